What follows belongs to an exercise in optimizing a design on an open flow for small area and few clock cycles; a production flow would make more cautious choices.
Function was checked by simulation only, so behaviour that the tests miss may differ from the original.
Runs are listed by start time; runs that overlapped did not see each other's results, and the first one shown may already differ from the original design.
Some runs may be left out. An edit can pass the tests and still lose a function that they never use.
Power is estimated from default activity; no workload was simulated.

## design/flow/run.sh

```bash
#!/bin/bash
# synth_recipe.tcl (not shown) runs the flow's synth.tcl, then flattens the netlist and writes it again
# the make line also repeats each setting of config.mk as NAME=value (left out here)
make -C /OpenROAD-flow-scripts/flow DESIGN_CONFIG=/design/flow/config.mk WORK_HOME=/design/flow/orfs CLKGATE_MAP_FILE= SYNTH_SCRIPT=/design/flow/synth_recipe.tcl finish
```

## design/flow/config.mk

```make
export PLATFORM = sky130hd
export DESIGN_NAME = stepper_shift_frame_composer
export DESIGN_NICKNAME = stepper_shift_frame_composer
export VERILOG_FILES = /design/flow/design.v
export SDC_FILE = /design/flow/constraint.sdc
export NUM_CORES = 4
export LEC_CHECK = 0
export CAP_MARGIN = 20
export CORE_MARGIN = 2
export CORE_UTILIZATION = 40
export SLEW_MARGIN = 20
```

## design/flow/constraint.sdc

```tcl
create_clock -name core_clock -period 5.0 [get_ports {clk}]
set_input_delay 1.0000 -clock core_clock [delete_from_list [all_inputs] [get_ports {clk}]]
set_output_delay 1.0000 -clock core_clock [all_outputs]
set_load 0.01 [all_outputs]
```

## design/flow/design.v

```verilog
package sfc_pkg;
	localparam int NUM_MOTORS_DEF = 64;
	localparam int MOTOR_W = 6;
	localparam int CMD_W = 3;
	localparam int WORD_W = 64;
	localparam int WIDX_W = 2;
	localparam int STORE_BITS = 192;
	localparam int FRAME_CNT_W = 3;
	localparam logic [WORD_W-1:0] MASK_RESET = 64'hFFFF_FFFF_FFFF_0000;
	localparam logic KIND_FULL = 1'b0;
	localparam logic KIND_NOCLK = 1'b1;
	typedef enum logic [CMD_W-1:0] {
		CMD_STORE = 3'd0,
		CMD_CLR_ONE = 3'd1,
		CMD_CLR_ALL = 3'd2,
		CMD_SEND = 3'd3,
		CMD_SEND_AUTO = 3'd4,
		CMD_SEND_CHG = 3'd5,
		CMD_SEND_CHG_AUTO = 3'd6
	} cmd_t;
	typedef enum logic {
		ST_IDLE,
		ST_EMIT
	} state_t;
	typedef struct packed {
		logic store;
		logic clr_one;
		logic clr_all;
		logic sent_full;
		logic sent_noclk;
		logic sel_noclk;
		logic [WIDX_W-1:0] word_idx;
	} dp_cmd_t;
	typedef struct packed {
		logic rise;
		logic changed;
	} dp_sts_t;
endpackage
module sfc_ctrl #(
	parameter int NUM_MOTORS = sfc_pkg::NUM_MOTORS_DEF
) (
	input  logic                        clk,
	input  logic                        arst_n,
	input  logic                        in_valid,
	output logic                        in_ready,
	input  logic [sfc_pkg::CMD_W-1:0]   in_command,
	output logic                        out_valid,
	input  logic                        out_ready,
	output logic [sfc_pkg::WIDX_W-1:0]  out_word_index,
	output logic                        out_end_of_frame,
	output logic                        out_last,
	output sfc_pkg::dp_cmd_t            ctl,
	input  sfc_pkg::dp_sts_t            sts
);
	localparam int FRAME_BYTES = (3 * NUM_MOTORS + 7) / 8;
	localparam int FRAME_WORDS = (FRAME_BYTES + 7) / 8;
	localparam logic [sfc_pkg::WIDX_W-1:0] LAST_WORD = sfc_pkg::WIDX_W'(FRAME_WORDS - 1);
	sfc_pkg::state_t                 state_q;
	sfc_pkg::state_t                 state_d;
	logic [3:0]             kinds_q;
	logic [sfc_pkg::FRAME_CNT_W-1:0] frames_q;
	logic [sfc_pkg::WIDX_W-1:0]      word_q;
	logic                   accept;
	logic                   out_acc;
	logic                   go;
	logic [3:0]             plan_kinds;
	logic [sfc_pkg::FRAME_CNT_W-1:0] plan_frames;
	logic                   plan_full;
	logic                   plan_noclk;
	assign accept = in_valid && in_ready;
	assign out_acc = out_valid && out_ready;
	always_comb begin
		go = 1'b0;
		plan_kinds = {sfc_pkg::KIND_FULL, sfc_pkg::KIND_FULL, sfc_pkg::KIND_FULL, sfc_pkg::KIND_FULL};
		plan_frames = sfc_pkg::FRAME_CNT_W'(1);
		plan_full = 1'b0;
		plan_noclk = 1'b0;
		case (in_command)
			sfc_pkg::CMD_SEND, sfc_pkg::CMD_SEND_CHG: begin
				go = (in_command == sfc_pkg::CMD_SEND) || sts.changed;
				plan_full = go;
			end
			sfc_pkg::CMD_SEND_AUTO, sfc_pkg::CMD_SEND_CHG_AUTO: begin
				go = (in_command == sfc_pkg::CMD_SEND_AUTO) || sts.changed;
				plan_noclk = go;
				if (!sts.rise) begin
					plan_kinds = {sfc_pkg::KIND_FULL, sfc_pkg::KIND_NOCLK, sfc_pkg::KIND_FULL, sfc_pkg::KIND_FULL};
					plan_frames = sfc_pkg::FRAME_CNT_W'(2);
				end else if (in_command == sfc_pkg::CMD_SEND_AUTO) begin
					plan_kinds = {sfc_pkg::KIND_NOCLK, sfc_pkg::KIND_FULL, sfc_pkg::KIND_FULL, sfc_pkg::KIND_NOCLK};
					plan_frames = sfc_pkg::FRAME_CNT_W'(4);
				end else begin
					plan_kinds = {sfc_pkg::KIND_NOCLK, sfc_pkg::KIND_FULL, sfc_pkg::KIND_NOCLK, sfc_pkg::KIND_FULL};
					plan_frames = sfc_pkg::FRAME_CNT_W'(3);
				end
			end
			default: begin
				go = 1'b0;
			end
		endcase
	end
	always_comb begin
		state_d = state_q;
		case (state_q)
			sfc_pkg::ST_IDLE: begin
				if (accept && go) state_d = sfc_pkg::ST_EMIT;
			end
			sfc_pkg::ST_EMIT: begin
				if (out_acc && out_last) state_d = sfc_pkg::ST_IDLE;
			end
			default: state_d = sfc_pkg::ST_IDLE;
		endcase
	end
	always_comb begin
		in_ready = (state_q == sfc_pkg::ST_IDLE);
		out_valid = (state_q == sfc_pkg::ST_EMIT);
		out_word_index = word_q;
		out_end_of_frame = (word_q == LAST_WORD);
		out_last = out_end_of_frame && (frames_q == sfc_pkg::FRAME_CNT_W'(1));
		ctl.store = accept && (in_command == sfc_pkg::CMD_STORE);
		ctl.clr_one = accept && (in_command == sfc_pkg::CMD_CLR_ONE);
		ctl.clr_all = accept && (in_command == sfc_pkg::CMD_CLR_ALL);
		ctl.sent_full = accept && plan_full;
		ctl.sent_noclk = accept && plan_noclk;
		ctl.sel_noclk = (kinds_q[3] == sfc_pkg::KIND_NOCLK);
		ctl.word_idx = word_q;
	end
	always_ff @(posedge clk or negedge arst_n) begin
		if (!arst_n) begin
			state_q <= sfc_pkg::ST_IDLE;
			kinds_q <= '0;
			frames_q <= '0;
			word_q <= '0;
		end else begin
			state_q <= state_d;
			if (accept) begin
				kinds_q <= plan_kinds;
				frames_q <= plan_frames;
				word_q <= '0;
			end else if (out_acc) begin
				if (out_end_of_frame) begin
					word_q <= '0;
					kinds_q <= {kinds_q[2:0], sfc_pkg::KIND_FULL};
					frames_q <= frames_q - sfc_pkg::FRAME_CNT_W'(1);
				end else begin
					word_q <= word_q + sfc_pkg::WIDX_W'(1);
				end
			end
		end
	end
endmodule
module sfc_datapath #(
	parameter int NUM_MOTORS = sfc_pkg::NUM_MOTORS_DEF
) (
	input  logic                          clk,
	input  logic                          arst_n,
	input  sfc_pkg::dp_cmd_t              ctl,
	output sfc_pkg::dp_sts_t              sts,
	input  logic [sfc_pkg::MOTOR_W-1:0]   motor,
	input  logic                          clk_bit,
	input  logic                          dir_bit,
	input  logic                          stby_bit,
	input  logic                          cfg_we,
	input  logic [sfc_pkg::WORD_W-1:0]    cfg_data,
	output logic [sfc_pkg::WORD_W-1:0]    frame_word
);
	function automatic logic [sfc_pkg::STORE_BITS-1:0] build_mask(int offset);
		logic [sfc_pkg::STORE_BITS-1:0] m;
		m = '0;
		for (int k = 0; k < NUM_MOTORS; k++)
			m[sfc_pkg::STORE_BITS-1-(3*k+offset)] = 1'b1;
		build_mask = m;
	endfunction
	localparam logic [sfc_pkg::STORE_BITS-1:0] CLK_MASK = build_mask(0);
	localparam logic [sfc_pkg::STORE_BITS-1:0] STBY_MASK = build_mask(2);
	logic [sfc_pkg::STORE_BITS-1:0] pending_q;
	logic [sfc_pkg::STORE_BITS-1:0] sent_q;
	logic [sfc_pkg::WORD_W-1:0]     mask_q;
	logic [sfc_pkg::STORE_BITS-1:0] pend_d;
	logic [sfc_pkg::STORE_BITS-1:0] noclk;
	logic [sfc_pkg::STORE_BITS-1:0] src;
	logic                  dir_eff;
	assign noclk = pending_q & ~CLK_MASK;
	assign dir_eff = dir_bit ^ mask_q[motor];
	assign sts.rise = |(pending_q & ~sent_q & STBY_MASK);
	assign sts.changed = (pending_q != sent_q);
	always_comb begin
		pend_d = pending_q;
		if (ctl.clr_all) begin
			pend_d = pending_q & ~(CLK_MASK | STBY_MASK);
		end
		for (int k = 0; k < NUM_MOTORS; k++) begin
			if (motor == sfc_pkg::MOTOR_W'(k)) begin
				if (ctl.store) begin
					pend_d[sfc_pkg::STORE_BITS-1-3*k] = clk_bit;
					pend_d[sfc_pkg::STORE_BITS-2-3*k] = dir_eff;
					pend_d[sfc_pkg::STORE_BITS-3-3*k] = stby_bit;
				end
				if (ctl.clr_one) begin
					pend_d[sfc_pkg::STORE_BITS-1-3*k] = 1'b0;
					pend_d[sfc_pkg::STORE_BITS-3-3*k] = 1'b0;
				end
			end
		end
	end
	always_ff @(posedge clk or negedge arst_n) begin
		if (!arst_n) begin
			pending_q <= '0;
			sent_q <= '0;
			mask_q <= sfc_pkg::MASK_RESET;
		end else begin
			pending_q <= pend_d;
			if (ctl.sent_full) begin
				sent_q <= pending_q;
			end else if (ctl.sent_noclk) begin
				sent_q <= noclk;
			end
			if (cfg_we) begin
				mask_q <= cfg_data;
			end
		end
	end
	assign src = ctl.sel_noclk ? noclk : pending_q;
	always_comb begin
		case (ctl.word_idx)
			2'd0: frame_word = src[sfc_pkg::STORE_BITS-1 -: sfc_pkg::WORD_W];
			2'd1: frame_word = src[sfc_pkg::STORE_BITS-1-sfc_pkg::WORD_W -: sfc_pkg::WORD_W];
			default: frame_word = src[sfc_pkg::WORD_W-1:0];
		endcase
	end
endmodule
module stepper_shift_frame_composer #(
	parameter int NUM_MOTORS = sfc_pkg::NUM_MOTORS_DEF
) (
	input  logic                          clk,
	input  logic                          arst_n,
	input  logic                          cmd_valid,
	output logic                          cmd_ready,
	input  logic [sfc_pkg::CMD_W-1:0]     cmd_command,
	input  logic [sfc_pkg::MOTOR_W-1:0]   cmd_motor_index,
	input  logic                          cmd_clk_bit,
	input  logic                          cmd_dir_bit,
	input  logic                          cmd_stby_bit,
	output logic                          frame_valid,
	input  logic                          frame_ready,
	output logic [sfc_pkg::WORD_W-1:0]    frame_word,
	output logic [sfc_pkg::WIDX_W-1:0]    frame_word_index,
	output logic                          frame_end_of_frame,
	output logic                          frame_last,
	input  logic                          cfg_valid,
	output logic                          cfg_ready,
	input  logic [sfc_pkg::WORD_W-1:0]    cfg_data
);
	sfc_pkg::dp_cmd_t ctl;
	sfc_pkg::dp_sts_t sts;
	assign cfg_ready = 1'b1;
	sfc_ctrl #(.NUM_MOTORS(NUM_MOTORS)) u_ctrl (
		.clk              (clk),
		.arst_n           (arst_n),
		.in_valid         (cmd_valid),
		.in_ready         (cmd_ready),
		.in_command       (cmd_command),
		.out_valid        (frame_valid),
		.out_ready        (frame_ready),
		.out_word_index   (frame_word_index),
		.out_end_of_frame (frame_end_of_frame),
		.out_last         (frame_last),
		.ctl              (ctl),
		.sts              (sts)
	);
	sfc_datapath #(.NUM_MOTORS(NUM_MOTORS)) u_datapath (
		.clk        (clk),
		.arst_n     (arst_n),
		.ctl        (ctl),
		.sts        (sts),
		.motor      (cmd_motor_index),
		.clk_bit    (cmd_clk_bit),
		.dir_bit    (cmd_dir_bit),
		.stby_bit   (cmd_stby_bit),
		.cfg_we     (cfg_valid),
		.cfg_data   (cfg_data),
		.frame_word (frame_word)
	);
endmodule
```

==> results of run 1 <==
-- sequential cells by signal, summed over array words and instances, names as in the netlist --
signal and cells:
u_datapath.mask_q 64, u_ctrl.word_q 2, u_datapath.pending_q 192, u_datapath.sent_q 192, u_ctrl.frames_q 3, u_ctrl.kinds_q 4
u_ctrl.state_q 1
-- logic make-up (layout without fill, tap and decap cells) --
family	after synthesis	in the layout
xor+xnor	128	128
fa+ha+maj	66	66
other cells	1	2
mux	300	300
flops	458	458
compound gates	387	387
buf+inv	206	356
simple gates	399	399
-- area by class of cell --
type / count / share of cell area [%]
flip-flops and latches: 458 / 43.1
multi-input cells: 1281 / 38.9
repair buffers: 189 / 7.13
clock buffers: 78 / 5.76
well taps: 756 / 3.54
inverters: 73 / 1.02
clock inverters: 16 / 0.580
diodes: 1 / 0.00935
-- placed cells by master, fill, tap and decap left out, types with 3 or more instances in the layout --
master	n
a32o_1	4
xnor2_1	17
mux2i_1	25
o31ai_1	9
nor3b_1	43
xor2_1	110
clkdlybuf4s50_1	148
dfstp_2	48
nand3_1	14
nor3_1	7
dfrtp_1	407
nor4_1	51
buf_12	9
clkbuf_1	13
clkbuf_8	12
nor2_1	71
dfrtp_4	3
nand3b_1	22
o211ai_1	4
clkinv_2	7
mux4_2	14
clkbuf_16	53
a21oi_1	103
nand4_1	34
nand2b_1	9
inv_1	72
nor2b_1	7
a22o_1	177
buf_4	30
mux2_2	253
ha_1	66
o21ai_0	73
o311ai_0	7
mux4_1	6
nand2_1	128
-- worst min-delay path by stage --
stage	from	end
6_report	arst_n	u_ctrl.kinds_q[1]
5_1_grt	arst_n	u_ctrl.frames_q[1]
4_1_cts	arst_n	u_ctrl.kinds_q[1]
3_5_place_dp	u_datapath.mask_q[3]	u_datapath.mask_q[3]
3_3_place_gp	u_ctrl.kinds_q[0]	u_ctrl.kinds_q[0]
2_1_floorplan	u_ctrl.kinds_q[0]	u_ctrl.kinds_q[0]
-- power by group --
group / internal, mW / switching [mW]
clock: 2.23 / 1.61
sequential: 3.90 / 0.300
combinational: 0.604 / 1.04
-- layer usage --
| layer | global-route usage [%] | wire length, um | vias to the layer above |
|---|---|---|---|
| met2 | 40.1 | 34900 | 762 |
| li1 | - | - | 7267 |
| met1 | 34.5 | 31900 | 8726 |
| met3 | 6.03 | 6180 | 157 |
| met5 | 0 | 20 | - |
| met4 | 10.7 | 3140 | 4 |
-- metrics by stage --
stage | std cells | util, % | power, mW | area, um^2 | setup WS (ps)
2_1_floorplan | 1945 | - | 5.11 | 22700 | 1680
3_3_place_gp | 2757 | 44.5 | 5.86 | 25100 | 571
3_5_place_dp | 2757 | 44.5 | 5.89 | 25100 | 535
4_1_cts | 2851 | 47.5 | 9.73 | 26700 | 579
5_1_grt | 2851 | 47.5 | 10.0 | 26700 | 504
6_report | 2852 | 47.5 | 9.68 | 26800 | 625
==> out/summary.txt, run 1 <==
post-synthesis mux area share - 15.8%
VDD IR max - 0.251 mV
# setup viols final - 0
Slew Limit Fails - 0
dpl hpwl - 52,300 um
Top Family by Delay on Critical Path - buffers and inverters
Yosys warning total - 2
Starting Density - 40.4%
Sinks on Clock Net - 458
Final ANT Viol Nets - 0
DRC - 0
Post-Syn Nets - 2,092
ys async rst share - 100%
I/O pins - 152
Worst path max stage delay - 660 ps
top cells by count, synth - dfrtp_1, mux2_2, a22o_1
top-count cell post-synth - dfrtp_1
worst-margin pin slew - 1060 ps
die width - 242 um
total congestion overflow - 0
Seq cells post-synth - 458
largest family of logic cells by synthesized area - multiplexers
vias in the first global route - 16,700
Hold Slack - 422 ps
total negative slack - 0 ps
First-pass DRT Iterations - 5
Row Count - 87
number of DRC markers in iteration 0 - 1,540
layout cell share with drive strength beyond 1 - 21.6%
Worst setup EP type - primary output
Routed Wire Length - 76,200 um
Syn Std Cell Area - 0.0227 mm^2
die area - 0.0588 mm^2
reg-to-reg startpoint - u_datapath.pending_q[54]
Multi-input gate area - 0.0104 mm^2
crit-path max FO - 44
cells after synthesis - 1,945
crit path capture - frame_word[34]
Req. time, crit path - 4000 ps
count of final hold-check violations - 0
post_cts resized - 0
slowest stage cell, crit path - dfrtp_4
Syn-to-layout area delta - 17.6%
Slew HR - 29.2%
fill count - 5,079
core area - 0.0563 mm^2
initial antenna violation count - 3
Final period util - 87.5%
clock root buffer - clkbuf_16
Post-synth EDFFs - 0
Max Fclk - 229 MHz
post-CTS setup buffer count - 0
DR WL/cell - 26.7 um
WP data arrival - 3370 ps
post-layout min period - 4370 ps
adder-cell area share of the yosys netlist - 3.63%
Final Skew - 35.9 ps
pwr/cell area - 362 mW/mm^2
Hold Buf Count CTS - 0
Buf+Inv Stages, Crit Path - 2
Synth area leader - dfrtp_1
crit-path cells - inv_2 -> nor3b_1 -> a21oi_1 -> o21ai_0 -> clkdlybuf4s50_1
sequential-to-total area share from yosys stat - 50.7%
Compound-Gate Fraction of Synth Area - 11.9%
RSZ-0062 raised after global routing - false
Critical Path Start - u_ctrl.word_q[0]
largest cells by area after synthesis - dfrtp_1, mux2_2, a22o_1, dfstp_2, xor2_1
hold crit path type - input pin to asynchronous set/reset pin
Unique masters post-synth - 52
all-layer global routing usage - 25.7%
CTS buffer count - 51
leakage - 12.4 nW
Main synth FF type - dfrtp_1
mean post-synth cell area - 11.7 um^2
reg2reg end - u_datapath.sent_q[3]
Vias per Instance - 5.93
IO buf count - 150
Max Root-Sink Buffers - 3
Clk Latency, worst-skew pair - 620 ps
max_cap viols - 0
first-pass GRT wire length - 113,000 um
largest net degree at the start of global routing - 118
GPL Wtd Cong - 0.951
Synth top area share - 45.1%
R2R cell count - 9
flop-to-flop setup slack - 1180 ps
Die Y - 242 um
vias - 16,900
Startpoint Class - register
Critical Path Stages - 5
H-tree depth reported by CTS - 2
final net count - 2,201
simple-gate share of the synthesized area - 9.08%
CP Class - register to primary output
CTS tree - built
status - complete, no violations
Worst-path clk slew - 60 ps
storage element area - 0.0115 mm^2
xor/xnor share of the synthesized area - 5.01%
Testbench counts, summed over its fixed seeds: cycles 13,779.
==> inputs of run 2 (changes only) <==
==> design/flow/design.v (replaced) <==
package sfc_pkg;
	localparam int NUM_MOTORS_DEF = 64;
	localparam int MOTOR_W = 6;
	localparam int CMD_W = 3;
	localparam int WORD_W = 64;
	localparam int WIDX_W = 2;
	localparam int STORE_BITS = 192;
	localparam int FRAME_CNT_W = 3;
	localparam logic [WORD_W-1:0] MASK_RESET = 64'hFFFF_FFFF_FFFF_0000;
	localparam logic KIND_FULL = 1'b0;
	localparam logic KIND_NOCLK = 1'b1;
	typedef enum logic [CMD_W-1:0] {
		CMD_STORE = 3'd0,
		CMD_CLR_ONE = 3'd1,
		CMD_CLR_ALL = 3'd2,
		CMD_SEND = 3'd3,
		CMD_SEND_AUTO = 3'd4,
		CMD_SEND_CHG = 3'd5,
		CMD_SEND_CHG_AUTO = 3'd6
	} cmd_t;
	typedef enum logic {
		ST_IDLE,
		ST_EMIT
	} state_t;
	typedef struct packed {
		logic store;
		logic clr_one;
		logic clr_all;
		logic sent_full;
		logic sent_noclk;
		logic sel_noclk;
		logic [WIDX_W-1:0] word_idx;
	} dp_cmd_t;
	typedef struct packed {
		logic rise;
		logic changed;
	} dp_sts_t;
endpackage
module stepper_shift_frame_composer #(
	parameter int NUM_MOTORS = sfc_pkg::NUM_MOTORS_DEF
) (
	input  logic                          clk,
	input  logic                          arst_n,
	input  logic                          cmd_valid,
	output logic                          cmd_ready,
	input  logic [sfc_pkg::CMD_W-1:0]     cmd_command,
	input  logic [sfc_pkg::MOTOR_W-1:0]   cmd_motor_index,
	input  logic                          cmd_clk_bit,
	input  logic                          cmd_dir_bit,
	input  logic                          cmd_stby_bit,
	output logic                          frame_valid,
	input  logic                          frame_ready,
	output logic [sfc_pkg::WORD_W-1:0]    frame_word,
	output logic [sfc_pkg::WIDX_W-1:0]    frame_word_index,
	output logic                          frame_end_of_frame,
	output logic                          frame_last,
	input  logic                          cfg_valid,
	output logic                          cfg_ready,
	input  logic [sfc_pkg::WORD_W-1:0]    cfg_data
);
	localparam int M = 64;
	localparam logic [1:0] P_F    = 2'd0;
	localparam logic [1:0] P_FN   = 2'd1;
	localparam logic [1:0] P_NFFN = 2'd2;
	localparam logic [1:0] P_NFN  = 2'd3;
	logic [M-1:0] c_clk, c_dir, c_stb;
	logic [M-1:0] s_clk, s_dir, s_stb;
	logic         s_nc;
	logic [M-1:0] mask_q;
	logic [1:0]   init_q;
	logic         busy_q;
	logic [1:0]   word_q;
	logic [1:0]   frm_q;
	logic [1:0]   plan_q;
	logic changed, rise, go, auto_cmd, acc, start, last_frame, last_xfer, nc_sel;
	logic is_store, is_clr1, is_clrall;
	logic [1:0] plan_d;
	logic dir_eff;
	assign cfg_ready = 1'b1;
	assign changed = |(c_dir ^ s_dir) | |(c_stb ^ s_stb) | |(c_clk ^ (s_clk & ~{M{s_nc}}));
	assign rise = |(c_stb & ~s_stb);
	assign is_store  = (cmd_command == sfc_pkg::CMD_STORE);
	assign is_clr1   = (cmd_command == sfc_pkg::CMD_CLR_ONE);
	assign is_clrall = (cmd_command == sfc_pkg::CMD_CLR_ALL);
	assign auto_cmd  = (cmd_command == sfc_pkg::CMD_SEND_AUTO) || (cmd_command == sfc_pkg::CMD_SEND_CHG_AUTO);
	always_comb begin
		case (cmd_command)
			sfc_pkg::CMD_SEND, sfc_pkg::CMD_SEND_AUTO: go = 1'b1;
			sfc_pkg::CMD_SEND_CHG, sfc_pkg::CMD_SEND_CHG_AUTO: go = changed;
			default: go = 1'b0;
		endcase
		if (!auto_cmd) plan_d = P_F;
		else if (!rise) plan_d = P_FN;
		else if (cmd_command == sfc_pkg::CMD_SEND_AUTO) plan_d = P_NFFN;
		else plan_d = P_NFN;
	end
	always_comb begin
		case (plan_q)
			P_F:    begin last_frame = (frm_q == 2'd0); nc_sel = 1'b0; end
			P_FN:   begin last_frame = (frm_q == 2'd1); nc_sel = (frm_q == 2'd1); end
			P_NFFN: begin last_frame = (frm_q == 2'd3); nc_sel = (frm_q == 2'd0) || (frm_q == 2'd3); end
			default: begin last_frame = (frm_q == 2'd2); nc_sel = (frm_q == 2'd0) || (frm_q == 2'd2); end
		endcase
	end
	assign last_xfer = busy_q && frame_ready && (word_q == 2'd2) && last_frame;
	assign cmd_ready = (init_q == 2'd0) && (!busy_q || !go || last_xfer);
	assign acc = cmd_valid && cmd_ready;
	assign start = acc && go;
	assign frame_valid = busy_q;
	assign frame_word_index = word_q;
	assign frame_end_of_frame = (word_q == 2'd2);
	assign frame_last = (word_q == 2'd2) && last_frame;
	assign dir_eff = cmd_dir_bit ^ mask_q[cmd_motor_index];
	always_ff @(posedge clk) begin
		for (int k = 0; k < M; k++) begin
			if (init_q == 2'd2) begin
				c_clk[k] <= 1'b0;
				c_dir[k] <= 1'b0;
				c_stb[k] <= 1'b0;
			end else if (acc && cmd_motor_index == 6'(k) && is_store) begin
				c_clk[k] <= cmd_clk_bit;
				c_dir[k] <= dir_eff;
				c_stb[k] <= cmd_stby_bit;
			end else if ((acc && cmd_motor_index == 6'(k) && is_clr1) || (acc && is_clrall)) begin
				c_clk[k] <= 1'b0;
				c_stb[k] <= 1'b0;
			end
		end
	end
	always_ff @(posedge clk) begin
		if (start || init_q == 2'd1) begin
			s_clk <= c_clk;
			s_dir <= c_dir;
			s_stb <= c_stb;
		end
	end
	always_ff @(posedge clk or negedge arst_n) begin
		if (!arst_n) begin
			init_q <= 2'd2;
			s_nc <= 1'b0;
			mask_q <= sfc_pkg::MASK_RESET;
			busy_q <= 1'b0;
			word_q <= 2'd0;
			frm_q <= 2'd0;
			plan_q <= P_F;
		end else begin
			if (init_q != 2'd0) init_q <= init_q - 2'd1;
			if (init_q == 2'd1) s_nc <= 1'b0;
			else if (start) s_nc <= auto_cmd;
			if (cfg_valid) mask_q <= cfg_data;
			if (start) begin
				busy_q <= 1'b1;
				word_q <= 2'd0;
				frm_q <= 2'd0;
				plan_q <= plan_d;
			end else begin
				if (last_xfer) busy_q <= 1'b0;
				if (busy_q && frame_ready) begin
					if (word_q == 2'd2) begin
						word_q <= 2'd0;
						frm_q <= frm_q + 2'd1;
					end else begin
						word_q <= word_q + 2'd1;
					end
				end
			end
		end
	end
	always_comb begin
		for (int j = 0; j < 64; j++) begin
			frame_word[63-j] = 1'b0;
			for (int w = 0; w < 3; w++) begin
				if (word_q == 2'(w)) begin
					case ((64*w + j) % 3)
						0: frame_word[63-j] = s_clk[(64*w + j) / 3] & ~nc_sel;
						1: frame_word[63-j] = s_dir[(64*w + j) / 3];
						default: frame_word[63-j] = s_stb[(64*w + j) / 3];
					endcase
				end
			end
		end
	end
endmodule
==> run 2 against run 1 <==
Against the previous run: final area fell by 3.1%; register-to-register slack got worse by 430 ps; clock-buffer cell count rose by 3; fmax fell by 11%; critical path depth rose by 7; total power rose by 17%; first-iteration DRC count rose by 62%; die area fell by 4.7%; non-clock buffer count rose by 40; global-route usage rose by 4.6 points; via count rose by 8.4%; clock skew fell by 5.7 ps; critical path type unchanged; critical endpoint is now cmd_ready.
==> out/summary.txt, run 2 <==
status - complete, no violations (unchanged)
# setup viols final - 0 (unchanged)
RSZ-0062 raised after global routing - false (unchanged)
all-layer global routing usage - 30.3% (was 25.7%)
sequential-to-total area share from yosys stat - 53.2% (was 50.7%)
slowest stage cell, crit path - dfrtp_4 (unchanged)
leakage - 9.56 nW (was 12.4 nW)
CTS tree - built (unchanged)
Worst setup EP type - primary output (unchanged)
WP data arrival - 3890 ps (was 3370 ps)
hold crit path type - register to register (was input pin to asynchronous set/reset pin)
crit-path max FO - 11 (was 44)
most common cell after layout, fill and taps aside - nor2_1 (was dfrtp_1)
Synth area leader - edfxtp_1 (was dfrtp_1)
highest metal used - met5 (unchanged)
top cells by count, synth - nor2_1, dfxtp_1, edfxtp_1 (was dfrtp_1, mux2_2, a22o_1)
cell area after layout - 0.0259 mm^2 (was 0.0268 mm^2)
first-pass GRT wire length - 123,000 um (was 113,000 um)
CTS buffer count - 50 (was 51)
max_cap viols - 0 (unchanged)
number of DRC markers in iteration 0 - 2,500 (was 1,540)
simple-gate share of the synthesized area - 12.3% (was 9.08%)
clock root buffer - clkbuf_16 (unchanged)
core area - 0.0537 mm^2 (was 0.0563 mm^2)
die width - 237 um (was 242 um)
Hold Buf Count CTS - 0 (unchanged)
Buf+Inv Stages, Crit Path - 5 (was 2)
VDD IR max - 0.236 mV (was 0.251 mV)
First-pass DRT Iterations - 6 (was 5)
count of final hold-check violations - 0 (unchanged)
die area - 0.0560 mm^2 (was 0.0588 mm^2)
storage element area - 0.0115 mm^2 (about the same)
Die Y - 237 um (was 242 um)
worst-margin pin slew - 1300 ps (was 1060 ps)
DR WL met2 - 36,700 um (was 34,900 um)
Final ANT Viol Nets - 0 (unchanged)
Req. time, crit path - 4000 ps (about the same)
Sinks on Clock Net - 458 (unchanged)
Post-synth EDFFs - 192 (was 0)
mean post-synth cell area - 10.3 um^2 (was 11.7 um^2)
total power - 11.3 mW (was 9.68 mW)
Multi-input gate area - 0.00920 mm^2 (was 0.0104 mm^2)
total congestion overflow - 0 (unchanged)
Clk Latency, worst-skew pair - 610 ps (was 620 ps)
vias in the first global route - 17,400 (was 16,700)
Startpoint Class - register (unchanged)
Post-Syn Nets - 2,249 (was 2,092)
Main synth FF type - edfxtp_1 (was dfrtp_1)
post-layout min period - 4890 ps (was 4370 ps)
Final Skew - 30.2 ps (was 35.9 ps)
DR WL/cell - 29.0 um (was 26.7 um)
vias - 18,300 (was 16,900)
ys async rst share - 16.2% (was 100%)
largest net degree at the start of global routing - 84 (was 118)
Starting Density - 40.3% (was 40.4%)
M1 WL - 35,200 um (was 31,900 um)
GPL Wtd Cong - 1.02 (was 0.951)
DRC - 0 (unchanged)
total negative slack - 0 ps (unchanged)
initial antenna violation count - 2 (was 3)
Seq cells post-synth - 458 (unchanged)
Unique masters post-synth - 64 (was 52)
Final period util - 97.9% (was 87.5%)
area post-placement - 0.0241 mm^2 (was 0.0251 mm^2)
post-layout util - 48.2% (was 47.5%)
Slew Limit Fails - 0 (unchanged)
Routed Wire Length - 86,000 um (was 76,200 um)
Syn Std Cell Area - 0.0217 mm^2 (was 0.0227 mm^2)
most used cell, CP - buf_4
IO buf count - 150 (unchanged)
post-synthesis mux area share - 6.63% (was 15.8%)
dpl hpwl - 61,700 um (was 52,300 um)
final net count - 2,380 (was 2,201)
Worst-path clk slew - 60 ps (about the same)
commonest non-fill, non-tap cells in the layout - nor2_1, dfxtp_1, edfxtp_1 (was dfrtp_1, mux2_2, a22o_1)
Row Count - 85 (was 87)
H-tree depth reported by CTS - 2 (unchanged)
Syn-to-layout area delta - 19.7% (was 17.6%)
xor/xnor share of the synthesized area - 2.31% (was 5.01%)
I/O pins - 152 (unchanged)
fill count - 4,945 (was 5,079)
Worst path max stage delay - 550 ps (was 660 ps)
Slew HR - 12.6% (was 29.2%)
Max Fclk - 204 MHz (was 229 MHz)
CP Class - register to primary output (unchanged)
top-count cell post-synth - nor2_1 (was dfrtp_1)
layout cell share with drive strength beyond 1 - 14.2% (was 21.6%)
largest family of logic cells by synthesized area - compound AO/OA/AOI/OAI gates (was multiplexers)
Vias per Instance - 6.18 (was 5.93)
Top Family by Delay on Critical Path - buffers and inverters (unchanged)
Synth top area share - 26.6% (was 45.1%)
WL met3 - 9910 um (was 6180 um)
adder-cell area share of the yosys netlist - 4.10% (was 3.63%)
Compound-Gate Fraction of Synth Area - 16.5% (was 11.9%)
Ant. Diodes - 0 (was 1)
Yosys warning total - 1 (was 2)
Max Root-Sink Buffers - 3 (unchanged)
cells after synthesis - 2,097 (was 1,945)
crit-path cells - buf_6 -> buf_4 -> nand2b_1 -> a21oi_2 -> nand4_1 -> nor4b_4 -> buf_4 -> nand4_1 -> nor4_2 -> buf_4 -> o211a_1 -> clkdlybuf4s50_1 (was inv_2 -> nor3b_1 -> a21oi_1 -> o21ai_0 -> clkdlybuf4s50_1)
largest cells by area after synthesis - edfxtp_1, dfxtp_1, dfstp_2, nor2_1, a22oi_1 (was dfrtp_1, mux2_2, a22o_1, dfstp_2, xor2_1)
pwr/cell area - 436 mW/mm^2 (was 362 mW/mm^2)
run 2: cell types whose count changed after synthesis, moves of 64 or more:
cell | previous run | this run
a22o_1 | 177 | 1
a22oi_1 | 0 | 132
a311oi_1 | 0 | 64
dfrtp_1 | 410 | 25
dfxtp_1 | 0 | 192
edfxtp_1 | 0 | 192
mux2_2 | 253 | 65
nor2_1 | 72 | 288
o21ai_0 | 73 | 152
xor2_1 | 110 | 24
run 2: repair_timing:
action                                  4_1_cts  5_1_grt
endpoints found under the setup margin        1        1
setup buffers                                 3        0
pin swaps                                     2        4
resized for setup                             9       10
run 2: path summary, 6_finish.rpt:
kind | slack, ps | endpoint | from | depth (start not counted)
setup / recovery | 110 | cmd_ready | s_nc | 12
hold / removal | 460 | s_dir[19] | c_dir[19] | 0
setup reg to reg | 750 | s_stb[10] | s_nc | 10
hold reg to reg | 460 | s_dir[19] | c_dir[19] | 0
max in group asynchronous | 3480 | mask_q[38] | arst_n | 2
min in group asynchronous | 520 | init_q[0] | arst_n | 1
run 2: through the flow:
stage | setup WS, ps | hold WS [ps] | std cells
final | 107 | 458 | 2966
after global routing | 2.19 | 473 | 2966
after CTS | 41.2 | 457 | 2965
after detailed placement | 371 | 444 | 2868
after global placement | 401 | 443 | 2868
after floorplan | 884 | 431 | 2097
run 2: cell families after synthesis:
| logic type | count (synthesis) |
|---|---|
| AOI/OAI and AO/OA | 550 |
| xor gates and xnor gates | 55 |
| adders and majority gates | 71 |
| buffers and inverters | 275 |
| DFF | 458 |
| muxes | 109 |
| other | 1 |
| and+or+nand+nor | 578 |
run 2: area by class of cell:
cell class                 instances  share of cell area (%)
multi-input combinational       1364                    35.5
timing repair buffer             229                    8.43
clock inverter                    13                   0.551
tap                              696                    3.36
sequential                       458                    44.5
clock buffer                      81                    5.83
inverter                         125                    1.81
run 2: layer usage:
metal,vias up,track usage (%)
li1,7930,-
met1,8969,42.5
met2,1200,44.7
met3,227,7.25
met4,4,12.9
met5,-,0
run 2: report_power, final:
| group | internal, mW | switching (mW) | total (mW) |
|---|---|---|---|
| logic | 1.21 | 1.83 | 3.04 |
| clock network | 2.18 | 1.58 | 3.76 |
| registers | 4.24 | 0.255 | 4.49 |
| total | 7.62 | 3.67 | 11.3 |
Testbench counts for the RTL of run 2, summed over its fixed seeds: cycles 9,728.
==> inputs of run 3 (changes only) <==
--- a/design/flow/design.v
+++ b/design/flow/design.v
@@ -67,17 +67,22 @@
 	logic [M-1:0] s_clk, s_dir, s_stb;
 	logic         s_nc;
 	logic [M-1:0] mask_q;
+	logic         mask_set_q;
 	logic [1:0]   init_q;
 	logic         busy_q;
-	logic [1:0]   word_q;
+	logic [2:0]   wsel_q;    
+	logic [2:0]   wselc_q;   
 	logic [1:0]   frm_q;
 	logic [1:0]   plan_q;
-	logic changed, rise, go, auto_cmd, acc, start, last_frame, last_xfer, nc_sel;
-	logic is_store, is_clr1, is_clrall;
-	logic [1:0] plan_d;
+	logic changed, rise, go, auto_cmd, acc, start, last_frame, last_xfer, adv;
+	logic is_store, is_clr1, is_clrall, init1, init2;
+	logic [1:0] plan_d, frm_nx;
+	logic nc_first, nc_nx;
 	logic dir_eff;
 	assign cfg_ready = 1'b1;
-	assign changed = |(c_dir ^ s_dir) | |(c_stb ^ s_stb) | |(c_clk ^ (s_clk & ~{M{s_nc}}));
+	assign init1 = (init_q == 2'd1);
+	assign init2 = (init_q == 2'd2);
+	assign changed = |(c_dir ^ s_dir) | |(c_stb ^ s_stb) | (s_nc ? |c_clk : |(c_clk ^ s_clk));
 	assign rise = |(c_stb & ~s_stb);
 	assign is_store  = (cmd_command == sfc_pkg::CMD_STORE);
 	assign is_clr1   = (cmd_command == sfc_pkg::CMD_CLR_ONE);
@@ -93,42 +98,55 @@
 		else if (!rise) plan_d = P_FN;
 		else if (cmd_command == sfc_pkg::CMD_SEND_AUTO) plan_d = P_NFFN;
 		else plan_d = P_NFN;
-	end
+		nc_first = auto_cmd && rise;
+	end
+	assign frm_nx = frm_q + 2'd1;
 	always_comb begin
 		case (plan_q)
-			P_F:    begin last_frame = (frm_q == 2'd0); nc_sel = 1'b0; end
-			P_FN:   begin last_frame = (frm_q == 2'd1); nc_sel = (frm_q == 2'd1); end
-			P_NFFN: begin last_frame = (frm_q == 2'd3); nc_sel = (frm_q == 2'd0) || (frm_q == 2'd3); end
-			default: begin last_frame = (frm_q == 2'd2); nc_sel = (frm_q == 2'd0) || (frm_q == 2'd2); end
+			P_F:    begin last_frame = (frm_q == 2'd0); nc_nx = 1'b0; end
+			P_FN:   begin last_frame = (frm_q == 2'd1); nc_nx = (frm_nx == 2'd1); end
+			P_NFFN: begin last_frame = (frm_q == 2'd3); nc_nx = (frm_nx == 2'd3); end
+			default: begin last_frame = (frm_q == 2'd2); nc_nx = (frm_nx == 2'd2); end
 		endcase
 	end
-	assign last_xfer = busy_q && frame_ready && (word_q == 2'd2) && last_frame;
+	assign adv = busy_q && frame_ready;
+	assign last_xfer = adv && wsel_q[2] && last_frame;
 	assign cmd_ready = (init_q == 2'd0) && (!busy_q || !go || last_xfer);
 	assign acc = cmd_valid && cmd_ready;
 	assign start = acc && go;
 	assign frame_valid = busy_q;
-	assign frame_word_index = word_q;
-	assign frame_end_of_frame = (word_q == 2'd2);
-	assign frame_last = (word_q == 2'd2) && last_frame;
-	assign dir_eff = cmd_dir_bit ^ mask_q[cmd_motor_index];
+	assign frame_word_index = {wsel_q[2], wsel_q[1]};
+	assign frame_end_of_frame = wsel_q[2];
+	assign frame_last = wsel_q[2] && last_frame;
+	assign dir_eff = cmd_dir_bit ^ (mask_set_q ? mask_q[cmd_motor_index] : (cmd_motor_index[5:4] != 2'd0));
+	always_ff @(posedge clk) begin
+		if (cfg_valid) mask_q <= cfg_data;
+	end
+	logic [M-1:0] en_cs, en_d;
+	logic clr_g, wr_cs, wr_d, st_c, st_d, st_s;
+	assign clr_g = init2 || (acc && is_clrall);
+	assign wr_cs = acc && (is_store || is_clr1);
+	assign wr_d = acc && is_store;
+	assign st_c = wr_d && cmd_clk_bit;
+	assign st_d = wr_d && dir_eff;
+	assign st_s = wr_d && cmd_stby_bit;
+	always_comb begin
+		for (int k = 0; k < M; k++) begin
+			en_cs[k] = clr_g || (wr_cs && cmd_motor_index == 6'(k));
+			en_d[k] = init2 || (wr_d && cmd_motor_index == 6'(k));
+		end
+	end
 	always_ff @(posedge clk) begin
 		for (int k = 0; k < M; k++) begin
-			if (init_q == 2'd2) begin
-				c_clk[k] <= 1'b0;
-				c_dir[k] <= 1'b0;
-				c_stb[k] <= 1'b0;
-			end else if (acc && cmd_motor_index == 6'(k) && is_store) begin
-				c_clk[k] <= cmd_clk_bit;
-				c_dir[k] <= dir_eff;
-				c_stb[k] <= cmd_stby_bit;
-			end else if ((acc && cmd_motor_index == 6'(k) && is_clr1) || (acc && is_clrall)) begin
-				c_clk[k] <= 1'b0;
-				c_stb[k] <= 1'b0;
+			if (en_cs[k]) begin
+				c_clk[k] <= st_c;
+				c_stb[k] <= st_s;
 			end
+			if (en_d[k]) c_dir[k] <= st_d;
 		end
 	end
 	always_ff @(posedge clk) begin
-		if (start || init_q == 2'd1) begin
+		if (start || init1) begin
 			s_clk <= c_clk;
 			s_dir <= c_dir;
 			s_stb <= c_stb;
@@ -138,29 +156,32 @@
 		if (!arst_n) begin
 			init_q <= 2'd2;
 			s_nc <= 1'b0;
-			mask_q <= sfc_pkg::MASK_RESET;
+			mask_set_q <= 1'b0;
 			busy_q <= 1'b0;
-			word_q <= 2'd0;
+			wsel_q <= 3'b001;
+			wselc_q <= 3'b001;
 			frm_q <= 2'd0;
 			plan_q <= P_F;
 		end else begin
 			if (init_q != 2'd0) init_q <= init_q - 2'd1;
-			if (init_q == 2'd1) s_nc <= 1'b0;
+			if (init1) s_nc <= 1'b0;
 			else if (start) s_nc <= auto_cmd;
-			if (cfg_valid) mask_q <= cfg_data;
+			if (cfg_valid) mask_set_q <= 1'b1;
 			if (start) begin
 				busy_q <= 1'b1;
-				word_q <= 2'd0;
+				wsel_q <= 3'b001;
+				wselc_q <= {2'b00, !nc_first};
 				frm_q <= 2'd0;
 				plan_q <= plan_d;
 			end else begin
 				if (last_xfer) busy_q <= 1'b0;
-				if (busy_q && frame_ready) begin
-					if (word_q == 2'd2) begin
-						word_q <= 2'd0;
-						frm_q <= frm_q + 2'd1;
+				if (adv) begin
+					wsel_q <= {wsel_q[1:0], wsel_q[2]};
+					if (wsel_q[2]) begin
+						frm_q <= frm_nx;
+						wselc_q <= {2'b00, !nc_nx};
 					end else begin
-						word_q <= word_q + 2'd1;
+						wselc_q <= {wselc_q[1:0], 1'b0};
 					end
 				end
 			end
@@ -170,13 +191,11 @@
 		for (int j = 0; j < 64; j++) begin
 			frame_word[63-j] = 1'b0;
 			for (int w = 0; w < 3; w++) begin
-				if (word_q == 2'(w)) begin
-					case ((64*w + j) % 3)
-						0: frame_word[63-j] = s_clk[(64*w + j) / 3] & ~nc_sel;
-						1: frame_word[63-j] = s_dir[(64*w + j) / 3];
-						default: frame_word[63-j] = s_stb[(64*w + j) / 3];
-					endcase
-				end
+				case ((64*w + j) % 3)
+					0: frame_word[63-j] = frame_word[63-j] | (s_clk[(64*w + j) / 3] & wselc_q[w]);
+					1: frame_word[63-j] = frame_word[63-j] | (s_dir[(64*w + j) / 3] & wsel_q[w]);
+					default: frame_word[63-j] = frame_word[63-j] | (s_stb[(64*w + j) / 3] & wsel_q[w]);
+				endcase
 			end
 		end
 	end
--- a/design/flow/config.mk
+++ b/design/flow/config.mk
@@ -7,5 +7,6 @@
 export LEC_CHECK = 0
 export CAP_MARGIN = 20
 export CORE_MARGIN = 2
-export CORE_UTILIZATION = 40
+export CORE_UTILIZATION = 60
+export CTS_BUF_LIST = sky130_fd_sc_hd__clkbuf_4 sky130_fd_sc_hd__clkbuf_8
 export SLEW_MARGIN = 20
==> run 3 against run 2 <==
Against the previous run: utilization is 24 points higher; via count is 27% lower; hold slack got worse by 18 ps; clock-buffer cell count is 27 higher; largest power group unchanged.
==> out/summary.txt, run 3 <==
status - complete, no violations (unchanged)
Clk Latency, worst-skew pair - 630 ps (was 610 ps)
total congestion overflow - 0 (unchanged)
vias - 13,300 (was 18,300)
First-pass DRT Iterations - 9 (was 6)
Hold Buf Count CTS - 0 (unchanged)
hold crit path type - register to register (unchanged)
Max Fclk - 206 MHz (was 204 MHz)
ys async rst share - 3.24% (was 16.2%)
count of final hold-check violations - 0 (unchanged)
I/O pins - 152 (unchanged)
sequential-to-total area share from yosys stat - 69.1% (was 53.2%)
dpl hpwl - 46,800 um (was 61,700 um)
Unique masters post-synth - 54 (was 64)
RSZ-0062 raised after global routing - false (unchanged)
crit-path max FO - 2 (was 11)
Final period util - 97.1% (was 97.9%)
Final Skew - 25.6 ps (was 30.2 ps)
commonest non-fill, non-tap cells in the layout - edfxtp_1, inv_1, clkdlybuf4s50_1 (was nor2_1, dfxtp_1, edfxtp_1)
Row Count - 66 (was 85)
largest cells by area after synthesis - edfxtp_1, xor2_1, ha_1, a222oi_1, inv_1 (was edfxtp_1, dfxtp_1, dfstp_2, nor2_1, a22oi_1)
Syn-to-layout area delta - 18.2% (was 19.7%)
Hold Slack - 441 ps (was 458 ps)
Startpoint Class - register (unchanged)
worst-margin pin slew - 1120 ps (was 1300 ps)
Final ANT Viol Nets - 0 (unchanged)
Worst setup EP type - primary output (unchanged)
switch share - 29.8% (was 32.5%)
GPL Wtd Cong - 0.996 (was 1.02)
P_int - 7.50 mW (was 7.62 mW)
most common cell after layout, fill and taps aside - edfxtp_1 (was nor2_1)
Post-synth EDFFs - 448 (was 192)
top cells by count, synth - edfxtp_1, inv_1, xor2_1 (was nor2_1, dfxtp_1, edfxtp_1)
Logic pwr share - 20.8% (was 26.9%)
cells after synthesis - 1,338 (was 2,097)
Die Y - 187 um (was 237 um)
fill count - 2,213 (was 4,945)
Max Root-Sink Buffers - 3 (unchanged)
first-pass GRT wire length - 89,400 um (was 123,000 um)
Starting Density - 61.2% (was 40.3%)
mean post-synth cell area - 15.0 um^2 (was 10.3 um^2)
DR WL/cell - 31.1 um (was 29.0 um)
total negative slack - 0 ps (unchanged)
Slew Limit Fails - 0 (unchanged)
initial antenna violation count - 2 (unchanged)
Ant. Diodes - 0 (unchanged)
final net count - 1,688 (was 2,380)
die area - 0.0348 mm^2 (was 0.0560 mm^2)
die width - 187 um (was 237 um)
leakage - 9.96 nW (was 9.56 nW)
clock root buffer - clkbuf_8 (was clkbuf_16)
CP Class - register to primary output (unchanged)
Multi-input gate area - 0.00543 mm^2 (was 0.00920 mm^2)
# setup viols final - 0 (unchanged)
Syn Std Cell Area - 0.0200 mm^2 (was 0.0217 mm^2)
Main synth FF type - edfxtp_1 (unchanged)
max_cap viols - 0 (unchanged)
Vias per Instance - 6.54 (was 6.18)
vias in the first global route - 12,700 (was 17,400)
sw power - 3.19 mW (was 3.67 mW)
CTS buffer count - 75 (was 50)
pwr/cell area - 452 mW/mm^2 (was 436 mW/mm^2)
Routed Wire Length - 63,200 um (was 86,000 um)
number of DRC markers in iteration 0 - 2,440 (was 2,500)
DRC - 0 (unchanged)
top-count cell post-synth - edfxtp_1 (was nor2_1)
Seq cells post-synth - 463 (was 458)
Req. time, crit path - 4000 ps (about the same)
Synth area leader - edfxtp_1 (unchanged)
Post-Syn Nets - 1,489 (was 2,249)
Slew HR - 25.0% (was 12.6%)
Sinks on Clock Net - 463 (was 458)
post-layout min period - 4850 ps (was 4890 ps)
H-tree depth reported by CTS - 3 (was 2)
VDD IR max - 0.344 mV (was 0.236 mV)
clock share of power - 30.5% (was 33.3%)
layout cell share with drive strength beyond 1 - 12.4% (was 14.2%)
IO buf count - 150 (unchanged)
Synth top area share - 67.2% (was 26.6%)
CTS tree - built (unchanged)
all-layer global routing usage - 36.4% (was 30.3%)
WP data arrival - 3850 ps (was 3890 ps)
storage element area - 0.0138 mm^2 (was 0.0115 mm^2)
Seq pwr share - 48.7% (was 39.8%)
Worst-path clk slew - 60 ps (about the same)
Yosys warning total - 1 (unchanged)
core area - 0.0327 mm^2 (was 0.0537 mm^2)
largest net degree at the start of global routing - 72 (was 84)
==> run 3: cell types whose count changed after synthesis, sizes merged, moves of 87 or more <==
cell and change:
a21oi -96, a22oi -127, dfxtp -192, edfxtp +256, nand2 -87, nor2 -267, o21ai -88
==> run 3: stage by stage <==
step / setup slack [ps] / instance area [um^2] / cells / power (mW) / utilization [%]
5_1_grt: 20.3 / 23700 / 2033 / 11.0 / 72.3
3_5_place_dp: 472 / 22100 / 1901 / 7.44 / 67.7
4_1_cts: 16.5 / 23600 / 2032 / 10.7 / 72.2
6_report: 146 / 23700 / 2033 / 10.7 / 72.3
3_3_place_gp: 532 / 22100 / 1900 / 7.41 / 67.6
2_1_floorplan: 390 / 20000 / 1338 / 6.09 / -
==> run 3: cells by family (layout without fill, tap and decap cells) <==
logic type | after synthesis | in the layout | synth area share (%)
other cells | 1 | 1 | 0.0187
mux | 27 | 27 | 2.38
fa+ha+maj | 70 | 70 | 4.38
xor+xnor | 115 | 115 | 5.03
compound gates | 232 | 232 | 8.83
flops | 463 | 463 | 69.1
simple gates | 213 | 213 | 6.10
buf+inv | 217 | 470 | 4.15
==> run 3: path summary, 6_finish.rpt <==
kind,cells after the start,from,to,slack [ps]
worst max-delay path,11,s_stb[28],cmd_ready,150
worst min-delay path,0,c_dir[41],s_dir[41],440
worst max register to register,11,s_stb[28],s_clk[36],1140
worst min register to register,0,c_dir[41],s_dir[41],440
max in group asynchronous,1,arst_n,wsel_q[2],3450
min in group asynchronous,1,arst_n,wsel_q[2],910
==> run 3: layout make-up <==
class,count,area share [%]
repair buffers,184,7.60
flip-flops and latches,463,58.5
inverters,155,2.46
well taps,442,2.34
clock buffers,108,5.49
multi-input cells,658,23.0
clock inverters,23,0.666
==> run 3: metal layers <==
layer / GRT usage (%) / vias to the layer above / share of wire (%)
met3: 12.5 / 153 / 14
met5: 0 / - / 0.027
met1: 51.8 / 6502 / 38
met4: 18.2 / 2 / 5.5
met2: 50.2 / 1063 / 42
li1: - / 5579 / -
==> run 3: worst max-delay path, cell delays in order, from the launching register on <==
cell and delay, ps:
edfxtp_1 490, inv_1 80, ha_1 270, nand4_1 340, nor4_2 420, buf_4 180
nand4_1 140, a211oi_4 290, nand3_1 120, a31oi_1 230, o21a_1 130, clkdlybuf4s50_1 530
==> run 3: power groups by stage <==
stage,clock network (mW),logic [mW],registers [mW]
floorplan,0,1.22,4.87
global placement,0,2.17,5.24
detailed placement,0,2.19,5.24
CTS,3.29,2.21,5.17
global route,3.44,2.36,5.21
finish,3.26,2.22,5.20
==> run 3: what timing repair did <==
action | in CTS | in global routing
cloned | 0 | 0
setup buffers | 0 | 1
setup endpoints to repair | 1 | 1
gates resized for setup | 3 | 5
pin swaps | 0 | 2
Testbench counts for the RTL of run 3, summed over its fixed seeds: cycles 9,728.
==> inputs of run 4 (changes only) <==
==> design/flow/flow/run.sh (new file) <==
#!/bin/bash
# Standard layout with smaller port buffers and a clock tree without dummy loads.
set -euo pipefail
export BUFFER_PORTS_ARGS="-buffer_cell sky130_fd_sc_hd__buf_1"
export CTS_ARGS="-sink_clustering_enable -repair_clock_nets -dont_use_dummy_load -buf_list {sky130_fd_sc_hd__clkbuf_4 sky130_fd_sc_hd__clkbuf_8}"
bash standard.sh > make_finish.log 2>&1
==> design/flow/standard.sh (new file) <==
#!/bin/bash
# synth_recipe.tcl (not shown) runs the flow's synth.tcl, then flattens the netlist and writes it again
# the make line also repeats each setting of config.mk as NAME=value (left out here)
make -C /OpenROAD-flow-scripts/flow DESIGN_CONFIG=/design/flow/config.mk WORK_HOME=/design/flow/orfs CLKGATE_MAP_FILE= SYNTH_SCRIPT=/design/flow/synth_recipe.tcl "${@:-finish}"
--- a/design/flow/config.mk
+++ b/design/flow/config.mk
@@ -8,5 +8,4 @@
 export CAP_MARGIN = 20
 export CORE_MARGIN = 2
 export CORE_UTILIZATION = 60
-export CTS_BUF_LIST = sky130_fd_sc_hd__clkbuf_4 sky130_fd_sc_hd__clkbuf_8
 export SLEW_MARGIN = 20
removed: design/flow/run.sh
==> run 4 against run 3 <==
Against the previous run: still clean on timing, DRC and antenna; area after synthesis unchanged; via count down 2.4%; cell count fell by 3.5%; critical path type unchanged.
==> out/summary.txt, run 4 <==
Top Family by Delay on Critical Path - simple AND/OR/NAND/NOR gates (unchanged)
mean post-synth cell area - 15.0 um^2 (unchanged)
dpl ws - 827 ps (was 472 ps)
# setup viols final - 0 (unchanged)
vias - 13,000 (was 13,300)
Routed Wire Length - 60,800 um (was 63,200 um)
top-count cell post-synth - edfxtp_1 (unchanged)
final net count - 1,673 (was 1,688)
Post-synth EDFFs - 448 (unchanged)
Syn-to-layout area delta - 10.5% (was 18.2%)
Synth top area share - 67.2% (unchanged)
Worst setup EP type - primary output (unchanged)
Syn Std Cell Area - 0.0200 mm^2 (unchanged)
leakage - 9.25 nW (was 9.96 nW)
Slew Limit Fails - 0 (unchanged)
Unique masters post-synth - 54 (unchanged)
DRC - 0 (unchanged)
Seq cells post-synth - 463 (unchanged)
Post-Syn Nets - 1,489 (unchanged)
cells after synthesis - 1,338 (unchanged)
top cells by count, synth - edfxtp_1, inv_1, xor2_1 (unchanged)
Buf+Inv Stages, Crit Path - 1 (was 3)
total power - 9.65 mW (was 10.7 mW)
Main synth FF type - edfxtp_1 (unchanged)
placed insts - 1,886 (was 1,901)
I/O pins - 152 (unchanged)
max_cap viols - 0 (unchanged)
First-pass DRT Iterations - 8 (was 9)
Vias per Instance - 6.62 (was 6.54)
number of DRC markers in iteration 0 - 2,161 (was 2,440)
VDD IR max - 0.367 mV (was 0.344 mV)
ys async rst share - 3.24% (unchanged)
Sinks on Clock Net - 463 (unchanged)
CTS buffer count - 76 (was 75)
fin cells - 1,962 (was 2,033)
Hold Buf Count CTS - 0 (unchanged)
sequential-to-total area share from yosys stat - 69.1% (unchanged)
worst-margin pin slew - 1100 ps (was 1120 ps)
Die Y - 187 um (unchanged)
post_cts resized - 0 (was 3)
pwr/cell area - 436 mW/mm^2 (was 452 mW/mm^2)
layout cell share with drive strength beyond 1 - 8.82% (was 12.4%)
total negative slack - 0 ps (unchanged)
Ant. Diodes - 0 (unchanged)
fill count - 2,385 (was 2,213)
most common cell after layout, fill and taps aside - edfxtp_1 (unchanged)
crit-path cells - nor4_1 -> nand4_1 -> or4_1 -> a211oi_2 -> nand3_1 -> a31oi_1 -> o21a_1 -> buf_1 (was inv_1 -> ha_1 -> nand4_1 -> nor4_2 -> buf_4 -> nand4_1 -> a211oi_4 -> nand3_1 -> a31oi_1 -> o21a_1 -> clkdlybuf4s50_1)
total congestion overflow - 0 (unchanged)
initial antenna violation count - 0 (was 2)
dpl hpwl - 44,500 um (was 46,800 um)
CP Class - register to primary output (unchanged)
Final Skew - 62.8 ps (was 25.6 ps)
largest net degree at the start of global routing - 92 (was 72)
commonest non-fill, non-tap cells in the layout - edfxtp_1, inv_1, buf_1 (was edfxtp_1, inv_1, clkdlybuf4s50_1)
CTS tree - built (unchanged)
core area - 0.0327 mm^2 (unchanged)
crit-path max FO - 3 (was 2)
vias in the first global route - 12,400 (was 12,700)
Startpoint Class - register (unchanged)
Final period util - 96.1% (was 97.1%)
Row Count - 66 (unchanged)
Clk Latency, worst-skew pair - 620 ps (was 630 ps)
Max Root-Sink Buffers - 3 (unchanged)
RSZ-0062 raised after global routing - false (unchanged)
Slew HR - 26.5% (was 25.0%)
clock root buffer - clkbuf_8 (unchanged)
Worst path max stage delay - 850 ps (was 530 ps)
Synth area leader - edfxtp_1 (unchanged)
largest cells by area after synthesis - edfxtp_1, xor2_1, ha_1, a222oi_1, inv_1 (unchanged)
post-CTS setup buffer count - 0 (unchanged)
Worst-path clk slew - 60 ps (about the same)
H-tree depth reported by CTS - 3 (unchanged)
Yosys warning total - 1 (unchanged)
Req. time, crit path - 4000 ps (about the same)
GPL Wtd Cong - 1.03 (was 0.996)
die area - 0.0348 mm^2 (unchanged)
die width - 187 um (unchanged)
post-layout min period - 4800 ps (was 4850 ps)
DR WL/cell - 31.0 um (was 31.1 um)
Starting Density - 61.2% (unchanged)
status - complete, no violations (unchanged)
Max Fclk - 208 MHz (was 206 MHz)
Final ANT Viol Nets - 0 (unchanged)
count of final hold-check violations - 0 (unchanged)
slowest stage cell, crit path - nor4_1 (was clkdlybuf4s50_1)
final worst setup slack - 196 ps (was 146 ps)
WP data arrival - 3800 ps (was 3850 ps)
first-pass GRT wire length - 86,300 um (was 89,400 um)
hold crit path type - input pin to asynchronous set/reset pin (was register to register)
IO buf count - 150 (unchanged)
all-layer global routing usage - 34.9% (was 36.4%)
## run 4: per-stage QoR
| step | util (%) | hold WS, ps | area (um^2) |
|---|---|---|---|
| after detailed placement | 64.4 | 446 | 21100 |
| after floorplan | - | 426 | 20000 |
| final | 67.6 | 384 | 22100 |
| after CTS | 67.6 | 442 | 22100 |
| after global placement | 64.4 | 433 | 21100 |
| after global routing | 67.6 | 393 | 22100 |
## run 4: path summary, 6_finish.rpt
kind | from | end | slack (ps) | cells past startpoint
min | arst_n | s_nc | 380 | 1
max in group asynchronous | arst_n | wsel_q[2] | 4230 | 1
max reg2reg | c_clk[27] | s_clk[4] | 680 | 7
min in group core_clock | c_dir[51] | s_dir[51] | 440 | 0
max | c_clk[27] | cmd_ready | 200 | 8
min reg2reg | c_dir[51] | s_dir[51] | 440 | 0
## run 4: power breakdown
group          internal, mW  total [mW]  switching, mW
Sequential             4.66        5.16          0.503
Combinational         0.627        1.80           1.18
Clock                  1.34        2.68           1.34
## run 4: cell type report
cell class	count	area, um^2	share of cell area (%)
clock buffer	76	1050	4.73
inverter	155	582	2.63
multi-input combinational	658	5380	24.3
sequential	463	13800	62.6
tap	442	553	2.50
timing repair buffer	168	716	3.24
## run 4: worst register-to-register path: cells and delay by family, from the launching register on
| kind | cells | cell delay (ps) |
|---|---|---|
| AO/OA/AOI/OAI | 2 | 660 |
| flip-flops | 1 | 420 |
| buffers and inverters | 1 | 390 |
| AND/OR/NAND/NOR | 4 | 2440 |
## run 4: metal layers
layer	routed length (um)	vias up	GRT usage, %	part of all wire (%)
li1	-	5480	-	-
met3	7880	127	8.29	13
met4	3140	0	17.3	5.2
met5	0	-	0	0
met1	24200	6346	52.1	40
met2	25600	1030	48.4	42
## run 4: cells by family after synthesis
logic type / after synthesis / share of synthesized area, %
multiplexers: 27 / 2.38
flip-flops: 463 / 69.1
XOR/XNOR: 115 / 5.03
AO/OA/AOI/OAI: 232 / 8.83
AND/OR/NAND/NOR: 213 / 6.10
adder cells (fa/ha/maj): 70 / 4.38
other: 1 / 0.0187
buffers and inverters: 217 / 4.15
==> inputs of run 5 (changes only) <==
--- a/design/flow/design.v
+++ b/design/flow/design.v
@@ -74,7 +74,7 @@
 	logic [2:0]   wselc_q;   
 	logic [1:0]   frm_q;
 	logic [1:0]   plan_q;
-	logic changed, rise, go, auto_cmd, acc, start, last_frame, last_xfer, adv;
+	logic changed, rise, go, auto_cmd, acc, start, start_idle, last_frame, last_xfer, adv;
 	logic is_store, is_clr1, is_clrall, init1, init2;
 	logic [1:0] plan_d, frm_nx;
 	logic nc_first, nc_nx;
@@ -114,7 +114,8 @@
 	assign cmd_ready = (init_q == 2'd0) && (!busy_q || !go || last_xfer);
 	assign acc = cmd_valid && cmd_ready;
 	assign start = acc && go;
-	assign frame_valid = busy_q;
+	assign start_idle = start && !busy_q;
+	assign frame_valid = busy_q || start_idle;
 	assign frame_word_index = {wsel_q[2], wsel_q[1]};
 	assign frame_end_of_frame = wsel_q[2];
 	assign frame_last = wsel_q[2] && last_frame;
@@ -158,8 +159,8 @@
 			s_nc <= 1'b0;
 			mask_set_q <= 1'b0;
 			busy_q <= 1'b0;
-			wsel_q <= 3'b001;
-			wselc_q <= 3'b001;
+			wsel_q <= 3'b000;
+			wselc_q <= 3'b000;
 			frm_q <= 2'd0;
 			plan_q <= P_F;
 		end else begin
@@ -169,13 +170,21 @@
 			if (cfg_valid) mask_set_q <= 1'b1;
 			if (start) begin
 				busy_q <= 1'b1;
-				wsel_q <= 3'b001;
-				wselc_q <= {2'b00, !nc_first};
 				frm_q <= 2'd0;
 				plan_q <= plan_d;
+				if (start_idle && frame_ready) begin
+					wsel_q <= 3'b010;
+					wselc_q <= {1'b0, !nc_first, 1'b0};
+				end else begin
+					wsel_q <= 3'b001;
+					wselc_q <= {2'b00, !nc_first};
+				end
 			end else begin
-				if (last_xfer) busy_q <= 1'b0;
-				if (adv) begin
+				if (last_xfer) begin
+					busy_q <= 1'b0;
+					wsel_q <= 3'b000;
+					wselc_q <= 3'b000;
+				end else if (adv) begin
 					wsel_q <= {wsel_q[1:0], wsel_q[2]};
 					if (wsel_q[2]) begin
 						frm_q <= frm_nx;
@@ -187,9 +196,16 @@
 			end
 		end
 	end
+	logic idle_sel, idle_selc;
+	assign idle_sel = !busy_q;
+	assign idle_selc = !busy_q && !nc_first;
 	always_comb begin
 		for (int j = 0; j < 64; j++) begin
-			frame_word[63-j] = 1'b0;
+			case (j % 3)
+				0: frame_word[63-j] = c_clk[j / 3] & idle_selc;
+				1: frame_word[63-j] = c_dir[j / 3] & idle_sel;
+				default: frame_word[63-j] = c_stb[j / 3] & idle_sel;
+			endcase
 			for (int w = 0; w < 3; w++) begin
 				case ((64*w + j) % 3)
 					0: frame_word[63-j] = frame_word[63-j] | (s_clk[(64*w + j) / 3] & wselc_q[w]);
==> design/flow/flow/run.sh (replaced) <==
#!/bin/bash
# Standard layout with smaller port buffers and a clock tree with larger
# sink clusters and no dummy loads.
set -euo pipefail
export BUFFER_PORTS_ARGS="-buffer_cell sky130_fd_sc_hd__buf_1"
export CTS_ARGS="-sink_clustering_enable -repair_clock_nets -dont_use_dummy_load -sink_clustering_size 25 -sink_clustering_max_diameter 70 -buf_list {sky130_fd_sc_hd__clkbuf_8 sky130_fd_sc_hd__clkbuf_16}"
bash standard.sh > make_finish.log 2>&1
--- a/design/flow/config.mk
+++ b/design/flow/config.mk
@@ -8,4 +8,5 @@
 export CAP_MARGIN = 20
 export CORE_MARGIN = 2
 export CORE_UTILIZATION = 60
+export SETUP_SLACK_MARGIN = 0.1
 export SLEW_MARGIN = 20
==> run 5 against run 4 <==
Against the previous run: sequential power decreased by 5.6%; largest power group unchanged; sequential cell count unchanged; clock power decreased by 13%.
==> out/summary.txt, run 5 <==
status - complete, no violations (unchanged)
Main synth FF type - edfxtp_1 (unchanged)
Worst setup EP type - primary output (unchanged)
Post-Syn Nets - 1,500 (was 1,489)
I/O pins - 152 (unchanged)
Row Count - 67 (was 66)
Synth area leader - edfxtp_1 (unchanged)
Req. time, crit path - 4000 ps (about the same)
commonest non-fill, non-tap cells in the layout - edfxtp_1, buf_1, xnor2_1 (was edfxtp_1, inv_1, buf_1)
Startpoint Class - register (unchanged)
CTS buffer count - 31 (was 76)
top cells by count, synth - edfxtp_1, xnor2_1, inv_1 (was edfxtp_1, inv_1, xor2_1)
Seq cells post-synth - 463 (unchanged)
Clk Latency, worst-skew pair - 610 ps (was 620 ps)
Max Root-Sink Buffers - 3 (unchanged)
Sinks on Clock Net - 463 (unchanged)
ys async rst share - 3.24% (unchanged)
Routed Wire Length - 62,800 um (was 60,800 um)
Unique masters post-synth - 55 (was 54)
VDD IR max - 0.365 mV (was 0.367 mV)
post-layout min period - 4820 ps (was 4800 ps)
RSZ-0062 raised after global routing - false (unchanged)
die width - 188 um (was 187 um)
Yosys warning total - 1 (unchanged)
Slew Limit Fails - 0 (unchanged)
DRC - 0 (unchanged)
sequential-to-total area share from yosys stat - 68.3% (was 69.1%)
total negative slack - 0 ps (unchanged)
vias in the first global route - 12,400 (about the same)
Slew HR - 21.9% (was 26.5%)
First-pass DRT Iterations - 10 (was 8)
DR WL/cell - 32.3 um (was 31.0 um)
total congestion overflow - 0 (unchanged)
all-layer global routing usage - 35.8% (was 34.9%)
crit-path max FO - 22 (was 3)
pwr/cell area - 415 mW/mm^2 (was 436 mW/mm^2)
mean post-synth cell area - 15.0 um^2 (about the same)
Final Skew - 53.4 ps (was 62.8 ps)
max_cap viols - 0 (unchanged)
leakage - 8.55 nW (was 9.25 nW)
Syn Std Cell Area - 0.0202 mm^2 (was 0.0200 mm^2)
dpl ws - 471 ps (was 827 ps)
Max Fclk - 207 MHz (was 208 MHz)
post_cts resized - 1 (was 0)
IO buf count - 150 (unchanged)
GPL Wtd Cong - 1.01 (was 1.03)
post-CTS setup buffer count - 0 (unchanged)
count of final hold-check violations - 0 (unchanged)
layout cell share with drive strength beyond 1 - 6.64% (was 8.82%)
Final period util - 96.4% (was 96.1%)
core area - 0.0334 mm^2 (was 0.0327 mm^2)
vias - 13,000 (about the same)
Vias per Instance - 6.69 (was 6.62)
Die Y - 188 um (was 187 um)
top-count cell post-synth - edfxtp_1 (unchanged)
cells after synthesis - 1,349 (was 1,338)
hold crit path type - input pin to asynchronous set/reset pin (unchanged)
dpl hpwl - 46,100 um (was 44,500 um)
final net count - 1,644 (was 1,673)
Starting Density - 60.7% (was 61.2%)
# setup viols final - 0 (unchanged)
H-tree depth reported by CTS - 1 (was 3)
worst-margin pin slew - 1170 ps (was 1100 ps)
Worst-path clk slew - 80 ps (was 60 ps)
CTS tree - built (unchanged)
Final ANT Viol Nets - 0 (unchanged)
die area - 0.0352 mm^2 (was 0.0348 mm^2)
Syn-to-layout area delta - 9.38% (was 10.5%)
final worst setup slack - 179 ps (was 196 ps)
largest net degree at the start of global routing - 115 (was 92)
initial antenna violation count - 3 (was 0)
number of DRC markers in iteration 0 - 2,168 (was 2,161)
Hold Buf Count CTS - 0 (unchanged)
clock root buffer - clkbuf_16 (was clkbuf_8)
WP data arrival - 3820 ps (was 3800 ps)
first-pass GRT wire length - 89,200 um (was 86,300 um)
Post-synth EDFFs - 448 (unchanged)
largest cells by area after synthesis - edfxtp_1, ha_1, xnor2_1, mux4_2, a221o_1 (was edfxtp_1, xor2_1, ha_1, a222oi_1, inv_1)
Synth top area share - 66.4% (was 67.2%)
CP Class - register to primary output (unchanged)
most common cell after layout, fill and taps aside - edfxtp_1 (unchanged)
[run 5: area by class of cell]
type,instances,area [um^2]
Sequential cell,463,13800
Inverter,84,315
Fill cell,2540,11200
Tap cell,448,561
Clock buffer,31,776
Timing Repair Buffer,177,778
Multi-Input combinational cell,736,5870
Antenna cell,6,15.0
[run 5: through the flow]
stage	utilization, %	power (mW)	instance area, um^2	instances	hold slack (ps)
finish	66.4	9.19	22100	1945	375
global route	66.3	9.46	22100	1939	400
CTS	66.3	9.16	22100	1939	447
detailed placement	64.0	6.91	21300	1908	444
global placement	64.0	6.90	21300	1907	439
floorplan	-	5.99	20300	1349	426
[run 5: per-layer routing]
layer / part of all wire [%] / global-route usage, % / wire length [um]
met1: 39 / 52.5 / 24800
met2: 44 / 53.4 / 27800
met3: 12 / 7.99 / 7590
met4: 4.2 / 12.7 / 2630
met5: 0 / 0 / 0
[run 5: final timing paths]
check,to,startpoint,cells past startpoint,slack [ps]
worst max-delay path,frame_word[6],s_stb[44],12,180
worst min-delay path,frm_q[1],arst_n,1,370
worst max register to register,s_clk[48],s_stb[44],10,850
worst min register to register,s_stb[44],c_stb[44],0,440
max in group asynchronous,wsel_q[2],arst_n,1,4240
min in group core_clock,s_stb[44],c_stb[44],0,440
[run 5: logic make-up after synthesis]
group,count (synthesis),share of synthesized area (%)
mux,26,2.53
other cells,1,0.0185
flops,463,68.3
xor+xnor,126,5.45
fa+ha+maj,70,4.33
simple gates,249,6.54
compound gates,264,9.94
buf+inv,150,2.89
[run 5: report_power, final]
group	switching (mW)	internal (mW)
Combinational	1.26	0.736
Sequential	0.366	4.50
Clock	1.24	1.09
[run 5: worst max-delay path, cell delays in order, from the launching register on]
cell      delay, ps
edfxtp_1        450
inv_1            70
ha_1            190
nor4_1          490
nand4_1         390
nor4_1          480
buf_4           190
nor3_1           90
nor2_1          150
buf_4           330
nand2_1          90
nand2_1         130
buf_1           180
Testbench counts for the RTL of run 5, summed over its fixed seeds: cycles 9,472.
==> inputs of run 6 (changes only) <==
==> design/flow/flow/run.sh (replaced) <==
#!/bin/bash
# Standard layout with smaller port buffers and a clock tree with larger
# sink clusters and no dummy loads.
set -euo pipefail
export BUFFER_PORTS_ARGS="-buffer_cell sky130_fd_sc_hd__buf_1"
export CTS_ARGS="-sink_clustering_enable -repair_clock_nets -dont_use_dummy_load -sink_clustering_size 16 -sink_clustering_max_diameter 50 -buf_list {sky130_fd_sc_hd__clkbuf_8}"
bash standard.sh > make_finish.log 2>&1
==> run 6 against run 5 <==
Against the previous run: still clean on timing, DRC and antenna; cell count up 0.51%; sequential power about the same; non-clock buffer count up 1; register-to-register slack worse by 200 ps; combinational power about the same; sequential share of layout area up 0.50 points; critical path type unchanged; critical endpoint unchanged.
==> out/summary.txt, run 6 <==
die area - 0.0352 mm^2 (unchanged)
commonest non-fill, non-tap cells in the layout - edfxtp_1, buf_1, xnor2_1 (unchanged)
Vias per Instance - 6.68 (was 6.69)
VDD IR max - 0.358 mV (was 0.365 mV)
post-layout util - 65.8% (was 66.4%)
I/O pins - 152 (unchanged)
Multi-input gate area - 0.00588 mm^2 (was 0.00587 mm^2)
crit-path cells - inv_1 -> ha_1 -> nor4_2 -> nand4_1 -> nor4_1 -> buf_4 -> nor3_1 -> nor2_1 -> buf_4 -> nand2_1 -> nand2_1 -> buf_1 (was inv_1 -> ha_1 -> nor4_1 -> nand4_1 -> nor4_1 -> buf_4 -> nor3_1 -> nor2_1 -> buf_4 -> nand2_1 -> nand2_1 -> buf_1)
status - complete, no violations (unchanged)
layout cell share with drive strength beyond 1 - 7.51% (was 6.64%)
largest net degree at the start of global routing - 115 (unchanged)
vias - 13,100 (was 13,000)
DRC - 0 (unchanged)
fin cells - 1,955 (was 1,945)
all-layer global routing usage - 36.3% (was 35.8%)
Synth area leader - edfxtp_1 (unchanged)
Syn Std Cell Area - 0.0202 mm^2 (unchanged)
crit-path max FO - 22 (unchanged)
RSZ-0062 raised after global routing - true (was false)
Seq cells post-synth - 463 (unchanged)
final net count - 1,657 (was 1,644)
# setup viols final - 0 (unchanged)
sequential-to-total area share from yosys stat - 68.3% (unchanged)
total power - 8.84 mW (was 9.19 mW)
CP Class - register to primary output (unchanged)
fill count - 2,568 (was 2,540)
Sinks on Clock Net - 463 (unchanged)
storage element area - 0.0138 mm^2 (unchanged)
Post-Syn Nets - 1,500 (unchanged)
GPL Wtd Cong - 1.01 (unchanged)
Req. time, crit path - 4000 ps (about the same)
worst-margin pin slew - 1150 ps (was 1170 ps)
top cells by count, synth - edfxtp_1, xnor2_1, inv_1 (unchanged)
placed insts - 1,908 (unchanged)
largest cells by area after synthesis - edfxtp_1, ha_1, xnor2_1, mux4_2, a221o_1 (unchanged)
Slew HR - 23.4% (was 21.9%)
Synth top area share - 66.4% (unchanged)
mean post-synth cell area - 15.0 um^2 (unchanged)
Post-synth EDFFs - 448 (unchanged)
vias in the first global route - 12,500 (was 12,400)
Startpoint Class - register (unchanged)
die width - 188 um (unchanged)
total negative slack - 0 ps (unchanged)
Die Y - 188 um (unchanged)
Worst path max stage delay - 490 ps (about the same)
Hold Slack - 356 ps (was 375 ps)
H-tree depth reported by CTS - 2 (was 1)
post-layout min period - 4810 ps (was 4820 ps)
Slew Limit Fails - 0 (unchanged)
Final Skew - 67.4 ps (was 53.4 ps)
cells after synthesis - 1,349 (unchanged)
Starting Density - 60.7% (unchanged)
clock root buffer - clkbuf_8 (was clkbuf_16)
most common cell after layout, fill and taps aside - edfxtp_1 (unchanged)
Final period util - 96.3% (was 96.4%)
Row Count - 67 (unchanged)
ys async rst share - 3.24% (unchanged)
DR WL/cell - 32.2 um (was 32.3 um)
max_cap viols - 0 (unchanged)
Unique masters post-synth - 55 (unchanged)
slowest stage cell, crit path - nor4_1 (unchanged)
Main synth FF type - edfxtp_1 (unchanged)
hold crit path type - input pin to asynchronous set/reset pin (unchanged)
First-pass DRT Iterations - 10 (unchanged)
number of DRC markers in iteration 0 - 2,213 (was 2,168)
leakage - 8.48 nW (was 8.55 nW)
WP data arrival - 3810 ps (was 3820 ps)
CTS tree - built (unchanged)
CTS buffer count - 43 (was 31)
Yosys warning total - 1 (unchanged)
Max Root-Sink Buffers - 3 (unchanged)
first-pass GRT wire length - 89,600 um (was 89,200 um)
IO buf count - 150 (unchanged)
Routed Wire Length - 63,000 um (was 62,800 um)
total congestion overflow - 0 (unchanged)
count of final hold-check violations - 0 (unchanged)
top-count cell post-synth - edfxtp_1 (unchanged)
core area - 0.0334 mm^2 (unchanged)
Syn-to-layout area delta - 8.50% (was 9.38%)
Clk Latency, worst-skew pair - 640 ps (was 610 ps)
initial antenna violation count - 2 (was 3)
Worst setup EP type - primary output (unchanged)
dpl hpwl - 46,100 um (unchanged)
Final ANT Viol Nets - 0 (unchanged)
Worst-path clk slew - 80 ps (about the same)
pwr/cell area - 403 mW/mm^2 (was 415 mW/mm^2)
Max Fclk - 208 MHz (was 207 MHz)
[run 6: cell counts after synthesis]
No cell type changed its count.
[run 6: kinds of logic (layout without fill, tap and decap cells)]
logic type                 count (synthesis)  in the layout  synth area share [%]
xor gates and xnor gates                 126            126                  5.45
muxes                                     26             26                  2.53
and+or+nand+nor                          249            249                  6.54
other                                      1              4                0.0185
adders and majority gates                 70             70                  4.33
AOI/OAI and AO/OA                        264            264                  9.94
buffers and inverters                    150            305                  2.89
DFF                                      463            463                  68.3
[run 6: worst max-delay path, delay by kind of cell, from the launching register on]
kind                       cells  cell delay (ps)
adders and majority gates      1              190
buffers and inverters          4              760
DFF                            1              440
and+or+nand+nor                7             1790
[run 6: repair_timing]
item	in CTS	in global routing
setup endpoints to repair	22	19
hold buffers	0	0
endpoints found under the hold margin	0	0
resized for setup	1	2
setup buffers	0	1
pin swaps	0	1
[run 6: through the flow]
| step | instance area, um^2 | setup WS (ps) |
|---|---|---|
| 2_1_floorplan | 20300 | 585 |
| 5_1_grt | 22000 | 78.6 |
| 6_report | 22000 | 187 |
| 3_5_place_dp | 21300 | 471 |
| 3_3_place_gp | 21300 | 527 |
| 4_1_cts | 21900 | 219 |
[run 6: per-layer routing]
metal	share of wire [%]	global-route usage [%]	up-vias
li1	-	-	5539
met1	39	52.1	6464
met2	43	53.0	916
met3	12	9.04	133
met4	5.0	16.2	0
met5	0	0	-
[run 6: path summary, 6_finish.rpt]
kind / cells after the start / from / end / slack, ps
worst max-delay path: 12 / s_stb[48] / frame_word[6] / 190
worst min-delay path: 1 / arst_n / wsel_q[1] / 360
worst max register to register: 11 / s_stb[60] / s_clk[5] / 650
worst min register to register: 0 / c_stb[52] / s_stb[52] / 410
max in group asynchronous: 1 / arst_n / init_q[0] / 4260
min in group core_clock: 0 / c_stb[52] / s_stb[52] / 410
[run 6: layout make-up]
class,instances,share of cell area (%)
flip-flops and latches,463,63.0
diodes,3,0.0342
clock buffers,43,2.69
multi-input cells,736,26.8
well taps,448,2.55
repair buffers,178,3.58
inverters,84,1.44
[run 6: report_power, final]
part | switching, mW | internal, mW
sequential | 0.363 | 4.50
clock | 1.22 | 0.769
combinational | 1.26 | 0.738
==> inputs of run 7 (changes only) <==
--- a/design/flow/design.v
+++ b/design/flow/design.v
@@ -71,13 +71,12 @@
 	logic [1:0]   init_q;
 	logic         busy_q;
 	logic [2:0]   wsel_q;    
-	logic [2:0]   wselc_q;   
 	logic [1:0]   frm_q;
 	logic [1:0]   plan_q;
 	logic changed, rise, go, auto_cmd, acc, start, start_idle, last_frame, last_xfer, adv;
 	logic is_store, is_clr1, is_clrall, init1, init2;
 	logic [1:0] plan_d, frm_nx;
-	logic nc_first, nc_nx;
+	logic nc_first, nc_sel;
 	logic dir_eff;
 	assign cfg_ready = 1'b1;
 	assign init1 = (init_q == 2'd1);
@@ -103,10 +102,10 @@
 	assign frm_nx = frm_q + 2'd1;
 	always_comb begin
 		case (plan_q)
-			P_F:    begin last_frame = (frm_q == 2'd0); nc_nx = 1'b0; end
-			P_FN:   begin last_frame = (frm_q == 2'd1); nc_nx = (frm_nx == 2'd1); end
-			P_NFFN: begin last_frame = (frm_q == 2'd3); nc_nx = (frm_nx == 2'd3); end
-			default: begin last_frame = (frm_q == 2'd2); nc_nx = (frm_nx == 2'd2); end
+			P_F:    begin last_frame = (frm_q == 2'd0); nc_sel = 1'b0; end
+			P_FN:   begin last_frame = (frm_q == 2'd1); nc_sel = (frm_q == 2'd1); end
+			P_NFFN: begin last_frame = (frm_q == 2'd3); nc_sel = (frm_q == 2'd0) || (frm_q == 2'd3); end
+			default: begin last_frame = (frm_q == 2'd2); nc_sel = (frm_q == 2'd0) || (frm_q == 2'd2); end
 		endcase
 	end
 	assign adv = busy_q && frame_ready;
@@ -160,7 +159,6 @@
 			mask_set_q <= 1'b0;
 			busy_q <= 1'b0;
 			wsel_q <= 3'b000;
-			wselc_q <= 3'b000;
 			frm_q <= 2'd0;
 			plan_q <= P_F;
 		end else begin
@@ -172,26 +170,15 @@
 				busy_q <= 1'b1;
 				frm_q <= 2'd0;
 				plan_q <= plan_d;
-				if (start_idle && frame_ready) begin
-					wsel_q <= 3'b010;
-					wselc_q <= {1'b0, !nc_first, 1'b0};
-				end else begin
-					wsel_q <= 3'b001;
-					wselc_q <= {2'b00, !nc_first};
-				end
+				if (start_idle && frame_ready) wsel_q <= 3'b010;
+				else wsel_q <= 3'b001;
 			end else begin
 				if (last_xfer) begin
 					busy_q <= 1'b0;
 					wsel_q <= 3'b000;
-					wselc_q <= 3'b000;
 				end else if (adv) begin
 					wsel_q <= {wsel_q[1:0], wsel_q[2]};
-					if (wsel_q[2]) begin
-						frm_q <= frm_nx;
-						wselc_q <= {2'b00, !nc_nx};
-					end else begin
-						wselc_q <= {wselc_q[1:0], 1'b0};
-					end
+					if (wsel_q[2]) frm_q <= frm_nx;
 				end
 			end
 		end
@@ -208,7 +195,7 @@
 			endcase
 			for (int w = 0; w < 3; w++) begin
 				case ((64*w + j) % 3)
-					0: frame_word[63-j] = frame_word[63-j] | (s_clk[(64*w + j) / 3] & wselc_q[w]);
+					0: frame_word[63-j] = frame_word[63-j] | (s_clk[(64*w + j) / 3] & wsel_q[w] & !nc_sel);
 					1: frame_word[63-j] = frame_word[63-j] | (s_dir[(64*w + j) / 3] & wsel_q[w]);
 					default: frame_word[63-j] = frame_word[63-j] | (s_stb[(64*w + j) / 3] & wsel_q[w]);
 				endcase
==> run 7 against run 6 <==
Against the previous run: highest routed layer is now met5; setup slack lost 120 ps; critical path type unchanged; hold slack gained 88 ps; critical endpoint is now frame_valid; combinational power grew 6%; area after synthesis shrank 0.72%; cell count grew 2.3%; sequential share of layout area shrank 0.066 points; total power grew 0.20%.
==> out/summary.txt, run 7 <==
Synth top area share - 66.9% (was 66.4%)
I/O pins - 152 (unchanged)
final worst setup slack - 66.6 ps (was 187 ps)
final net count - 1,705 (was 1,657)
vias in the first global route - 13,000 (was 12,500)
total power - 8.86 mW (was 8.84 mW)
number of DRC markers in iteration 0 - 2,383 (was 2,213)
fin cells - 2,000 (was 1,955)
Startpoint Class - register (unchanged)
DR WL/cell - 31.8 um (was 32.2 um)
dpl hpwl - 46,900 um (was 46,100 um)
Post-Syn Nets - 1,542 (was 1,500)
Hold Crit Endpoint - s_stb[48]
first-pass GRT wire length - 90,100 um (was 89,600 um)
Hold Path Origin - c_stb[48]
hold crit path type - register to register (was input pin to asynchronous set/reset pin)
crit-path cells - ha_1 -> nand4_1 -> nor2_1 -> or4b_1 -> nor4_1 -> nand4_1 -> o21ai_2 -> nand2_1 -> buf_1 (was inv_1 -> ha_1 -> nor4_2 -> nand4_1 -> nor4_1 -> buf_4 -> nor3_1 -> nor2_1 -> buf_4 -> nand2_1 -> nand2_1 -> buf_1)
Hold Crit Depth - 0
reg2reg end - s_dir[6] (was s_clk[5])
WP data arrival - 3930 ps (was 3810 ps)
Final Skew - 64.0 ps (was 67.4 ps)
flop-to-flop setup slack - 640 ps (was 650 ps)
Synth area leader - edfxtp_1 (unchanged)
Slew Limit Fails - 0 (unchanged)
post-layout min period - 4930 ps (was 4810 ps)
post-layout util - 65.7% (was 65.8%)
post_cts resized - 0 (was 1)
Post-synth EDFFs - 448 (unchanged)
leakage - 8.91 nW (was 8.48 nW)
worst-margin pin slew - 1130 ps (was 1150 ps)
pwr/cell area - 405 mW/mm^2 (was 403 mW/mm^2)
Worst path max stage delay - 930 ps (was 490 ps)
Syn-to-layout area delta - 8.81% (was 8.50%)
Die Y - 187 um (was 188 um)
dpl ws - 275 ps (was 471 ps)
initial antenna violation count - 2 (unchanged)
all-layer global routing usage - 36.7% (was 36.3%)
die width - 187 um (was 188 um)
Row Count - 67 (unchanged)
vias - 13,300 (was 13,100)
Sinks on Clock Net - 460 (was 463)
most common cell after layout, fill and taps aside - edfxtp_1 (unchanged)
IO buf count - 150 (unchanged)
crit-path max FO - 3 (was 22)
total negative slack - 0 ps (unchanged)
Final ANT Viol Nets - 0 (unchanged)
max_cap viols - 0 (unchanged)
most used cell, CP - nand4_1
Hold Buf Count CTS - 0 (unchanged)
First-pass DRT Iterations - 10 (unchanged)
commonest non-fill, non-tap cells in the layout - edfxtp_1, nand2_1, buf_1 (was edfxtp_1, buf_1, xnor2_1)
reg-to-reg startpoint - c_stb[10] (was s_stb[60])
count of final hold-check violations - 0 (unchanged)
ys async rst share - 2.61% (was 3.24%)
sequential-to-total area share from yosys stat - 68.4% (was 68.3%)
CTS buffer count - 43 (unchanged)
Syn Std Cell Area - 0.0201 mm^2 (was 0.0202 mm^2)
total congestion overflow - 0 (unchanged)
CTS tree - built (unchanged)
Worst-path clk slew - 90 ps (was 80 ps)
layout cell share with drive strength beyond 1 - 7.48% (was 7.51%)
storage element area - 0.0138 mm^2 (about the same)
die area - 0.0350 mm^2 (was 0.0352 mm^2)
# setup viols final - 0 (unchanged)
Seq cells post-synth - 460 (was 463)
Worst setup EP type - primary output (unchanged)
core area - 0.0333 mm^2 (was 0.0334 mm^2)
top cells by count, synth - edfxtp_1, nand2_1, xor2_1 (was edfxtp_1, xnor2_1, inv_1)
clock root buffer - clkbuf_8 (unchanged)
DRC - 0 (unchanged)
CP Class - register to primary output (unchanged)
fill count - 2,498 (was 2,568)
Routed Wire Length - 63,600 um (was 63,000 um)
cells after synthesis - 1,390 (was 1,349)
Multi-input gate area - 0.00578 mm^2 (was 0.00588 mm^2)
H-tree depth reported by CTS - 2 (unchanged)
post-CTS setup buffer count - 0 (unchanged)
Final period util - 98.7% (was 96.3%)
largest net degree at the start of global routing - 66 (was 115)
status - complete, no violations (unchanged)
Max Root-Sink Buffers - 3 (unchanged)
Clk Latency, worst-skew pair - 610 ps (was 640 ps)
mean post-synth cell area - 14.5 um^2 (was 15.0 um^2)
top-count cell post-synth - edfxtp_1 (unchanged)
RSZ-0062 raised after global routing - false (was true)
Vias per Instance - 6.67 (was 6.68)
largest cells by area after synthesis - edfxtp_1, xor2_1, ha_1, a222oi_1, nand2_1 (was edfxtp_1, ha_1, xnor2_1, mux4_2, a221o_1)
slowest stage cell, crit path - nor4_1 (unchanged)
placed insts - 1,956 (was 1,908)
VDD IR max - 0.553 mV (was 0.358 mV)
Unique masters post-synth - 47 (was 55)
GPL Wtd Cong - 0.969 (was 1.01)
Yosys warning total - 1 (unchanged)
Req. time, crit path - 4000 ps (about the same)
Max Fclk - 203 MHz (was 208 MHz)
R2R cell count - 10 (was 11)
Main synth FF type - edfxtp_1 (unchanged)
Starting Density - 60.4% (was 60.7%)
Slew HR - 24.1% (was 23.4%)
-- run 7: power by group --
group / switching [mW] / internal, mW / leakage (nW)
clock network: 1.22 / 0.768 / 0.309
logic: 1.48 / 0.634 / 3.85
registers: 0.251 / 4.51 / 4.75
-- run 7: layout make-up --
type	count	area share, %
sequential	460	62.9
multi-input combinational	779	26.4
antenna	1	0.0114
inverter	84	1.44
timing repair buffer	185	3.96
clock buffer	43	2.71
tap	448	2.56
-- run 7: critical path: cells and delay by family (launching register included) --
kind                       cells  cell delay (ps)
DFF                            1              420
and+or+nand+nor                6             2110
adders and majority gates      1              320
AOI/OAI and AO/OA              1              320
buffers and inverters          1              170
-- run 7: through the flow --
stage | hold WS [ps] | cell area, um^2
2_1_floorplan | 426 | 20100
3_3_place_gp | 433 | 21300
3_5_place_dp | 443 | 21300
4_1_cts | 443 | 21900
5_1_grt | 443 | 21900
6_report | 444 | 21900
-- run 7: how the worst max path moves through the flow --
stage | start | slack, ps | depth (start not counted) | end
CTS | c_stb[10] | 200 | 10 | cmd_ready
global placement | cmd_command[1] | 240 | 10 | cmd_ready
global route | s_stb[21] | 140 | 10 | frame_valid
detailed placement | cmd_command[1] | 270 | 10 | cmd_ready
floorplan | c_stb[8] | 360 | 8 | s_clk[0]
finish | c_stb[10] | 70 | 9 | frame_valid
-- run 7: metal layers --
layer	global-route usage [%]	vias up	part of all wire (%)
met5	0	-	0.020
met4	19.2	2	5.9
met3	10.1	169	13
met2	54.0	966	44
met1	50.4	6584	37
li1	-	5618	-
-- run 7: cell families after synthesis --
kind of cell               Yosys count  synth area share (%)
DFF                                460                  68.4
and+or+nand+nor                    343                  8.36
AOI/OAI and AO/OA                  226                  8.34
buffers and inverters              151                  2.95
xor gates and xnor gates           113                  4.92
adders and majority gates           71                  4.42
muxes                               25                  2.56
other                                1                0.0187
Testbench counts for the RTL of run 7, summed over its fixed seeds: cycles 9,472.
==> inputs of run 8 (changes only) <==
--- a/design/flow/config.mk
+++ b/design/flow/config.mk
@@ -7,6 +7,6 @@
 export LEC_CHECK = 0
 export CAP_MARGIN = 20
 export CORE_MARGIN = 2
-export CORE_UTILIZATION = 60
+export CORE_UTILIZATION = 70
 export SETUP_SLACK_MARGIN = 0.1
 export SLEW_MARGIN = 20
==> run 8 against run 7 <==
Against the previous run: still clean; critical path depth rose by 1; routed wire length is 3.8% lower; final area is 0.62% lower; die area is 14% lower; hold slack hardly changed; non-clock buffer count fell by 2; combinational power decreased by 2%; sequential cell count unchanged; clock power decreased by 5%; cell count shrank 3.5%; critical endpoint is now cmd_ready.
==> out/summary.txt, run 8 <==
worst-margin pin slew - 1040 ps (was 1130 ps)
H-tree depth reported by CTS - 2 (unchanged)
most used cell, CP - o21a_1 (was nand4_1)
xor/xnor share of the synthesized area - 4.92% (unchanged)
Final Skew - 57.1 ps (was 64.0 ps)
pwr/cell area - 402 mW/mm^2 (was 405 mW/mm^2)
sequential-to-total area share from yosys stat - 68.4% (unchanged)
Final period util - 94.4% (was 98.7%)
VDD IR max - 0.250 mV (was 0.553 mV)
Post-Syn Nets - 1,542 (unchanged)
vias in the first global route - 13,100 (was 13,000)
max_cap viols - 0 (unchanged)
DR WL/cell - 31.7 um (was 31.8 um)
number of DRC markers in iteration 0 - 2,811 (was 2,383)
post-synthesis mux area share - 2.56% (unchanged)
Synth area leader - edfxtp_1 (unchanged)
total negative slack - 0 ps (unchanged)
Final ANT Viol Nets - 0 (unchanged)
largest cells by area after synthesis - edfxtp_1, xor2_1, ha_1, a222oi_1, nand2_1 (unchanged)
hold crit path type - register to register (unchanged)
Hold Crit Endpoint - s_stb[43] (was s_stb[48])
Max Fclk - 212 MHz (was 203 MHz)
Vias per Instance - 7.02 (was 6.67)
Row Count - 62 (was 67)
Clk Latency, worst-skew pair - 600 ps (was 610 ps)
top cells by count, synth - edfxtp_1, nand2_1, xor2_1 (unchanged)
commonest non-fill, non-tap cells in the layout - edfxtp_1, nand2_1, buf_1 (unchanged)
flop-to-flop setup slack - 930 ps (was 640 ps)
IO buf count - 150 (unchanged)
post-layout min period - 4720 ps (was 4930 ps)
Synth top area share - 66.9% (unchanged)
largest family of logic cells by synthesized area - simple AND/OR/NAND/NOR gates (unchanged)
clock root buffer - clkbuf_8 (unchanged)
die area - 0.0301 mm^2 (was 0.0350 mm^2)
largest net degree at the start of global routing - 73 (was 66)
first-pass GRT wire length - 86,900 um (was 90,100 um)
Yosys warning total - 1 (unchanged)
total power - 8.75 mW (was 8.86 mW)
final net count - 1,700 (was 1,705)
First-pass DRT Iterations - 15 (was 10)
slowest stage cell, crit path - nor4_1 (unchanged)
mean post-synth cell area - 14.5 um^2 (unchanged)
adder-cell area share of the yosys netlist - 4.42% (unchanged)
I/O pins - 152 (unchanged)
Worst-path clk slew - 100 ps (was 90 ps)
Compound-Gate Fraction of Synth Area - 8.34% (unchanged)
Die Y - 173 um (was 187 um)
CP Class - register to primary output (unchanged)
dpl hpwl - 45,000 um (was 46,900 um)
Hold Path Origin - c_stb[43] (was c_stb[48])
Sinks on Clock Net - 460 (unchanged)
GPL Wtd Cong - 1.04 (was 0.969)
Startpoint Class - register (unchanged)
reg-to-reg startpoint - c_stb[21] (was c_stb[10])
Worst setup EP type - primary output (unchanged)
leakage - 8.88 nW (was 8.91 nW)
core area - 0.0285 mm^2 (was 0.0333 mm^2)
simple-gate share of the synthesized area - 8.36% (unchanged)
Syn Std Cell Area - 0.0201 mm^2 (unchanged)
WP data arrival - 3720 ps (was 3930 ps)
Post-synth EDFFs - 448 (unchanged)
Hold Buf Count CTS - 0 (unchanged)
crit-path max FO - 2 (was 3)
Unique masters post-synth - 47 (unchanged)
Main synth FF type - edfxtp_1 (unchanged)
fin cells - 1,931 (was 2,000)
cells after synthesis - 1,390 (unchanged)
total congestion overflow - 0 (unchanged)
# setup viols final - 0 (unchanged)
Slew HR - 30.9% (was 24.1%)
Seq cells post-synth - 460 (unchanged)
placed insts - 1,890 (was 1,956)
Max Root-Sink Buffers - 3 (unchanged)
all-layer global routing usage - 40.9% (was 36.7%)
post_cts resized - 0 (unchanged)
most common cell after layout, fill and taps aside - edfxtp_1 (unchanged)
R2R cell count - 10 (unchanged)
crit-path cells - ha_1 -> nand4_1 -> nor2_1 -> or4b_1 -> nor4_1 -> nand3_1 -> o211ai_1 -> o21a_1 -> o21a_1 -> buf_1 (was ha_1 -> nand4_1 -> nor2_1 -> or4b_1 -> nor4_1 -> nand4_1 -> o21ai_2 -> nand2_1 -> buf_1)
status - complete, no violations (unchanged)
Slew Limit Fails - 0 (unchanged)
die width - 173 um (was 187 um)
vias - 13,600 (was 13,300)
Req. time, crit path - 4000 ps (about the same)
Top Family by Delay on Critical Path - simple AND/OR/NAND/NOR gates (unchanged)
DRC - 0 (unchanged)
post-CTS setup buffer count - 0 (unchanged)
layout cell share with drive strength beyond 1 - 7.18% (was 7.48%)
Hold Slack - 444 ps (about the same)
initial antenna violation count - 0 (was 2)
Starting Density - 70.6% (was 60.4%)
Hold Crit Depth - 0 (unchanged)
count of final hold-check violations - 0 (unchanged)
Routed Wire Length - 61,200 um (was 63,600 um)
Buf+Inv Stages, Crit Path - 1 (unchanged)
top-count cell post-synth - edfxtp_1 (unchanged)
reg2reg end - s_stb[8] (was s_dir[6])
CTS buffer count - 40 (was 43)
CTS tree - built (unchanged)
Worst path max stage delay - 720 ps (was 930 ps)
Syn-to-layout area delta - 8.14% (was 8.81%)
RSZ-0062 raised after global routing - false (unchanged)
ys async rst share - 2.61% (unchanged)
-- run 8: cell counts after synthesis --
Identical to the previous run, type by type.
-- run 8: through the flow --
stage | setup slack, ps | cell area, um^2 | utilization [%]
final | 278 | 21700 | 76.4
after global routing | 266 | 21700 | 76.3
after CTS | 391 | 21700 | 76.3
after detailed placement | 722 | 21200 | 74.4
after global placement | 765 | 21200 | 74.4
after floorplan | 361 | 20100 | -
-- run 8: cell type report --
| type | instances | area, um^2 |
|---|---|---|
| Sequential cell | 460 | 13800 |
| Multi-Input combinational cell | 779 | 5780 |
| Antenna cell | 1 | 2.50 |
| Inverter | 84 | 315 |
| Clock buffer | 40 | 551 |
| Fill cell | 1833 | 6730 |
| Tap cell | 384 | 480 |
| Timing Repair Buffer | 183 | 852 |
-- run 8: metal layers --
layer / GRT usage (%) / share of wire, % / up-vias
li1: - / - / 5603
met4: 22.7 / 6.9 / 0
met5: 0.801 / 0 / -
met1: 55.8 / 34 / 6545
met3: 12.1 / 16 / 216
met2: 60.1 / 44 / 1193
-- run 8: worst register-to-register path: cells and delay by family, from the launching register on --
kind            cells  cell delay [ps]
fa+ha+maj           1              370
compound gates      1              300
simple gates        6             2010
flops               1              410
buf+inv             2              560
-- run 8: how the worst max path moves through the flow --
stage,startpoint,end,depth (start not counted)
2_1_floorplan,c_stb[8],s_clk[0],8
3_3_place_gp,cmd_command[1],cmd_ready,10
3_5_place_dp,cmd_command[1],cmd_ready,10
4_1_cts,c_stb[8],cmd_ready,10
5_1_grt,s_stb[21],cmd_ready,11
6_report,c_stb[21],cmd_ready,10
-- run 8: cells by family (layout without fill, tap and decap cells) --
group | Yosys count | after routing
other | 1 | 2
muxes | 25 | 25
adders and majority gates | 71 | 71
DFF | 460 | 460
and+or+nand+nor | 343 | 343
AOI/OAI and AO/OA | 226 | 226
xor gates and xnor gates | 113 | 113
buffers and inverters | 151 | 307
-- run 8: report_power, final --
group          internal [mW]  switching, mW
logic                  0.627           1.44
clock network          0.718           1.17
registers               4.51          0.281
==> inputs of run 9 (changes only) <==
==> design/flow/flow/run.sh (replaced) <==
#!/bin/bash
# Standard layout with smaller port buffers and a clock tree of small
# buffers without dummy loads.
set -euo pipefail
export BUFFER_PORTS_ARGS="-buffer_cell sky130_fd_sc_hd__buf_1"
export CTS_ARGS="-sink_clustering_enable -repair_clock_nets -dont_use_dummy_load -sink_clustering_size 10 -sink_clustering_max_diameter 40 -buf_list {sky130_fd_sc_hd__clkbuf_4}"
bash standard.sh > make_finish.log 2>&1
--- a/design/flow/config.mk
+++ b/design/flow/config.mk
@@ -7,6 +7,6 @@
 export LEC_CHECK = 0
 export CAP_MARGIN = 20
 export CORE_MARGIN = 2
-export CORE_UTILIZATION = 70
+export CORE_UTILIZATION = 60
 export SETUP_SLACK_MARGIN = 0.1
 export SLEW_MARGIN = 20
==> run 9 against run 8 <==
Against the previous run: fmax is 1.4% lower; setup slack worse by 66 ps; final area hardly changed; non-clock buffer count is 2 higher; area after synthesis stayed put; cell count is 4.4% higher; largest cell class unchanged.
==> out/summary.txt, run 9 <==
flop-to-flop setup slack - 1010 ps (was 930 ps)
DR WL/cell - 31.7 um (about the same)
most common cell after layout, fill and taps aside - edfxtp_1 (unchanged)
reg-to-reg startpoint - c_stb[21] (unchanged)
first-pass GRT wire length - 90,600 um (was 86,900 um)
Worst path max stage delay - 560 ps (was 720 ps)
clock root buffer - clkbuf_4 (was clkbuf_8)
layout cell share with drive strength beyond 1 - 8.43% (was 7.18%)
crit-path max FO - 2 (unchanged)
Main synth FF type - edfxtp_1 (unchanged)
die area - 0.0350 mm^2 (was 0.0301 mm^2)
count of final hold-check violations - 0 (unchanged)
largest cells by area after synthesis - edfxtp_1, xor2_1, ha_1, a222oi_1, nand2_1 (unchanged)
largest net degree at the start of global routing - 66 (was 73)
reg2reg end - s_stb[26] (was s_stb[8])
Buf+Inv Stages, Crit Path - 1 (unchanged)
final net count - 1,720 (was 1,700)
Final Skew - 67.9 ps (was 57.1 ps)
Row Count - 67 (was 62)
Seq cells post-synth - 460 (unchanged)
all-layer global routing usage - 36.9% (was 40.9%)
Worst-path clk slew - 110 ps (was 100 ps)
placed insts - 1,956 (was 1,890)
dpl hpwl - 46,900 um (was 45,000 um)
GPL Wtd Cong - 0.969 (was 1.04)
vias - 13,400 (was 13,600)
DRC - 0 (unchanged)
post-layout min period - 4790 ps (was 4720 ps)
Die Y - 187 um (was 173 um)
Max Root-Sink Buffers - 3 (unchanged)
Startpoint Class - register (unchanged)
slowest stage cell, crit path - nor4_2 (was nor4_1)
Syn-to-layout area delta - 8.07% (was 8.14%)
Post-synth EDFFs - 448 (unchanged)
IO buf count - 150 (unchanged)
crit-path cells - ha_1 -> nand4_1 -> nor2_1 -> or4b_1 -> nor4_2 -> nand4_1 -> o21ai_2 -> nand2_1 -> buf_1 (was ha_1 -> nand4_1 -> nor2_1 -> or4b_1 -> nor4_1 -> nand3_1 -> o211ai_1 -> o21a_1 -> o21a_1 -> buf_1)
Routed Wire Length - 63,900 um (was 61,200 um)
top cells by count, synth - edfxtp_1, nand2_1, xor2_1 (unchanged)
I/O pins - 152 (unchanged)
Syn Std Cell Area - 0.0201 mm^2 (unchanged)
die width - 187 um (was 173 um)
First-pass DRT Iterations - 9 (was 15)
Synth area leader - edfxtp_1 (unchanged)
top-count cell post-synth - edfxtp_1 (unchanged)
Worst setup EP type - primary output (unchanged)
sequential-to-total area share from yosys stat - 68.4% (unchanged)
ys async rst share - 2.61% (unchanged)
Final period util - 95.8% (was 94.4%)
most used cell, CP - nand4_1 (was o21a_1)
Top Family by Delay on Critical Path - simple AND/OR/NAND/NOR gates (unchanged)
commonest non-fill, non-tap cells in the layout - edfxtp_1, nand2_1, buf_1 (unchanged)
WP data arrival - 3790 ps (was 3720 ps)
Req. time, crit path - 4000 ps (about the same)
number of DRC markers in iteration 0 - 2,420 (was 2,811)
CTS buffer count - 58 (was 40)
CTS tree - built (unchanged)
Sinks on Clock Net - 460 (unchanged)
Final ANT Viol Nets - 0 (unchanged)
Max Fclk - 209 MHz (was 212 MHz)
core area - 0.0333 mm^2 (was 0.0285 mm^2)
max_cap viols - 0 (unchanged)
leakage - 8.87 nW (was 8.88 nW)
worst-margin pin slew - 1050 ps (was 1040 ps)
Starting Density - 60.4% (was 70.6%)
Vias per Instance - 6.66 (was 7.02)
initial antenna violation count - 4 (was 0)
CP Class - register to primary output (unchanged)
Yosys warning total - 1 (unchanged)
Slew Limit Fails - 0 (unchanged)
VDD IR max - 0.560 mV (was 0.250 mV)
Slew HR - 29.7% (was 30.9%)
H-tree depth reported by CTS - 2 (unchanged)
fin cells - 2,015 (was 1,931)
total congestion overflow - 0 (unchanged)
# setup viols final - 0 (unchanged)
Post-Syn Nets - 1,542 (unchanged)
RSZ-0062 raised after global routing - false (unchanged)
Clk Latency, worst-skew pair - 850 ps (was 600 ps)
Synth top area share - 66.9% (unchanged)
vias in the first global route - 13,000 (was 13,100)
Unique masters post-synth - 47 (unchanged)
hold crit path type - input pin to asynchronous set/reset pin (was register to register)
status - complete, no violations (unchanged)
cells after synthesis - 1,390 (unchanged)
pwr/cell area - 397 mW/mm^2 (was 402 mW/mm^2)
R2R cell count - 10 (unchanged)
total negative slack - 0 ps (unchanged)
mean post-synth cell area - 14.5 um^2 (unchanged)
[run 9: cell counts after synthesis]
Identical to the previous run, type by type.
[run 9: kinds of logic after synthesis]
family | synth area share [%]
AOI/OAI and AO/OA | 8.34
xor gates and xnor gates | 4.92
adders and majority gates | 4.42
buffers and inverters | 2.95
DFF | 68.4
muxes | 2.56
other | 0.0187
and+or+nand+nor | 8.36
[run 9: stage by stage]
| stage | hold slack (ps) | utilization [%] | power (mW) | cell area [um^2] | worst slack [ps] |
|---|---|---|---|---|---|
| 2_1_floorplan | 426 | - | 5.94 | 20100 | 361 |
| 3_3_place_gp | 433 | 63.9 | 6.89 | 21300 | 244 |
| 3_5_place_dp | 443 | 63.9 | 6.90 | 21300 | 275 |
| 4_1_cts | 193 | 65.3 | 8.58 | 21700 | 239 |
| 5_1_grt | 276 | 65.3 | 8.90 | 21700 | 205 |
| 6_report | 231 | 65.3 | 8.62 | 21700 | 212 |
[run 9: where the power goes]
group          switching, mW  leakage [nW]  total [mW]  internal, mW
sequential             0.252          4.75        4.76          4.51
clock                   1.22         0.267        1.74         0.529
combinational           1.48          3.85        2.12         0.635
[run 9: cell type report]
cell class	count	area, um^2
multi-input combinational	779	5790
timing repair buffer	185	867
antenna	1	2.50
fill	2530	11600
tap	448	561
clock buffer	58	435
sequential	460	13800
inverter	84	315
[run 9: how the worst max path moves through the flow]
stage / from / cells after the start / end / slack (ps)
3_3_place_gp: cmd_command[1] / 10 / cmd_ready / 240
5_1_grt: c_stb[10] / 9 / frame_valid / 210
3_5_place_dp: cmd_command[1] / 10 / cmd_ready / 270
6_report: c_stb[21] / 9 / frame_valid / 210
4_1_cts: c_stb[10] / 10 / cmd_ready / 240
2_1_floorplan: c_stb[8] / 8 / s_clk[0] / 360
[run 9: repair_timing]
item                                    4_1_cts  5_1_grt
gates resized for setup                       1        0
endpoints found under the setup margin        2        0
setup buffers                                 0        0
hold buffers                                  0        0
[run 9: per-layer routing]
metal | vias up | share of wire (%) | GRT usage (%)
met3 | 193 | 13 | 10.3
met1 | 6619 | 37 | 50.4
met5 | - | 0.042 | 0
li1 | 5672 | - | -
met2 | 940 | 44 | 54.0
met4 | 4 | 6.4 | 20.9
==> inputs of run 10 (changes only) <==
--- a/design/flow/design.v
+++ b/design/flow/design.v
@@ -123,17 +123,18 @@
 		if (cfg_valid) mask_q <= cfg_data;
 	end
 	logic [M-1:0] en_cs, en_d;
-	logic clr_g, wr_cs, wr_d, st_c, st_d, st_s;
-	assign clr_g = init2 || (acc && is_clrall);
-	assign wr_cs = acc && (is_store || is_clr1);
-	assign wr_d = acc && is_store;
+	logic clr_g, wr_cs, wr_d, st_c, st_d, st_s, acc_nosend;
+	assign acc_nosend = cmd_valid && (init_q == 2'd0);
+	assign clr_g = init2 || (acc_nosend && is_clrall);
+	assign wr_cs = acc_nosend && (is_store || is_clr1);
+	assign wr_d = acc_nosend && is_store;
 	assign st_c = wr_d && cmd_clk_bit;
 	assign st_d = wr_d && dir_eff;
 	assign st_s = wr_d && cmd_stby_bit;
 	always_comb begin
 		for (int k = 0; k < M; k++) begin
 			en_cs[k] = clr_g || (wr_cs && cmd_motor_index == 6'(k));
-			en_d[k] = init2 || (wr_d && cmd_motor_index == 6'(k));
+			en_d[k] = en_cs[k] && (init2 || wr_d);
 		end
 	end
 	always_ff @(posedge clk) begin
==> design/flow/flow/run.sh (replaced) <==
#!/bin/bash
# Standard layout with smaller port buffers and a clock tree of clkbuf_8
# buffers without dummy loads.
set -euo pipefail
export BUFFER_PORTS_ARGS="-buffer_cell sky130_fd_sc_hd__buf_1"
export CTS_ARGS="-sink_clustering_enable -repair_clock_nets -dont_use_dummy_load -sink_clustering_size 16 -sink_clustering_max_diameter 50 -buf_list {sky130_fd_sc_hd__clkbuf_8}"
bash standard.sh > make_finish.log 2>&1
==> run 10 against run 9 <==
Against the previous run: still clean on timing, DRC and antenna; critical path depth fell by 1; final area up 0.59%; fmax fell by 2.0%; combinational power is 4% higher; sequential power barely moved; sequential cell count did not move; clock power rose by 16%; routed wire length decreased by 0.15%; largest cell class unchanged.
==> out/summary.txt, run 10 <==
status - complete, no violations (unchanged)
Routed Wire Length - 63,800 um (was 63,900 um)
Synth top area share - 67.6% (was 66.9%)
max_cap viols - 0 (unchanged)
Post-Syn Nets - 1,508 (was 1,542)
vias - 13,300 (was 13,400)
Clk Latency, worst-skew pair - 640 ps (was 850 ps)
top cells by count, synth - edfxtp_1, nand2_1, xor2_1 (unchanged)
Syn-to-layout area delta - 9.77% (was 8.07%)
core area - 0.0326 mm^2 (was 0.0333 mm^2)
IO buf count - 150 (unchanged)
dpl hpwl - 45,900 um (was 46,900 um)
total negative slack - 0 ps (unchanged)
# setup viols final - 0 (unchanged)
First-pass DRT Iterations - 7 (was 9)
Worst-path clk slew - 100 ps (was 110 ps)
all-layer global routing usage - 37.6% (was 36.9%)
Main synth FF type - edfxtp_1 (unchanged)
worst-margin pin slew - 1140 ps (was 1050 ps)
Seq cells post-synth - 460 (unchanged)
most common cell after layout, fill and taps aside - edfxtp_1 (unchanged)
RSZ-0062 raised after global routing - false (unchanged)
layout cell share with drive strength beyond 1 - 8.59% (was 8.43%)
I/O pins - 152 (unchanged)
Row Count - 66 (was 67)
flop-to-flop setup slack - 490 ps (was 1010 ps)
cells after synthesis - 1,356 (was 1,390)
Max Fclk - 205 MHz (was 209 MHz)
WP data arrival - 3880 ps (was 3790 ps)
Synth area leader - edfxtp_1 (unchanged)
Yosys warning total - 1 (unchanged)
top-count cell post-synth - edfxtp_1 (unchanged)
CTS buffer count - 44 (was 58)
Final period util - 97.7% (was 95.8%)
Starting Density - 61.0% (was 60.4%)
R2R cell count - 11 (was 10)
fill count - 2,470 (was 2,530)
DR WL/cell - 32.2 um (was 31.7 um)
Req. time, crit path - 4000 ps (about the same)
crit-path max FO - 4 (was 2)
Critical Path Start - c_clk[7] (was c_stb[21])
Slew HR - 23.5% (was 29.7%)
placed insts - 1,934 (was 1,956)
clock root buffer - clkbuf_8 (was clkbuf_4)
reg-to-reg startpoint - s_stb[62] (was c_stb[21])
fin cells - 1,980 (was 2,015)
final net count - 1,691 (was 1,720)
Unique masters post-synth - 52 (was 47)
die area - 0.0346 mm^2 (was 0.0350 mm^2)
count of final hold-check violations - 0 (unchanged)
leakage - 8.24 nW (was 8.87 nW)
Syn Std Cell Area - 0.0199 mm^2 (was 0.0201 mm^2)
vias in the first global route - 12,400 (was 13,000)
post-layout min period - 4880 ps (was 4790 ps)
initial antenna violation count - 1 (was 4)
Max Root-Sink Buffers - 3 (unchanged)
Die Y - 186 um (was 187 um)
Hold Buf Count CTS - 0 (unchanged)
DRC - 0 (unchanged)
commonest non-fill, non-tap cells in the layout - edfxtp_1, nand2_1, buf_1 (unchanged)
largest cells by area after synthesis - edfxtp_1, ha_1, xor2_1, a222oi_1, nand2_1 (was edfxtp_1, xor2_1, ha_1, a222oi_1, nand2_1)
Worst setup EP type - primary output (unchanged)
Final Skew - 92.1 ps (was 67.9 ps)
pwr/cell area - 410 mW/mm^2 (was 397 mW/mm^2)
VDD IR max - 0.589 mV (was 0.560 mV)
reg2reg end - s_stb[63] (was s_stb[26])
Slew Limit Fails - 0 (unchanged)
Startpoint Class - register (unchanged)
number of DRC markers in iteration 0 - 2,516 (was 2,420)
CP Class - register to primary output (unchanged)
mean post-synth cell area - 14.7 um^2 (was 14.5 um^2)
GPL Wtd Cong - 1.04 (was 0.969)
largest net degree at the start of global routing - 74 (was 66)
H-tree depth reported by CTS - 2 (unchanged)
ys async rst share - 2.61% (unchanged)
Final ANT Viol Nets - 0 (unchanged)
total congestion overflow - 0 (unchanged)
total power - 8.96 mW (was 8.62 mW)
hold crit path type - input pin to asynchronous set/reset pin (unchanged)
Vias per Instance - 6.72 (was 6.66)
CTS tree - built (unchanged)
first-pass GRT wire length - 88,800 um (was 90,600 um)
Sinks on Clock Net - 460 (unchanged)
die width - 186 um (was 187 um)
sequential-to-total area share from yosys stat - 69.1% (was 68.4%)
Post-synth EDFFs - 448 (unchanged)
run 10: cell types whose count changed after synthesis, moves of 6 or more:
cell      change
nor2b_1      +55
nor4_1        -6
clkbuf_1     -11
nor2_1       -16
xor2_1       -18
xnor2_1      +17
a21o_1       -64
run 10: how the worst max path moves through the flow:
| stage | cells past startpoint | endpoint |
|---|---|---|
| after global routing | 10 | frame_valid |
| final | 8 | cmd_ready |
| after global placement | 9 | s_clk[53] |
| after CTS | 9 | cmd_ready |
| after detailed placement | 9 | s_dir[10] |
| after floorplan | 8 | s_clk[0] |
run 10: cell families after synthesis:
logic type	Yosys count	synth area share, %
other cells	1	0.0188
xor+xnor	112	4.93
compound gates	166	6.17
fa+ha+maj	71	4.46
flops	460	69.1
mux	25	2.58
simple gates	378	9.87
buf+inv	143	2.87
run 10: repair_timing:
action	4_1_cts	5_1_grt
resized for setup	3	2
endpoints found under the setup margin	19	1
setup buffers	1	0
pin swaps	1	0
run 10: through the flow:
stage	area, um^2	worst slack, ps	util, %	hold slack, ps
after CTS	21800	160	66.9	408
after detailed placement	21200	-26.2	65.0	440
after floorplan	19900	560	-	426
after global routing	21800	103	67.0	417
final	21900	116	67.0	416
after global placement	21200	-39.7	65.0	437
run 10: final cells by class:
cell class,instances,area [um^2],share of cell area (%)
diodes,1,2.50,0.0115
clock buffers,44,606,2.77
inverters,88,330,1.51
multi-input cells,753,5660,25.9
flip-flops and latches,460,13800,63.0
well taps,442,553,2.53
repair buffers,192,945,4.32
run 10: worst max-delay path: stages (launching register included):
cell      delay [ps]
edfxtp_1         450
nor4_1           890
nand4_1          180
nor4_1           680
mux2i_1          340
nand4b_1         280
a21oi_1          190
o21a_1           120
buf_1            140
run 10: routing by layer:
layer / global-route usage, % / part of all wire (%) / wire (um)
met5: 0 / 0.017 / 11
met4: 15.0 / 4.4 / 2780
met3: 8.68 / 14 / 8980
met2: 54.6 / 43 / 27400
met1: 55.6 / 39 / 24600
run 10: report_power, final:
group,internal [mW],switching (mW)
combinational,0.673,1.54
sequential,4.51,0.221
clock,0.786,1.23
total,5.97,2.99
Testbench counts for the RTL of run 10, summed over its fixed seeds: cycles 9,472.
==> inputs of run 11 (changes only) <==
==> design/flow/flow/run.sh (replaced) <==
#!/bin/bash
# Standard layout with smaller port buffers and a clock tree of clkbuf_4
# buffers without dummy loads.
set -euo pipefail
export BUFFER_PORTS_ARGS="-buffer_cell sky130_fd_sc_hd__buf_1"
export CTS_ARGS="-sink_clustering_enable -repair_clock_nets -dont_use_dummy_load -sink_clustering_size 10 -sink_clustering_max_diameter 40 -buf_list {sky130_fd_sc_hd__clkbuf_4}"
bash standard.sh > make_finish.log 2>&1
==> run 11 against run 10 <==
Against the previous run: sequential power about the same; critical path depth unchanged; sequential cell count unchanged; clock skew down 19 ps; total power down 2.9%; routed wire length up 0.27%; utilization down 0.25 points; synthesized cell count unchanged; cell count up 0.96%; register-to-register slack better by 140 ps; sequential share of layout area up 0.24 points; critical path type unchanged.
==> out/summary.txt, run 11 <==
WP data arrival - 3850 ps (was 3880 ps)
post-layout min period - 4850 ps (was 4880 ps)
sequential-to-total area share from yosys stat - 69.1% (unchanged)
Final Skew - 73.1 ps (was 92.1 ps)
vias in the first global route - 12,500 (was 12,400)
Post-Syn Nets - 1,508 (unchanged)
vias - 13,300 (about the same)
adder-cell area share of the yosys netlist - 4.46% (unchanged)
hold crit path type - input pin to asynchronous set/reset pin (unchanged)
initial antenna violation count - 2 (was 1)
clock root buffer - clkbuf_4 (was clkbuf_8)
VDD IR max - 0.561 mV (was 0.589 mV)
largest cells by area after synthesis - edfxtp_1, ha_1, xor2_1, a222oi_1, nand2_1 (unchanged)
Routed Wire Length - 63,900 um (was 63,800 um)
core area - 0.0326 mm^2 (unchanged)
DRC - 0 (unchanged)
total power - 8.70 mW (was 8.96 mW)
Syn Std Cell Area - 0.0199 mm^2 (unchanged)
Slew Limit Fails - 0 (unchanged)
Vias per Instance - 6.66 (was 6.72)
ys async rst share - 2.61% (unchanged)
Hold Slack - 271 ps (was 416 ps)
# setup viols final - 0 (unchanged)
dpl hpwl - 45,900 um (unchanged)
pwr/cell area - 400 mW/mm^2 (was 410 mW/mm^2)
Synth area leader - edfxtp_1 (unchanged)
Startpoint Class - register (unchanged)
mean post-synth cell area - 14.7 um^2 (unchanged)
status - complete, no violations (unchanged)
Unique masters post-synth - 52 (unchanged)
total negative slack - 0 ps (unchanged)
Main synth FF type - edfxtp_1 (unchanged)
Sinks on Clock Net - 460 (unchanged)
Post-synth EDFFs - 448 (unchanged)
crit-path max FO - 3 (was 4)
GPL Wtd Cong - 1.04 (unchanged)
Final period util - 97.0% (was 97.7%)
simple-gate share of the synthesized area - 9.87% (unchanged)
H-tree depth reported by CTS - 2 (unchanged)
worst-margin pin slew - 1110 ps (was 1140 ps)
Worst setup EP type - primary output (unchanged)
First-pass DRT Iterations - 9 (was 7)
die area - 0.0346 mm^2 (unchanged)
Seq cells post-synth - 460 (unchanged)
Starting Density - 61.0% (unchanged)
I/O pins - 152 (unchanged)
Die Y - 186 um (unchanged)
number of DRC markers in iteration 0 - 2,433 (was 2,516)
Max Root-Sink Buffers - 3 (unchanged)
layout cell share with drive strength beyond 1 - 10.2% (was 8.59%)
IO buf count - 150 (unchanged)
leakage - 8.22 nW (was 8.24 nW)
CTS tree - built (unchanged)
Row Count - 66 (unchanged)
top cells by count, synth - edfxtp_1, nand2_1, xor2_1 (unchanged)
cells after synthesis - 1,356 (unchanged)
placed insts - 1,934 (unchanged)
most common cell after layout, fill and taps aside - edfxtp_1 (unchanged)
fill count - 2,502 (was 2,470)
largest net degree at the start of global routing - 74 (unchanged)
largest family of logic cells by synthesized area - simple AND/OR/NAND/NOR gates (unchanged)
Clk Latency, worst-skew pair - 800 ps (was 640 ps)
CP Class - register to primary output (unchanged)
top-count cell post-synth - edfxtp_1 (unchanged)
Compound-Gate Fraction of Synth Area - 6.17% (unchanged)
count of final hold-check violations - 0 (unchanged)
Req. time, crit path - 4000 ps (about the same)
xor/xnor share of the synthesized area - 4.93% (unchanged)
Syn-to-layout area delta - 9.37% (was 9.77%)
Final ANT Viol Nets - 0 (unchanged)
Worst-path clk slew - 110 ps (was 100 ps)
RSZ-0062 raised after global routing - false (unchanged)
final net count - 1,709 (was 1,691)
post-synthesis mux area share - 2.58% (unchanged)
fin cells - 1,999 (was 1,980)
DR WL/cell - 32.0 um (was 32.2 um)
Max Fclk - 206 MHz (was 205 MHz)
Slew HR - 25.5% (was 23.5%)
CTS buffer count - 59 (was 44)
Yosys warning total - 1 (unchanged)
all-layer global routing usage - 37.6% (about the same)
total congestion overflow - 0 (unchanged)
Synth top area share - 67.6% (unchanged)
commonest non-fill, non-tap cells in the layout - edfxtp_1, nand2_1, buf_1 (unchanged)
first-pass GRT wire length - 89,100 um (was 88,800 um)
die width - 186 um (unchanged)
max_cap viols - 0 (unchanged)
run 11: cell count changes in the layout (fill, tap and decap cells not counted), sizes merged:
cell,change
buf,+3
clkbuf,+15
diode,+1
run 11: path summary, 6_finish.rpt:
kind / start / end / slack, ps / depth (start not counted)
worst max-delay path: c_clk[33] / cmd_ready / 150 / 8
worst min-delay path: arst_n / mask_set_q / 270 / 1
worst max register to register: c_stb[5] / s_clk[36] / 630 / 11
worst min register to register: c_dir[58] / s_dir[58] / 460 / 0
max in group asynchronous: arst_n / wsel_q[2] / 4130 / 1
min in group core_clock: cfg_data[41] / mask_q[41] / 390 / 1
run 11: layout make-up:
| type | count | area (um^2) | share of cell area, % |
|---|---|---|---|
| Multi-Input combinational cell | 753 | 5710 | 26.2 |
| Sequential cell | 460 | 13800 | 63.2 |
| Inverter | 88 | 330 | 1.52 |
| Antenna cell | 2 | 5.00 | 0.0230 |
| Tap cell | 442 | 553 | 2.54 |
| Clock buffer | 59 | 443 | 2.03 |
| Timing Repair Buffer | 195 | 967 | 4.44 |
run 11: routing by layer:
| layer | vias to the layer above | part of all wire [%] | global-route usage (%) |
|---|---|---|---|
| met1 | 6513 | 38 | 55.3 |
| li1 | 5564 | - | - |
| met5 | - | 0 | 0 |
| met4 | 0 | 4.9 | 16.2 |
| met2 | 1084 | 43 | 53.7 |
| met3 | 152 | 15 | 9.56 |
run 11: worst max-delay path: stages, from the launching register on:
cell and delay, ps:
edfxtp_1 460, nor4_1 760, nand4_1 160, nor4_1 640, mux2i_1 340, nand4b_1 300, a21oi_2 170, o21a_1 110
buf_1 140
run 11: through the flow:
step | setup WS (ps) | utilization [%] | cell area, um^2
2_1_floorplan | 560 | - | 19900
3_3_place_gp | -39.7 | 65.0 | 21200
3_5_place_dp | -26.2 | 65.0 | 21200
4_1_cts | 154 | 66.5 | 21700
5_1_grt | 101 | 66.7 | 21800
6_report | 148 | 66.7 | 21800
run 11: repair_timing:
item | 4_1_cts | 5_1_grt
cloned | 0 | 0
pin swaps | 2 | 1
setup buffers | 2 | 2
endpoints found under the setup margin | 24 | 19
resized for setup | 7 | 8
hold buffers | 0 | 0
run 11: cells by family after synthesis:
family          Yosys count
compound gates          166
xor+xnor                112
fa+ha+maj                71
buf+inv                 143
flops                   460
mux                      25
other cells               1
simple gates            378
run 11: report_power, final:
group / switching, mW / leakage [nW] / internal, mW
clock network: 1.21 / 0.271 / 0.538
registers: 0.222 / 4.75 / 4.51
logic: 1.55 / 3.20 / 0.677
total: 2.98 / 8.22 / 5.72

re-timing with driven ports:
In the flow no input, the clock included, has a driving cell. The finished layouts below were timed again as built, in two steps.
Step 1 sets driving cells, clkbuf_16 on the clock port and buf_2 on the other inputs (assumed; they add their load-dependent delay and slew).
Step 2 times the ports against the registers' clock, not the clock port: input delays grow and output delays shrink by t, the midpoint of the rising clock arrivals with the driver on.
Slacks: no drivers / after step 1 / after step 2; pairs: no drivers / after step 1.
| run | t (ns) | setup WS [ns] | worst setup path at the end | worst data-port slew with drivers (ns) | cell pins on the clock port's net |
|---|---|---|---|---|---|
| run 1 | 0.656 | 0.625 / 0.567 / 0.564 | input to register | 0.07 | 1 |
| run 2 | 0.658 | 0.107 / 0.046 / 0.397 | input to register | 0.05 | 1 |
| run 3 | 0.663 | 0.146 / 0.096 / 0.412 | input to output | 0.05 | 1 |
| run 4 | 0.633 | 0.196 / 0.149 / 0.675 | register to register | 0.06 | 1 |
| run 5 | 0.634 | 0.179 / 0.126 / 0.461 | input to register | 0.04 | 1 |
| run 6 | 0.656 | 0.187 / 0.135 / 0.461 | input to register | 0.04 | 1 |
| run 7 | 0.634 | 0.067 / 0.015 / 0.048 | input to register | 0.05 | 1 |
| run 8 | 0.619 | 0.278 / 0.229 / 0.585 | input to output | 0.05 | 1 |
| run 9 | 0.861 | 0.212 / 0.166 / 0.462 | input to register | 0.05 | 1 |
| run 10 | 0.651 | 0.116 / 0.063 / -0.087 | input to register | 0.04 | 1 |
| run 11 | 0.820 | 0.148 / 0.092 / 0.085 | input to register | 0.04 | 1 |
Met with ideal ports but missed after step 2: setup timing in run 10. The setup slack of run 10, which loses most, moves by -0.053 ns with the drivers and by -0.203 ns with both steps.
